This design comes from an exercise in tuning for small area, a short achievable clock period and few clock cycles per item on the open sky130 flow, not from production work. At most, simulation tests tie the RTL to the original design; equivalence was not proved. The runs stand in the order in which they began. Some may have run side by side, so a run need not build on the results above it, and the first need not be the original design. Some runs may be left out. An edit can pass the tests and still lose a function that they never use. The RTL of runs 4 and 5 was laid out without a check of its function. Power and IR drop assume default switching activity.

$ cat config.mk
export PLATFORM = sky130hd
export DESIGN_NAME = deque_with_search
export DESIGN_NICKNAME = deque_with_search
export VERILOG_FILES = /design/flow/design.v
export SDC_FILE = /design/flow/constraint.sdc
export NUM_CORES = 4
export LEC_CHECK = 0
export CAP_MARGIN = 20
export CORE_MARGIN = 2
export CORE_UTILIZATION = 40
export SLEW_MARGIN = 20
$ cat constraint.sdc
create_clock -name core_clock -period 6.0 [get_ports {clock}]
set_input_delay 1.2000 -clock core_clock [delete_from_list [all_inputs] [get_ports {clock}]]
set_output_delay 1.2000 -clock core_clock [all_outputs]
set_load 0.01 [all_outputs]
$ cat design.v
`default_nettype none
package dqs_pkg;
   localparam int CAPACITY_DEF = 32;
   localparam int DATA_W   = 32;
   localparam int OPCODE_W = 3;
   localparam int STATUS_W = 2;
   localparam int POS_W    = 6;
   typedef enum logic [OPCODE_W-1:0] {
      OP_PUSH_FRONT = 3'd0,
      OP_PUSH_BACK  = 3'd1,
      OP_POP_FRONT  = 3'd2,
      OP_POP_BACK   = 3'd3,
      OP_DUMP       = 3'd4,
      OP_SEARCH     = 3'd5
   } opcode_type;
   typedef enum logic [STATUS_W-1:0] {
      STATUS_OK        = 2'd0,
      STATUS_UNDERFLOW = 2'd1,
      STATUS_FULL      = 2'd2,
      STATUS_NOT_FOUND = 2'd3
   } status_type;
   typedef enum logic [1:0] {
      ST_IDLE,
      ST_EXEC,
      ST_READ,
      ST_CHECK
   } state_type;
endpackage : dqs_pkg
`default_nettype wire
`default_nettype none
module dqs_store #(
   parameter int DEPTH  = dqs_pkg::CAPACITY_DEF,
   parameter int ADDR_W = $clog2(DEPTH)
) (
   input  wire logic                      clock,
   input  wire logic                      wr_en,
   input  wire logic [ADDR_W-1:0]         wr_addr,
   input  wire logic [dqs_pkg::DATA_W-1:0] wr_data,
   input  wire logic                      rd_en,
   input  wire logic [ADDR_W-1:0]         rd_addr,
   output logic      [dqs_pkg::DATA_W-1:0] rd_data
);
   logic [dqs_pkg::DATA_W-1:0] entry_mem [DEPTH];
   logic [dqs_pkg::DATA_W-1:0] rd_data_ff;
   always_ff @(posedge clock) begin
      if (wr_en) begin
         entry_mem[wr_addr] <= wr_data;
      end
   end
   always_ff @(posedge clock) begin
      if (rd_en) begin
         rd_data_ff <= entry_mem[rd_addr];
      end
   end
   assign rd_data = rd_data_ff;
endmodule
`default_nettype wire
`default_nettype none
module dqs_ctrl #(
   parameter int CAPACITY = dqs_pkg::CAPACITY_DEF,
   parameter int IDX_W    = $clog2(CAPACITY),
   parameter int CNT_W    = $clog2(CAPACITY + 1)
) (
   input  wire logic                          clock,
   input  wire logic                          reset,
   input  wire logic                          req_valid,
   output logic                               req_ready,
   input  wire logic [dqs_pkg::OPCODE_W-1:0]  req_opcode,
   input  wire logic [dqs_pkg::DATA_W-1:0]    req_value,
   output logic                               rsp_valid,
   input  wire logic                          rsp_ready,
   output logic      [dqs_pkg::STATUS_W-1:0]  rsp_status,
   output logic      [dqs_pkg::POS_W-1:0]     rsp_position,
   output logic      [dqs_pkg::DATA_W-1:0]    rsp_entry_data,
   output logic                               rsp_last,
   output logic                               mem_wr_en,
   output logic      [IDX_W-1:0]              mem_wr_addr,
   output logic      [dqs_pkg::DATA_W-1:0]    mem_wr_data,
   output logic                               mem_rd_en,
   output logic      [IDX_W-1:0]              mem_rd_addr,
   input  wire logic [dqs_pkg::DATA_W-1:0]    mem_rd_data
);
   localparam logic [IDX_W:0]   CAP_X    = (IDX_W+1)'(CAPACITY);
   localparam logic [IDX_W-1:0] LAST_IDX = IDX_W'(CAPACITY - 1);
   localparam logic [CNT_W-1:0] CAP_CNT  = CNT_W'(CAPACITY);
   dqs_pkg::state_type          state_ff, state_in;
   logic [dqs_pkg::OPCODE_W-1:0] op_ff, op_in;
   logic [dqs_pkg::DATA_W-1:0]  val_ff, val_in;
   logic [IDX_W-1:0]   front_ff, front_in;
   logic [CNT_W-1:0]   count_ff, count_in;
   logic [CNT_W-1:0]   idx_ff, idx_in;
   logic [IDX_W-1:0]   slot_ff, slot_in;
   logic                rsp_valid_ff, rsp_valid_in;
   logic [dqs_pkg::STATUS_W-1:0] status_ff, status_in;
   logic [dqs_pkg::POS_W-1:0]    position_ff, position_in;
   logic [dqs_pkg::DATA_W-1:0]   data_ff, data_in;
   logic                last_ff, last_in;
   logic               out_free;
   logic               load;
   logic               full;
   logic               empty;
   logic [IDX_W-1:0]   front_dec;
   logic [IDX_W-1:0]   front_inc;
   logic [IDX_W-1:0]   slot_inc;
   logic [IDX_W:0]     back_sum;
   logic [IDX_W-1:0]   back_slot;
   logic [CNT_W-1:0]   idx_next;
   logic               last_entry;
   always_comb begin
      out_free   = !rsp_valid_ff || rsp_ready;
      full       = (count_ff == CAP_CNT);
      empty      = (count_ff == '0);
      front_dec  = (front_ff == '0) ? LAST_IDX : front_ff - 1'b1;
      front_inc  = (front_ff == LAST_IDX) ? '0 : front_ff + 1'b1;
      slot_inc   = (slot_ff == LAST_IDX) ? '0 : slot_ff + 1'b1;
      back_sum   = (IDX_W+1)'(front_ff) + (IDX_W+1)'(count_ff);
      back_slot  = (back_sum >= CAP_X) ? IDX_W'(back_sum - CAP_X) : IDX_W'(back_sum);
      idx_next   = idx_ff + 1'b1;
      last_entry = (idx_next == count_ff);
   end
   always_comb begin
      state_in    = state_ff;
      op_in       = op_ff;
      val_in      = val_ff;
      front_in    = front_ff;
      count_in    = count_ff;
      idx_in      = idx_ff;
      slot_in     = slot_ff;
      load        = 1'b0;
      status_in   = dqs_pkg::STATUS_OK;
      position_in = '0;
      data_in     = '0;
      last_in     = 1'b1;
      mem_wr_en   = 1'b0;
      mem_wr_addr = back_slot;
      mem_wr_data = val_ff;
      mem_rd_en   = 1'b0;
      mem_rd_addr = slot_ff;
      req_ready   = (state_ff == dqs_pkg::ST_IDLE);
      case (state_ff)
         dqs_pkg::ST_IDLE: begin
            if (req_valid) begin
               op_in  = req_opcode;
               val_in = req_value;
               if (req_opcode <= dqs_pkg::OP_SEARCH) begin
                  state_in = dqs_pkg::ST_EXEC;
               end
            end
         end
         dqs_pkg::ST_EXEC: begin
            if (op_ff == dqs_pkg::OP_PUSH_FRONT || op_ff == dqs_pkg::OP_PUSH_BACK) begin
               if (out_free) begin
                  load     = 1'b1;
                  state_in = dqs_pkg::ST_IDLE;
                  if (full) begin
                     status_in = dqs_pkg::STATUS_FULL;
                  end else begin
                     mem_wr_en = 1'b1;
                     count_in  = count_ff + 1'b1;
                     if (op_ff == dqs_pkg::OP_PUSH_FRONT) begin
                        mem_wr_addr = front_dec;
                        front_in    = front_dec;
                     end
                  end
               end
            end else if (empty) begin
               if (out_free) begin
                  load      = 1'b1;
                  status_in = dqs_pkg::STATUS_UNDERFLOW;
                  state_in  = dqs_pkg::ST_IDLE;
               end
            end else if (op_ff == dqs_pkg::OP_POP_FRONT || op_ff == dqs_pkg::OP_POP_BACK) begin
               if (out_free) begin
                  load     = 1'b1;
                  state_in = dqs_pkg::ST_IDLE;
                  count_in = count_ff - 1'b1;
                  if (op_ff == dqs_pkg::OP_POP_FRONT) begin
                     front_in = front_inc;
                  end
               end
            end else begin
               idx_in   = '0;
               slot_in  = front_ff;
               state_in = dqs_pkg::ST_READ;
            end
         end
         dqs_pkg::ST_READ: begin
            mem_rd_en = 1'b1;
            state_in  = dqs_pkg::ST_CHECK;
         end
         dqs_pkg::ST_CHECK: begin
            if (op_ff == dqs_pkg::OP_DUMP) begin
               if (out_free) begin
                  load    = 1'b1;
                  data_in = mem_rd_data;
                  last_in = last_entry;
                  if (last_entry) begin
                     state_in = dqs_pkg::ST_IDLE;
                  end else begin
                     idx_in   = idx_next;
                     slot_in  = slot_inc;
                     state_in = dqs_pkg::ST_READ;
                  end
               end
            end else if (mem_rd_data == val_ff) begin
               if (out_free) begin
                  load        = 1'b1;
                  position_in = dqs_pkg::POS_W'(idx_next);
                  state_in    = dqs_pkg::ST_IDLE;
               end
            end else if (last_entry) begin
               if (out_free) begin
                  load      = 1'b1;
                  status_in = dqs_pkg::STATUS_NOT_FOUND;
                  state_in  = dqs_pkg::ST_IDLE;
               end
            end else begin
               idx_in   = idx_next;
               slot_in  = slot_inc;
               state_in = dqs_pkg::ST_READ;
            end
         end
         default: begin
            state_in = dqs_pkg::ST_IDLE;
         end
      endcase
      rsp_valid_in = load ? 1'b1 : (rsp_ready ? 1'b0 : rsp_valid_ff);
   end
   always_ff @(posedge clock) begin
      if (reset) begin
         state_ff     <= dqs_pkg::ST_IDLE;
         front_ff     <= '0;
         count_ff     <= '0;
         rsp_valid_ff <= 1'b0;
      end else begin
         state_ff     <= state_in;
         front_ff     <= front_in;
         count_ff     <= count_in;
         rsp_valid_ff <= rsp_valid_in;
      end
   end
   always_ff @(posedge clock) begin
      op_ff   <= op_in;
      val_ff  <= val_in;
      idx_ff  <= idx_in;
      slot_ff <= slot_in;
      if (load) begin
         status_ff   <= status_in;
         position_ff <= position_in;
         data_ff     <= data_in;
         last_ff     <= last_in;
      end
   end
   assign rsp_valid      = rsp_valid_ff;
   assign rsp_status     = status_ff;
   assign rsp_position   = position_ff;
   assign rsp_entry_data = data_ff;
   assign rsp_last       = last_ff;
endmodule
`default_nettype wire
`default_nettype none
module deque_with_search #(
   parameter int CAPACITY = dqs_pkg::CAPACITY_DEF
) (
   input  wire logic                                clock,
   input  wire logic                                reset,
   input  wire logic                                req_valid,
   output logic                                     req_ready,
   input  wire logic        [dqs_pkg::OPCODE_W-1:0] req_opcode,
   input  wire logic signed [dqs_pkg::DATA_W-1:0]   req_value,
   output logic                                     rsp_valid,
   input  wire logic                                rsp_ready,
   output logic             [dqs_pkg::STATUS_W-1:0] rsp_status,
   output logic             [dqs_pkg::POS_W-1:0]    rsp_position,
   output logic signed      [dqs_pkg::DATA_W-1:0]   rsp_entry_data,
   output logic                                     rsp_last
);
   localparam int IDX_W = $clog2(CAPACITY);
   localparam int CNT_W = $clog2(CAPACITY + 1);
   logic              mem_wr_en;
   logic [IDX_W-1:0]  mem_wr_addr;
   logic [dqs_pkg::DATA_W-1:0] mem_wr_data;
   logic              mem_rd_en;
   logic [IDX_W-1:0]  mem_rd_addr;
   logic [dqs_pkg::DATA_W-1:0] mem_rd_data;
   logic [dqs_pkg::DATA_W-1:0] entry_data;
   dqs_ctrl #(
      .CAPACITY (CAPACITY),
      .IDX_W    (IDX_W),
      .CNT_W    (CNT_W)
   ) u_ctrl (
      .clock          (clock),
      .reset          (reset),
      .req_valid      (req_valid),
      .req_ready      (req_ready),
      .req_opcode     (req_opcode),
      .req_value      (req_value),
      .rsp_valid      (rsp_valid),
      .rsp_ready      (rsp_ready),
      .rsp_status     (rsp_status),
      .rsp_position   (rsp_position),
      .rsp_entry_data (entry_data),
      .rsp_last       (rsp_last),
      .mem_wr_en      (mem_wr_en),
      .mem_wr_addr    (mem_wr_addr),
      .mem_wr_data    (mem_wr_data),
      .mem_rd_en      (mem_rd_en),
      .mem_rd_addr    (mem_rd_addr),
      .mem_rd_data    (mem_rd_data)
   );
   dqs_store #(
      .DEPTH  (CAPACITY),
      .ADDR_W (IDX_W)
   ) u_store (
      .clock   (clock),
      .wr_en   (mem_wr_en),
      .wr_addr (mem_wr_addr),
      .wr_data (mem_wr_data),
      .rd_en   (mem_rd_en),
      .rd_addr (mem_rd_addr),
      .rd_data (mem_rd_data)
   );
   assign rsp_entry_data = $signed(entry_data);
endmodule
`default_nettype wire
$ cat run.sh
#!/bin/bash
# synth_recipe.tcl (not shown) runs the flow's synth.tcl, then flattens the netlist and writes it again
# the make line also repeats each setting of config.mk as NAME=value (left out here)
make -C /OpenROAD-flow-scripts/flow DESIGN_CONFIG=/design/flow/config.mk WORK_HOME=/design/flow/orfs CLKGATE_MAP_FILE= SYNTH_SCRIPT=/design/flow/synth_recipe.tcl finish
==> results.txt, run 1 <==
status finished clean; Setup CP Type in2reg; maximum VDD drop between 200 and 300 uV; gr ovfl total 0; Clk pin slew, worst setup/hold paths about 0.060 ns; slew at the pin with the worst max-slew slack around 1.1 ns; DR iter-0 viols about 2300; H-tree depth 3; Max Buffers Root-to-Sink 3; row cnt 122; YS warnings 2; Worst Clk Skew 0.0314 ns; Die Y approximately 340 um; Starting Density about two fifths; FF-to-FF Start u_ctrl.front_ff[0]; Fill cells between 9000 and 10000; CP max stage cell nor2_4; drt drc 0; number of global-route vias before repair 21300; hold path startpoint u_store.rd_data_ff[2]; sequential share of the synthesized area between 70% and 80%; cts bufs inserted approximately 120; Ports 82; per-cell routed wire length roughly 30 um; CP Cell Sequence clkdlybuf4s50_1, nand2b_1, nand4b_1, a211oi_2, mux2i_1, nand3_1, nor2_4, buf_4; Util after Layout between 40% and 50%; Bufs and invs on worst path 2; power per cell area around 330 nW/um^2; Synth top cells by count edfxtp_1, mux4_2, nor2_1, clkbuf_1, xnor2_1; clock root buffer clkbuf_16; latest clock arrival within the worst-skew pair around 0.71 ns; detailed placement HPWL 69.5 mm; Final Hold Violating Endpoints 0; largest area contributor in the netlist edfxtp_1; initial antenna violation count 6; worst hold path type reg2reg; Pleak 16.1 nW; Die ar. approximately 110000 um^2; post-CTS setup buffer count 0; RePlAce Congestion approximately 0.84; Crit path max-delay family simple AND/OR/NAND/NOR gates; # resized after CTS 0; Max Cap Viol 0; Worst Reg-to-Reg Cells 7; RSZ-0062 raised after global routing no; critical path launch point type input pin; CP Data Required Time 6.39 ns; Max stage delay on crit path about 0.85 ns; Sink Count approximately 1200; Pins Over Slew Limit 0; average size of a mapped cell about 23 um^2; final setup fails 0; cell count after synthesis ~1900; router iterations before antenna repair 5; setup_tns 0 ns; Synth area leaders edfxtp_1, mux4_2, xnor2_1; period utilization approximately 75%; CP endpoint kind flop; pin count of the biggest net entering global routing 146; Hold Crit Depth 1; Slew HR 26.1%; CP arrival 4.91 ns; synthesized area ~45000 um^2; via count 20900; Syn Nets around 2000; area grow syn2layout 16.3%; first-pass GRT wire length approximately 160 mm; die width around 340 um; critical path launch point rsp_ready; Fmax achieved roughly 0.22 GHz; Layout Nets 2188; Synth top area share around 77%; Port Buf Inserts slightly above 80; FF+latch count, synth between 1000 and 1500; most common cell in the netlist edfxtp_1; Routed Antenna Nets 0; Synth cell types 55; hold_buf cts 0; fin crit period roughly 4.5 ns; Post-synth EDFFs 1143; CTS tree built; core area 111000 um^2; CP Max Fanout 19; Post-Route WL ~110 mm; vias per cell 5.61; share of post-route cells with drive strength above 1 between 20% and 30%; global router's overall resource usage about a fifth; ys flop type edfxtp_1; Async SR Flop Fraction 0%; Crit. path cell count 8
==> metal layers <==
metal  part of all wire (%)  vias up  global-route usage [%]
li1                       -     8601                       -
met1                     41    11300                    26.8
met2                     48      903                    30.8
met3                    8.8      142                    5.31
met4                    2.6        0                    5.19
met5                      0        -                       0
==> cells in the final DEF, fill, tap and decap left out, drive strengths merged, types with 15 or more instances in the layout <==
master         Yosys  final
a21oi             23     23
buf               35     87
mux2              35     35
edfxtp          1143   1143
nor2              63     63
o21ai             15     15
xnor2             50     50
clkinv             1     62
bufinv             0     18
and2              34     34
clkdlybuf4s50      0     81
nand2             28     28
mux4             320    320
clkbuf            55    133
==> flip-flops by register name (all words and copies together) (netlist names) <==
register / cells
u_ctrl.data_ff: 32
u_ctrl.position_ff: 6
u_ctrl.val_ff: 32
u_store.rd_data_ff: 32
u_ctrl.op_ff: 3
u_ctrl.rsp_valid_ff: 1
u_ctrl.front_ff: 5
u_ctrl.idx_ff: 6
u_ctrl.state_ff: 2
u_ctrl.slot_ff: 5
u_ctrl.count_ff: 6
u_store.entry_mem: 1024
u_ctrl.status_ff: 2
u_ctrl.last_ff: 1
==> power by group <==
part | switching (mW) | leakage [nW] | internal, mW
sequential | 0.0570 | 10.4 | 9.01
clock | 3.08 | 1.92 | 4.33
combinational | 0.503 | 3.75 | 0.282
total | 3.64 | 16.1 | 13.6
==> worst paths after layout <==
| check | to | slack, ns |
|---|---|---|
| worst min-delay path | u_ctrl.data_ff[2] | 0.59 |
| worst max register to register | u_store.entry_mem[18][20] | 1.68 |
| worst min register to register | u_ctrl.data_ff[2] | 0.59 |
| worst max-delay path | u_store.entry_mem[18][20] | 1.48 |
==> kinds of logic (layout without fill, tap and decap cells) <==
| family | Yosys count | after routing | synth area share, % |
|---|---|---|---|
| compound gates | 66 | 66 | 0.930 |
| xor+xnor | 64 | 64 | 1.29 |
| fa+ha+maj | 16 | 16 | 0.481 |
| buf+inv | 97 | 393 | 0.889 |
| flops | 1157 | 1157 | 77.3 |
| mux | 361 | 361 | 17.1 |
| other cells | 0 | 4 | 0 |
| simple gates | 177 | 177 | 2.04 |
==> area by class of cell <==
class | count | area (um^2) | area share, %
Sequential cell | 1157 | 34600 | 66.5
Clock inverter | 85 | 952 | 1.83
Antenna cell | 4 | 10.0 | 0.0192
Clock buffer | 133 | 2970 | 5.70
Multi-Input combinational cell | 684 | 10100 | 19.3
Inverter | 7 | 26.3 | 0.0505
Timing Repair Buffer | 168 | 1590 | 3.05
Tap cell | 1488 | 1860 | 3.58
==> stage by stage <==
step	hold slack, ns	instances	instance area (um^2)	total power [mW]	setup slack [ns]
2_1_floorplan	0.507	1938	44800	9.63	0.388
3_3_place_gp	0.578	3504	48100	10.0	0.897
3_5_place_dp	0.583	3504	48100	10.0	0.865
4_1_cts	0.595	3722	52100	17.4	1.60
5_1_grt	0.613	3722	52100	17.8	1.35
6_report	0.589	3726	52100	17.3	1.48
Testbench counts, summed over its fixed seeds: cycles 62,720, requests 5,600.
==> run 2: changes to the inputs <==
==> design.v (replaced) <==
`default_nettype none
package dqs_pkg;
   localparam int CAPACITY_DEF = 32;
   localparam int DATA_W   = 32;
   localparam int OPCODE_W = 3;
   localparam int STATUS_W = 2;
   localparam int POS_W    = 6;
   typedef enum logic [OPCODE_W-1:0] {
      OP_PUSH_FRONT = 3'd0,
      OP_PUSH_BACK  = 3'd1,
      OP_POP_FRONT  = 3'd2,
      OP_POP_BACK   = 3'd3,
      OP_DUMP       = 3'd4,
      OP_SEARCH     = 3'd5
   } opcode_type;
   typedef enum logic [STATUS_W-1:0] {
      STATUS_OK        = 2'd0,
      STATUS_UNDERFLOW = 2'd1,
      STATUS_FULL      = 2'd2,
      STATUS_NOT_FOUND = 2'd3
   } status_type;
   typedef enum logic [1:0] {
      ST_IDLE,
      ST_EXEC,
      ST_READ,
      ST_CHECK
   } state_type;
endpackage : dqs_pkg
`default_nettype wire
`default_nettype none
module dqs_store #(
   parameter int DEPTH  = dqs_pkg::CAPACITY_DEF,
   parameter int ADDR_W = $clog2(DEPTH)
) (
   input  wire logic                       clock,
   input  wire logic [DEPTH-1:0]           wr_sel,     
   input  wire logic [dqs_pkg::DATA_W-1:0] wr_data,
   input  wire logic [ADDR_W-1:0]          rd_addr,
   output logic      [dqs_pkg::DATA_W-1:0] rd_data,
   input  wire logic [dqs_pkg::DATA_W-1:0] key,
   input  wire logic [DEPTH-1:0]           valid,
   output logic      [DEPTH-1:0]           match
);
   logic [dqs_pkg::DATA_W-1:0] entry_mem [DEPTH];
   always_ff @(posedge clock) begin
      for (int i = 0; i < DEPTH; i++) begin
         if (wr_sel[i]) entry_mem[i] <= wr_data;
      end
   end
   assign rd_data = entry_mem[rd_addr];
   always_comb begin
      for (int i = 0; i < DEPTH; i++) begin
         match[i] = valid[i] && (entry_mem[i] == key);
      end
   end
endmodule
`default_nettype wire
`default_nettype none
module dqs_ctrl #(
   parameter int CAPACITY = dqs_pkg::CAPACITY_DEF,
   parameter int IDX_W    = $clog2(CAPACITY),
   parameter int CNT_W    = $clog2(CAPACITY + 1)
) (
   input  wire logic                          clock,
   input  wire logic                          reset,
   input  wire logic                          req_valid,
   output logic                               req_ready,
   input  wire logic [dqs_pkg::OPCODE_W-1:0]  req_opcode,
   input  wire logic [dqs_pkg::DATA_W-1:0]    req_value,
   output logic                               rsp_valid,
   input  wire logic                          rsp_ready,
   output logic      [dqs_pkg::STATUS_W-1:0]  rsp_status,
   output logic      [dqs_pkg::POS_W-1:0]     rsp_position,
   output logic      [dqs_pkg::DATA_W-1:0]    rsp_entry_data,
   output logic                               rsp_last,
   output logic      [CAPACITY-1:0]           mem_wr_sel,
   output logic      [dqs_pkg::DATA_W-1:0]    mem_wr_data,
   output logic      [IDX_W-1:0]              mem_rd_addr,
   input  wire logic [dqs_pkg::DATA_W-1:0]    mem_rd_data,
   output logic      [dqs_pkg::DATA_W-1:0]    mem_key,
   output logic      [CAPACITY-1:0]           mem_valid,
   input  wire logic [CAPACITY-1:0]           mem_match
);
   localparam int DW = dqs_pkg::DATA_W;
   localparam int PW = dqs_pkg::POS_W;
   localparam int SW = dqs_pkg::STATUS_W;
   logic              r_valid;
   logic [2:0]        r_op;
   logic [DW-1:0]     r_val;
   logic [IDX_W-1:0]  front, back;       
   logic [CNT_W-1:0]  count;
   logic              full, empty;
   logic              d_active;          
   logic [IDX_W-1:0]  rd_slot;           
   logic [CNT_W-1:0]  d_left;            
   logic              s_valid;
   logic              s_search;
   logic [SW-1:0]     s_status;
   logic [PW-1:0]     s_pos;             
   logic [DW-1:0]     s_data;            
   logic              s_last;
   logic              q0_valid, q1_valid;
   logic [SW-1:0]     q0_status, q1_status;
   logic [PW-1:0]     q0_pos, q1_pos;
   logic [DW-1:0]     q0_data, q1_data;
   logic              q0_last, q1_last;
   logic              ready_ff;
   logic              e_go;              
   logic              e_fire;            
   logic              r_done;            
   logic              is_pf, is_pb, is_popf, is_popb, is_dump, is_search;
   logic [CAPACITY-1:0] front_oh, back_oh, ge_front, lt_back;
   logic              d_last;
   always_comb begin
      for (int i = 0; i < CAPACITY; i++) begin
         front_oh[i] = (front == IDX_W'(i));
         back_oh[i]  = (back  == IDX_W'(i));
         ge_front[i] = (IDX_W'(i) >= front);
         lt_back[i]  = (IDX_W'(i) <  back);
      end
      if (full)              mem_valid = '1;
      else if (front <= back) mem_valid = ge_front & lt_back;
      else                   mem_valid = ge_front | lt_back;
   end
   assign is_pf     = (r_op == 3'd0);
   assign is_pb     = (r_op == 3'd1);
   assign is_popf   = (r_op == 3'd2);
   assign is_popb   = (r_op == 3'd3);
   assign is_dump   = (r_op == 3'd4);
   assign is_search = (r_op == 3'd5);
   assign e_go    = !s_valid || !q1_valid;
   assign e_fire  = r_valid && e_go;
   assign d_last  = (d_left == '0);
   assign r_done  = e_fire && (!is_dump || empty || d_last);
   assign mem_key     = r_val;
   assign mem_wr_data = r_val;
   assign mem_rd_addr = rd_slot;
   always_comb begin
      for (int i = 0; i < CAPACITY; i++) begin
         mem_wr_sel[i] = e_fire && !full &&
                         ((is_pf && front_oh[(i + 1) % CAPACITY]) || (is_pb && back_oh[i]));
      end
   end
   logic [IDX_W-1:0]  front_n, back_n;
   logic [CNT_W-1:0]  count_n;
   logic              inc, dec;
   always_comb begin
      inc     = e_fire && !full  && (is_pf || is_pb);
      dec     = e_fire && !empty && (is_popf || is_popb);
      front_n = front;
      back_n  = back;
      if (e_fire && !full && is_pf)   front_n = front - 1'b1;
      if (e_fire && !full && is_pb)   back_n  = back + 1'b1;
      if (e_fire && !empty && is_popf) front_n = front + 1'b1;
      if (e_fire && !empty && is_popb) back_n  = back - 1'b1;
      count_n = inc ? count + 1'b1 : (dec ? count - 1'b1 : count);
   end
   logic              s_load;
   logic              s_take;            
   assign s_take = s_valid && !q1_valid;
   assign s_load = e_fire && (!r_op[2] || !r_op[1]);    
   logic [SW-1:0]     b_status;
   logic [PW-1:0]     b_pos;
   logic [DW-1:0]     b_data;
   logic              b_last;
   logic [CAPACITY-1:0] s_ge, s_hi;
   logic [2*CAPACITY-1:0] s_vec;
   logic [IDX_W:0]    s_idx;
   logic              s_found;
   logic [IDX_W-1:0]  s_off;
   always_comb begin
      for (int i = 0; i < CAPACITY; i++) s_ge[i] = (IDX_W'(i) >= s_pos[IDX_W-1:0]);
      s_hi    = s_data & s_ge;
      s_vec   = {s_data, s_hi};
      s_found = |s_data;
      s_idx   = '0;
      for (int i = 2*CAPACITY-1; i >= 0; i--) begin
         if (s_vec[i]) s_idx = (IDX_W+1)'(i);
      end
      s_off   = s_idx[IDX_W-1:0] - s_pos[IDX_W-1:0];
      if (s_search) begin
         b_status = s_found ? dqs_pkg::STATUS_OK : dqs_pkg::STATUS_NOT_FOUND;
         b_pos    = s_found ? PW'(s_off) + 1'b1 : '0;
         b_data   = '0;
      end else begin
         b_status = s_status;
         b_pos    = '0;
         b_data   = s_data;
      end
      b_last = s_last;
   end
   logic q_pop;
   assign q_pop = q0_valid && rsp_ready;
   logic r_valid_n, q0_valid_n, q1_valid_n, s_valid_n, d_active_n;
   logic [CNT_W-1:0] d_left_n;
   logic [2:0] r_op_n;
   logic full_n, empty_n;
   always_comb begin
      if (req_valid && ready_ff) begin
         r_valid_n = 1'b1;
         r_op_n    = req_opcode;
      end else begin
         r_valid_n = r_valid && !r_done;
         r_op_n    = r_op;
      end
      s_valid_n = s_load || (s_valid && !s_take);
      q0_valid_n = (q0_valid && !q_pop) || q1_valid || s_take;
      q1_valid_n = (q0_valid && !q_pop) && (q1_valid || s_take);
      full_n  = (count_n == CNT_W'(CAPACITY));
      empty_n = (count_n == '0);
      d_active_n = d_active;
      d_left_n   = d_left;
      if (e_fire && is_dump && !empty) begin
         d_active_n = !d_last;
         d_left_n   = d_left - 1'b1;
      end
      if (!d_active_n) d_left_n = count_n - 1'b1;
   end
   always_ff @(posedge clock) begin
      if (reset) begin
         r_valid  <= 1'b0;
         s_valid  <= 1'b0;
         q0_valid <= 1'b0;
         q1_valid <= 1'b0;
         front    <= '0;
         back     <= '0;
         count    <= '0;
         full     <= 1'b0;
         empty    <= 1'b1;
         d_active <= 1'b0;
         d_left   <= '1;
         rd_slot  <= '0;
         ready_ff <= 1'b1;
      end else begin
         r_valid  <= r_valid_n;
         s_valid  <= s_valid_n;
         q0_valid <= q0_valid_n;
         q1_valid <= q1_valid_n;
         front    <= front_n;
         back     <= back_n;
         count    <= count_n;
         full     <= full_n;
         empty    <= empty_n;
         d_active <= d_active_n;
         d_left   <= d_left_n;
         if (!d_active_n)  rd_slot <= front_n;
         else if (e_fire)  rd_slot <= rd_slot + 1'b1;
         ready_ff <= !r_valid_n ||
                     ((!s_valid_n || !q1_valid_n) &&
                      (r_op_n != 3'd4 || empty_n || (d_left_n == '0)));
      end
   end
   always_ff @(posedge clock) begin
      if (req_valid && ready_ff) begin
         r_op  <= req_opcode;
         r_val <= req_value;
      end
      if (s_load) begin
         s_search <= is_search && !empty;
         s_status <= (is_pf || is_pb) ? (full ? dqs_pkg::STATUS_FULL : dqs_pkg::STATUS_OK)
                                      : (empty ? dqs_pkg::STATUS_UNDERFLOW : dqs_pkg::STATUS_OK);
         s_pos    <= PW'(front);
         s_data   <= is_search ? mem_match : ((is_dump && !empty) ? mem_rd_data : '0);
         s_last   <= !(is_dump && !empty) || d_last;
      end
      if (!q0_valid || q_pop) begin
         if (q1_valid) begin
            q0_status <= q1_status; q0_pos <= q1_pos; q0_data <= q1_data; q0_last <= q1_last;
         end else if (s_take) begin
            q0_status <= b_status; q0_pos <= b_pos; q0_data <= b_data; q0_last <= b_last;
         end
      end
      if (s_take && (q1_valid || (q0_valid && !q_pop))) begin
         q1_status <= b_status; q1_pos <= b_pos; q1_data <= b_data; q1_last <= b_last;
      end
   end
   assign req_ready      = ready_ff;
   assign rsp_valid      = q0_valid;
   assign rsp_status     = q0_status;
   assign rsp_position   = q0_pos;
   assign rsp_entry_data = q0_data;
   assign rsp_last       = q0_last;
endmodule
`default_nettype wire
`default_nettype none
module deque_with_search #(
   parameter int CAPACITY = dqs_pkg::CAPACITY_DEF
) (
   input  wire logic                                clock,
   input  wire logic                                reset,
   input  wire logic                                req_valid,
   output logic                                     req_ready,
   input  wire logic        [dqs_pkg::OPCODE_W-1:0] req_opcode,
   input  wire logic signed [dqs_pkg::DATA_W-1:0]   req_value,
   output logic                                     rsp_valid,
   input  wire logic                                rsp_ready,
   output logic             [dqs_pkg::STATUS_W-1:0] rsp_status,
   output logic             [dqs_pkg::POS_W-1:0]    rsp_position,
   output logic signed      [dqs_pkg::DATA_W-1:0]   rsp_entry_data,
   output logic                                     rsp_last
);
   localparam int IDX_W = $clog2(CAPACITY);
   localparam int CNT_W = $clog2(CAPACITY + 1);
   logic [CAPACITY-1:0]        mem_wr_sel;
   logic [dqs_pkg::DATA_W-1:0] mem_wr_data;
   logic [IDX_W-1:0]           mem_rd_addr;
   logic [dqs_pkg::DATA_W-1:0] mem_rd_data;
   logic [dqs_pkg::DATA_W-1:0] mem_key;
   logic [CAPACITY-1:0]        mem_valid;
   logic [CAPACITY-1:0]        mem_match;
   logic [dqs_pkg::DATA_W-1:0] entry_data;
   dqs_ctrl #(
      .CAPACITY (CAPACITY),
      .IDX_W    (IDX_W),
      .CNT_W    (CNT_W)
   ) u_ctrl (
      .clock          (clock),
      .reset          (reset),
      .req_valid      (req_valid),
      .req_ready      (req_ready),
      .req_opcode     (req_opcode),
      .req_value      (req_value),
      .rsp_valid      (rsp_valid),
      .rsp_ready      (rsp_ready),
      .rsp_status     (rsp_status),
      .rsp_position   (rsp_position),
      .rsp_entry_data (entry_data),
      .rsp_last       (rsp_last),
      .mem_wr_sel     (mem_wr_sel),
      .mem_wr_data    (mem_wr_data),
      .mem_rd_addr    (mem_rd_addr),
      .mem_rd_data    (mem_rd_data),
      .mem_key        (mem_key),
      .mem_valid      (mem_valid),
      .mem_match      (mem_match)
   );
   dqs_store #(
      .DEPTH  (CAPACITY),
      .ADDR_W (IDX_W)
   ) u_store (
      .clock   (clock),
      .wr_sel  (mem_wr_sel),
      .wr_data (mem_wr_data),
      .rd_addr (mem_rd_addr),
      .rd_data (mem_rd_data),
      .key     (mem_key),
      .valid   (mem_valid),
      .match   (mem_match)
   );
   assign rsp_entry_data = $signed(entry_data);
endmodule
`default_nettype wire
==> results.txt, run 2 <==
most common cell after layout, fill and taps aside edfxtp_1; Fmax achieved a little under 0.2 GHz; row cnt between 100 and 150; CP arrival roughly 5.6 ns; H-tree depth 4; CTS tree built; Layout Nets ~4700; Top reg by flops u_store.entry_mem; router iterations before antenna repair 10; hold path startpoint u_ctrl.s_last; reg2reg end u_ctrl.s_data[31]; commonest non-fill, non-tap cells in the layout edfxtp_1, xor2_1, xnor2_1, buf_4, nand4_1; most common cell in the netlist edfxtp_1; power per cell area between 300 and 400 nW/um^2; Post-Route WL approximately 330 mm; global router's overall resource usage between 40% and 50%; die width 388 um; area grow syn2layout 16.1%; fin crit period between 5 and 6 ns; synthesized area ~59000 um^2; Port Buf Inserts between 80 and 90; Die Y 388 um; Die ar. about 150000 um^2; CP Data Required Time approximately 6.5 ns; latest clock arrival within the worst-skew pair 0.85 ns; post-CTS setup buffer count 0; status finished clean; setup_tns 0 ns; Setup CP Type reg2reg; Ports 82; Worst Clk Skew 0.0431 ns; largest area contributor in the netlist edfxtp_1; Max Cap Viol 0; hold_ws 0.469 ns; via count around 47000; period utilization about 86%; drt drc 0; Max Buffers Root-to-Sink 3; cts bufs inserted 141; max reg flops 1024; FF-to-FF setup slack roughly 0.85 ns; area of the multi-input gates between 20000 and 25000 um^2; maximum VDD drop 267 uV; Hold Crit Depth 0; clock root buffer clkbuf_16; worst hold endpoint u_ctrl.q1_last; Synth top cells by count edfxtp_1, xor2_1, xnor2_1, clkbuf_1, nand4_1; first-pass GRT wire length about 420 mm; Storage cell area 36200 um^2; DR iter-0 viols 9859; CP endpoint kind flop; Clk pin slew, worst setup/hold paths around 0.060 ns; average size of a mapped cell between 10 and 15 um^2; Synth area leaders edfxtp_1, xor2_1, xnor2_1; number of global-route vias before repair 42600; pin count of the biggest net entering global routing 65; Starting Density 40.1%; FF-to-FF Start u_ctrl.rd_slot[4]; design area ~69000 um^2; Slew HR 6.91%; Syn Nets roughly 4500; cell count after synthesis roughly 4500; CP Max Fanout 32; Routed Antenna Nets 0; Pleak roughly 22 nW; hold_buf cts 0; slew at the pin with the worst max-slew slack around 1.4 ns; Synth cell types 87; sequential share of the synthesized area approximately 61%; Synth top area share approximately 60%; per-cell routed wire length just under 50 um; YS warnings 3; Async SR Flop Fraction 0%; Placed Area between 60000 and 70000 um^2; DP Worst Slack 1.23 ns; Post-synth EDFFs about 1200; gr ovfl total 0; Pins Over Slew Limit 0; FF+latch count, synth around 1200; Worst Reg-to-Reg Cells 7; share of post-route cells with drive strength above 1 a little under an eighth; initial antenna violation count 30; RSZ-0062 raised after global routing no; detailed placement HPWL 239 mm; Fill cells ~13000; final setup fails 0; # resized after CTS 0; RePlAce Congestion between 1 and 1.5; fin worst setup slack 0.850 ns; vias per cell between 7 and 8; ys flop type edfxtp_1; Final Hold Violating Endpoints 0; Sink Count about 1200; core area ~150000 um^2; worst hold path type reg2reg; Design Power around 21 mW; critical path launch point type flop
run 2: metal layers:
layer	share of wire [%]	vias to the layer above	global-route usage, %
met1	35	23800	52.3
met4	9.6	26	30.9
li1	-	17600	-
met2	40	4574	58.4
met3	15	1121	19.2
met5	0.050	-	0.0319
run 2: cells by family (layout without fill, tap and decap cells):
kind of cell	count (synthesis)	count (layout)	synth area share (%)
AOI/OAI and AO/OA	817	817	10.4
xor gates and xnor gates	1051	1051	15.6
adders and majority gates	49	49	0.991
buffers and inverters	341	626	2.21
DFF	1217	1217	61.2
muxes	66	66	1.18
other	0	14	0
and+or+nand+nor	919	919	8.40
run 2: critical path, stage by stage (launching register included):
cell       delay [ns]
dfxtp_1          0.65
nand2b_1         0.62
nor2_4           0.06
buf_4            0.37
a222oi_1         1.20
nand4_1          0.53
a2111oi_0        0.96
o22ai_1          0.33
run 2: worst max path at each step:
stage | from | endpoint | depth (start not counted)
after CTS | u_ctrl.rd_slot[4] | u_ctrl.s_data[31] | 7
after detailed placement | u_ctrl.rd_slot[4] | u_ctrl.s_data[31] | 7
after global routing | u_ctrl.s_pos[4] | u_ctrl.q0_pos[5] | 15
after global placement | u_ctrl.rd_slot[3] | u_ctrl.s_data[5] | 10
after floorplan | rsp_ready | u_ctrl.q1_data[0] | 2
final | u_ctrl.rd_slot[4] | u_ctrl.s_data[31] | 7
run 2: cell type report:
class / instances / area share, %
well taps: 1930 / 3.52
clock buffers: 182 / 5.46
diodes: 14 / 0.0511
repair buffers: 329 / 4.37
clock inverters: 74 / 1.14
inverters: 41 / 0.224
multi-input cells: 2902 / 32.5
flip-flops and latches: 1217 / 52.8
run 2: power by group:
part	switching (mW)	internal [mW]	leakage, nW	total [mW]
Combinational	1.74	0.755	8.81	2.50
Sequential	0.191	9.47	11.0	9.66
Clock	3.88	4.86	2.20	8.74
run 2: metrics by stage:
| step | util [%] | instances |
|---|---|---|
| floorplan | - | 4460 |
| global placement | 43.4 | 6411 |
| detailed placement | 43.4 | 6413 |
| CTS | 46.5 | 6669 |
| global route | 46.6 | 6675 |
| finish | 46.6 | 6689 |
Testbench counts for the RTL of run 2, summed over its fixed seeds: cycles 10,548, requests 5,600.
==> run 3: changes to the inputs <==
--- a/design.v
+++ b/design.v
@@ -84,19 +84,17 @@
    localparam int DW = dqs_pkg::DATA_W;
    localparam int PW = dqs_pkg::POS_W;
    localparam int SW = dqs_pkg::STATUS_W;
-   logic              r_valid;
-   logic [2:0]        r_op;
-   logic [DW-1:0]     r_val;
    logic [IDX_W-1:0]  front, back;       
    logic [CNT_W-1:0]  count;
    logic              full, empty;
    logic              d_active;          
    logic [IDX_W-1:0]  rd_slot;           
    logic [CNT_W-1:0]  d_left;            
+   logic              ready_ff;
    logic              s_valid;
    logic              s_search;
    logic [SW-1:0]     s_status;
-   logic [PW-1:0]     s_pos;             
+   logic [IDX_W-1:0]  s_front;           
    logic [DW-1:0]     s_data;            
    logic              s_last;
    logic              q0_valid, q1_valid;
@@ -104,10 +102,10 @@
    logic [PW-1:0]     q0_pos, q1_pos;
    logic [DW-1:0]     q0_data, q1_data;
    logic              q0_last, q1_last;
-   logic              ready_ff;
    logic              e_go;              
-   logic              e_fire;            
-   logic              r_done;            
+   logic              take;              
+   logic              beat_dump;         
+   logic              s_load;
    logic              is_pf, is_pb, is_popf, is_popb, is_dump, is_search;
    logic [CAPACITY-1:0] front_oh, back_oh, ge_front, lt_back;
    logic              d_last;
@@ -118,58 +116,65 @@
          ge_front[i] = (IDX_W'(i) >= front);
          lt_back[i]  = (IDX_W'(i) <  back);
       end
-      if (full)              mem_valid = '1;
+      if (full)               mem_valid = '1;
       else if (front <= back) mem_valid = ge_front & lt_back;
-      else                   mem_valid = ge_front | lt_back;
+      else                    mem_valid = ge_front | lt_back;
    end
-   assign is_pf     = (r_op == 3'd0);
-   assign is_pb     = (r_op == 3'd1);
-   assign is_popf   = (r_op == 3'd2);
-   assign is_popb   = (r_op == 3'd3);
-   assign is_dump   = (r_op == 3'd4);
-   assign is_search = (r_op == 3'd5);
-   assign e_go    = !s_valid || !q1_valid;
-   assign e_fire  = r_valid && e_go;
-   assign d_last  = (d_left == '0);
-   assign r_done  = e_fire && (!is_dump || empty || d_last);
-   assign mem_key     = r_val;
-   assign mem_wr_data = r_val;
+   assign take      = req_valid && ready_ff;
+   assign is_pf     = take && (req_opcode == 3'd0);
+   assign is_pb     = take && (req_opcode == 3'd1);
+   assign is_popf   = take && (req_opcode == 3'd2);
+   assign is_popb   = take && (req_opcode == 3'd3);
+   assign is_dump   = take && (req_opcode == 3'd4);
+   assign is_search = take && (req_opcode == 3'd5);
+   assign e_go      = !s_valid || !q1_valid;
+   assign d_last    = (d_left == '0);
+   assign beat_dump = (is_dump && !empty) || (d_active && e_go);
+   assign s_load    = (take && !(req_opcode[2] && req_opcode[1])) || (d_active && e_go);
+   assign mem_key     = req_value;
+   assign mem_wr_data = req_value;
    assign mem_rd_addr = rd_slot;
    always_comb begin
       for (int i = 0; i < CAPACITY; i++) begin
-         mem_wr_sel[i] = e_fire && !full &&
-                         ((is_pf && front_oh[(i + 1) % CAPACITY]) || (is_pb && back_oh[i]));
+         mem_wr_sel[i] = !full && ((is_pf && front_oh[(i + 1) % CAPACITY]) || (is_pb && back_oh[i]));
       end
    end
    logic [IDX_W-1:0]  front_n, back_n;
    logic [CNT_W-1:0]  count_n;
    logic              inc, dec;
+   logic              d_active_n;
+   logic [CNT_W-1:0]  d_left_n;
    always_comb begin
-      inc     = e_fire && !full  && (is_pf || is_pb);
-      dec     = e_fire && !empty && (is_popf || is_popb);
+      inc     = !full  && (is_pf || is_pb);
+      dec     = !empty && (is_popf || is_popb);
       front_n = front;
       back_n  = back;
-      if (e_fire && !full && is_pf)   front_n = front - 1'b1;
-      if (e_fire && !full && is_pb)   back_n  = back + 1'b1;
-      if (e_fire && !empty && is_popf) front_n = front + 1'b1;
-      if (e_fire && !empty && is_popb) back_n  = back - 1'b1;
+      if (!full && is_pf)    front_n = front - 1'b1;
+      if (!full && is_pb)    back_n  = back + 1'b1;
+      if (!empty && is_popf) front_n = front + 1'b1;
+      if (!empty && is_popb) back_n  = back - 1'b1;
       count_n = inc ? count + 1'b1 : (dec ? count - 1'b1 : count);
+      d_active_n = d_active;
+      d_left_n   = d_left;
+      if (beat_dump) begin
+         d_active_n = !d_last;
+         d_left_n   = d_left - 1'b1;
+      end
+      if (!d_active_n) d_left_n = count_n - 1'b1;
    end
-   logic              s_load;
    logic              s_take;            
-   assign s_take = s_valid && !q1_valid;
-   assign s_load = e_fire && (!r_op[2] || !r_op[1]);    
    logic [SW-1:0]     b_status;
    logic [PW-1:0]     b_pos;
    logic [DW-1:0]     b_data;
    logic              b_last;
-   logic [CAPACITY-1:0] s_ge, s_hi;
+   logic [CAPACITY-1:0]   s_ge, s_hi;
    logic [2*CAPACITY-1:0] s_vec;
    logic [IDX_W:0]    s_idx;
    logic              s_found;
    logic [IDX_W-1:0]  s_off;
+   assign s_take = s_valid && !q1_valid;
    always_comb begin
-      for (int i = 0; i < CAPACITY; i++) s_ge[i] = (IDX_W'(i) >= s_pos[IDX_W-1:0]);
+      for (int i = 0; i < CAPACITY; i++) s_ge[i] = (IDX_W'(i) >= s_front);
       s_hi    = s_data & s_ge;
       s_vec   = {s_data, s_hi};
       s_found = |s_data;
@@ -177,7 +182,7 @@
       for (int i = 2*CAPACITY-1; i >= 0; i--) begin
          if (s_vec[i]) s_idx = (IDX_W+1)'(i);
       end
-      s_off   = s_idx[IDX_W-1:0] - s_pos[IDX_W-1:0];
+      s_off   = s_idx[IDX_W-1:0] - s_front;
       if (s_search) begin
          b_status = s_found ? dqs_pkg::STATUS_OK : dqs_pkg::STATUS_NOT_FOUND;
          b_pos    = s_found ? PW'(s_off) + 1'b1 : '0;
@@ -190,35 +195,15 @@
       b_last = s_last;
    end
    logic q_pop;
+   logic s_valid_n, q0_valid_n, q1_valid_n;
    assign q_pop = q0_valid && rsp_ready;
-   logic r_valid_n, q0_valid_n, q1_valid_n, s_valid_n, d_active_n;
-   logic [CNT_W-1:0] d_left_n;
-   logic [2:0] r_op_n;
-   logic full_n, empty_n;
    always_comb begin
-      if (req_valid && ready_ff) begin
-         r_valid_n = 1'b1;
-         r_op_n    = req_opcode;
-      end else begin
-         r_valid_n = r_valid && !r_done;
-         r_op_n    = r_op;
-      end
-      s_valid_n = s_load || (s_valid && !s_take);
+      s_valid_n  = s_load || (s_valid && !s_take);
       q0_valid_n = (q0_valid && !q_pop) || q1_valid || s_take;
       q1_valid_n = (q0_valid && !q_pop) && (q1_valid || s_take);
-      full_n  = (count_n == CNT_W'(CAPACITY));
-      empty_n = (count_n == '0);
-      d_active_n = d_active;
-      d_left_n   = d_left;
-      if (e_fire && is_dump && !empty) begin
-         d_active_n = !d_last;
-         d_left_n   = d_left - 1'b1;
-      end
-      if (!d_active_n) d_left_n = count_n - 1'b1;
    end
    always_ff @(posedge clock) begin
       if (reset) begin
-         r_valid  <= 1'b0;
          s_valid  <= 1'b0;
          q0_valid <= 1'b0;
          q1_valid <= 1'b0;
@@ -232,36 +217,30 @@
          rd_slot  <= '0;
          ready_ff <= 1'b1;
       end else begin
-         r_valid  <= r_valid_n;
          s_valid  <= s_valid_n;
          q0_valid <= q0_valid_n;
          q1_valid <= q1_valid_n;
          front    <= front_n;
          back     <= back_n;
          count    <= count_n;
-         full     <= full_n;
-         empty    <= empty_n;
+         full     <= (count_n == CNT_W'(CAPACITY));
+         empty    <= (count_n == '0);
          d_active <= d_active_n;
          d_left   <= d_left_n;
-         if (!d_active_n)  rd_slot <= front_n;
-         else if (e_fire)  rd_slot <= rd_slot + 1'b1;
-         ready_ff <= !r_valid_n ||
-                     ((!s_valid_n || !q1_valid_n) &&
-                      (r_op_n != 3'd4 || empty_n || (d_left_n == '0)));
+         if (!d_active_n)    rd_slot <= front_n;
+         else if (beat_dump) rd_slot <= rd_slot + 1'b1;
+         ready_ff <= !d_active_n && (!s_valid_n || !q1_valid_n);
       end
    end
    always_ff @(posedge clock) begin
-      if (req_valid && ready_ff) begin
-         r_op  <= req_opcode;
-         r_val <= req_value;
-      end
       if (s_load) begin
          s_search <= is_search && !empty;
          s_status <= (is_pf || is_pb) ? (full ? dqs_pkg::STATUS_FULL : dqs_pkg::STATUS_OK)
-                                      : (empty ? dqs_pkg::STATUS_UNDERFLOW : dqs_pkg::STATUS_OK);
-         s_pos    <= PW'(front);
-         s_data   <= is_search ? mem_match : ((is_dump && !empty) ? mem_rd_data : '0);
-         s_last   <= !(is_dump && !empty) || d_last;
+                                      : (empty && !d_active ? dqs_pkg::STATUS_UNDERFLOW
+                                                            : dqs_pkg::STATUS_OK);
+         s_front  <= front;
+         s_data   <= is_search ? mem_match : (beat_dump ? mem_rd_data : '0);
+         s_last   <= !beat_dump || d_last;
       end
       if (!q0_valid || q_pop) begin
          if (q1_valid) begin
@@ -270,7 +249,7 @@
             q0_status <= b_status; q0_pos <= b_pos; q0_data <= b_data; q0_last <= b_last;
          end
       end
-      if (s_take && (q1_valid || (q0_valid && !q_pop))) begin
+      if (s_take && q0_valid && !q_pop) begin
          q1_status <= b_status; q1_pos <= b_pos; q1_data <= b_data; q1_last <= b_last;
       end
    end
==> results.txt, run 3 <==
status finished clean; hold_buf cts 0; via count 48000; drt drc 0; Async SR Flop Fraction 0%; number of global-route vias before repair roughly 43000; Port Buf Inserts a little over 80; commonest non-fill, non-tap cells in the layout edfxtp_1, xor2_1, buf_4, nor4_1, xnor2_1; post-CTS setup buffer count 0; router iterations before antenna repair 9; Clk pin slew, worst setup/hold paths 0.06 ns; Design Power around 20 mW; DR iter-0 viols ~10000; initial antenna violation count 36; Starting Density about two fifths; YS warnings 3; die width between 300 and 400 um; critical path launch point type flop; Layout Nets around 4700; Fmax achieved 0.191 GHz; clock root buffer clkbuf_16; crit path to u_ctrl.s_data[24]; DP Worst Slack 0.807 ns; Die ar. approximately 150000 um^2; synthesized area 58300 um^2; sequential share of the synthesized area 60.2%; Synth area leaders edfxtp_1, xor2_1, xnor2_1; CP Max Fanout 14; Slew HR under 10%; final setup fails 0; period utilization slightly below 90%; slew at the pin with the worst max-slew slack between 1 and 1.5 ns; critical path launch point u_ctrl.rd_slot[0]; Sink Count 1181; Max Cap Viol 0; CP Data Required Time 6.47 ns; setup_tns 0 ns; Pins Over Slew Limit 0; worst hold path type reg2reg; fin crit period approximately 5.2 ns; RePlAce Congestion roughly 1.1; fin worst setup slack just under 0.8 ns; Post-synth EDFFs 1147; Synth top cells by count edfxtp_1, xor2_1, nor4_1, xnor2_1, a221oi_1; FF+latch count, synth roughly 1200; share of post-route cells with drive strength above 1 13.9%; per-cell routed wire length ~52 um; Max Buffers Root-to-Sink 3; CP arrival approximately 5.7 ns; area grow syn2layout 16.6%; Ports 82; first-pass GRT wire length 443 mm; Synth top area share approximately 59%; largest area contributor in the netlist edfxtp_1; vias per cell 7.19; Top reg by flops u_store.entry_mem; Synth cell types between 80 and 90; FF-to-FF Start u_ctrl.rd_slot[0]; Routed Antenna Nets 0; average size of a mapped cell 13.2 um^2; detailed placement HPWL between 200 and 300 mm; CTS tree built; row cnt 140; H-tree depth 4; gr ovfl total 0; Setup CP Type reg2reg; CP endpoint kind flop; Post-Route WL approximately 350 mm; ys flop type edfxtp_1; core area 145000 um^2; most common cell in the netlist edfxtp_1; pin count of the biggest net entering global routing 57; cell count after synthesis roughly 4400; Syn Nets 4504; max reg flops about 1000; maximum VDD drop roughly 260 uV; RSZ-0062 raised after global routing no; Pleak 22.4 nW; FF-to-FF setup slack slightly below 0.8 ns; most common cell after layout, fill and taps aside edfxtp_1; Worst Clk Skew roughly 0.045 ns; Final Hold Violating Endpoints 0; global router's overall resource usage roughly 46%; Die Y approximately 390 um; power per cell area slightly below 300 nW/um^2; reg2reg end u_ctrl.s_data[24]; latest clock arrival within the worst-skew pair slightly above 0.8 ns; # resized after CTS 0; Worst Reg-to-Reg Cells 11; cts bufs inserted roughly 140
## run 3: changes by cell type after synthesis, sizes merged, moves of 41 or more
cell and change:
xnor2 -123, xor2 +113, a221oi +63, nor4 +63
buf +59, a21oi -55, a22o +51, nor2 -48
o21ai +46, nand4 -42, clkbuf -41
## run 3: how the worst min path moves through the flow
| stage | cells after the start | start | to | slack [ns] |
|---|---|---|---|---|
| after floorplan | 0 | u_ctrl.s_last | u_ctrl.q1_last | 0.42 |
| after global placement | 0 | u_ctrl.s_last | u_ctrl.q1_last | 0.44 |
| after detailed placement | 0 | u_ctrl.s_last | u_ctrl.q1_last | 0.46 |
| after CTS | 0 | u_ctrl.s_last | u_ctrl.q1_last | 0.48 |
| after global routing | 0 | u_ctrl.s_last | u_ctrl.q1_last | 0.50 |
| final | 0 | u_ctrl.s_last | u_ctrl.q1_last | 0.46 |
## run 3: cells by family (layout without fill, tap and decap cells)
group	count (synthesis)	after routing	synth area share, %
buf+inv	362	666	2.47
fa+ha+maj	59	59	1.16
mux	41	41	0.777
other cells	0	22	0
xor+xnor	1041	1041	15.6
flops	1181	1181	60.2
compound gates	824	824	10.8
simple gates	925	925	8.92
## run 3: power breakdown
| group | switching [mW] | internal, mW |
|---|---|---|
| registers | 0.104 | 9.12 |
| clock network | 3.75 | 4.90 |
| logic | 1.58 | 0.607 |
## run 3: through the flow
stage / hold WS [ns] / std cells / utilization [%] / area [um^2]
global placement: 0.441 / 6387 / 43.5 / 63200
floorplan: 0.422 / 4433 / - / 58300
detailed placement: 0.464 / 6390 / 43.6 / 63300
global route: 0.496 / 6654 / 46.8 / 68000
finish: 0.465 / 6676 / 46.8 / 68000
CTS: 0.479 / 6643 / 46.7 / 67800
## run 3: layout make-up
type	count	area, um^2
Clock buffer	169	3630
Clock inverter	84	872
Sequential cell	1181	35100
Tap cell	1917	2400
Antenna cell	22	55.1
Inverter	44	165
Fill cell	12900	77200
Multi-Input combinational cell	2890	22500
Timing Repair Buffer	369	3270
## run 3: worst max-delay path: stages, from the launching register on
cell and delay (ns):
dfxtp_1 0.37, ha_1 0.49, and3_1 0.34, ha_1 0.47, buf_4 0.32, a222oi_1 0.52, buf_4 0.31, nand3_1 0.11
nor3_1 1.12, nand3b_1 0.31, o211ai_1 0.24, o21ai_0 0.27
## run 3: routing by layer
metal	wire length, um	GRT usage (%)	part of all wire, %
met1	120000	55.5	35
met2	139000	63.7	40
met3	51200	19.6	15
met4	36400	37.0	10
met5	314	0	0.090
Testbench counts for the RTL of run 3, summed over its fixed seeds: cycles 10,540, requests 5,600.
==> run 4: changes to the inputs <==
--- a/design.v
+++ b/design.v
@@ -35,7 +35,7 @@
    input  wire logic                       clock,
    input  wire logic [DEPTH-1:0]           wr_sel,     
    input  wire logic [dqs_pkg::DATA_W-1:0] wr_data,
-   input  wire logic [ADDR_W-1:0]          rd_addr,
+   input  wire logic [DEPTH-1:0]           rd_sel,     
    output logic      [dqs_pkg::DATA_W-1:0] rd_data,
    input  wire logic [dqs_pkg::DATA_W-1:0] key,
    input  wire logic [DEPTH-1:0]           valid,
@@ -47,7 +47,12 @@
          if (wr_sel[i]) entry_mem[i] <= wr_data;
       end
    end
-   assign rd_data = entry_mem[rd_addr];
+   always_comb begin
+      rd_data = '0;
+      for (int i = 0; i < DEPTH; i++) begin
+         rd_data = rd_data | (entry_mem[i] & {dqs_pkg::DATA_W{rd_sel[i]}});
+      end
+   end
    always_comb begin
       for (int i = 0; i < DEPTH; i++) begin
          match[i] = valid[i] && (entry_mem[i] == key);
@@ -75,7 +80,7 @@
    output logic                               rsp_last,
    output logic      [CAPACITY-1:0]           mem_wr_sel,
    output logic      [dqs_pkg::DATA_W-1:0]    mem_wr_data,
-   output logic      [IDX_W-1:0]              mem_rd_addr,
+   output logic      [CAPACITY-1:0]           mem_rd_sel,
    input  wire logic [dqs_pkg::DATA_W-1:0]    mem_rd_data,
    output logic      [dqs_pkg::DATA_W-1:0]    mem_key,
    output logic      [CAPACITY-1:0]           mem_valid,
@@ -92,27 +97,37 @@
    logic [CNT_W-1:0]  d_left;            
    logic              ready_ff;
    logic              s_valid;
-   logic              s_search;
+   logic              s_search, s_dump;
    logic [SW-1:0]     s_status;
-   logic [IDX_W-1:0]  s_front;           
-   logic [DW-1:0]     s_data;            
+   logic [IDX_W-1:0]  s_front;
+   logic [DW-1:0]     s_data;
    logic              s_last;
+   logic              t_valid;
+   logic              t_search;
+   logic [SW-1:0]     t_status;
+   logic [IDX_W-1:0]  t_front;
+   logic [DW-1:0]     t_data;
+   logic              t_last;
    logic              q0_valid, q1_valid;
    logic [SW-1:0]     q0_status, q1_status;
    logic [PW-1:0]     q0_pos, q1_pos;
    logic [DW-1:0]     q0_data, q1_data;
    logic              q0_last, q1_last;
-   logic              e_go;              
+   logic              t_move, s_move, e_go;
+   assign t_move = t_valid && !q1_valid;
+   assign s_move = s_valid && (!t_valid || !q1_valid);
+   assign e_go   = !s_valid || !t_valid || !q1_valid;
    logic              take;              
    logic              beat_dump;         
    logic              s_load;
    logic              is_pf, is_pb, is_popf, is_popb, is_dump, is_search;
-   logic [CAPACITY-1:0] front_oh, back_oh, ge_front, lt_back;
+   logic [CAPACITY-1:0] front_oh, back_oh, rd_oh, ge_front, lt_back;
    logic              d_last;
    always_comb begin
       for (int i = 0; i < CAPACITY; i++) begin
-         front_oh[i] = (front == IDX_W'(i));
-         back_oh[i]  = (back  == IDX_W'(i));
+         front_oh[i] = (front   == IDX_W'(i));
+         back_oh[i]  = (back    == IDX_W'(i));
+         rd_oh[i]    = (rd_slot == IDX_W'(i));
          ge_front[i] = (IDX_W'(i) >= front);
          lt_back[i]  = (IDX_W'(i) <  back);
       end
@@ -127,13 +142,11 @@
    assign is_popb   = take && (req_opcode == 3'd3);
    assign is_dump   = take && (req_opcode == 3'd4);
    assign is_search = take && (req_opcode == 3'd5);
-   assign e_go      = !s_valid || !q1_valid;
    assign d_last    = (d_left == '0);
    assign beat_dump = (is_dump && !empty) || (d_active && e_go);
    assign s_load    = (take && !(req_opcode[2] && req_opcode[1])) || (d_active && e_go);
    assign mem_key     = req_value;
    assign mem_wr_data = req_value;
-   assign mem_rd_addr = rd_slot;
    always_comb begin
       for (int i = 0; i < CAPACITY; i++) begin
          mem_wr_sel[i] = !full && ((is_pf && front_oh[(i + 1) % CAPACITY]) || (is_pb && back_oh[i]));
@@ -162,49 +175,59 @@
       end
       if (!d_active_n) d_left_n = count_n - 1'b1;
    end
-   logic              s_take;            
+   logic [CAPACITY-1:0] s_ge, s_hi;
+   logic [IDX_W-1:0]  s_idx_hi, s_idx_all;
+   logic              s_any_hi, s_found;
+   logic [DW-1:0]     s_tdata;
+   always_comb begin
+      for (int i = 0; i < CAPACITY; i++) s_ge[i] = (IDX_W'(i) >= s_front);
+      s_hi      = s_data & s_ge;
+      s_any_hi  = |s_hi;
+      s_found   = |s_data;
+      s_idx_hi  = '0;
+      s_idx_all = '0;
+      for (int i = CAPACITY-1; i >= 0; i--) begin
+         if (s_hi[i])   s_idx_hi  = IDX_W'(i);
+         if (s_data[i]) s_idx_all = IDX_W'(i);
+      end
+      mem_rd_sel = s_data;
+      if (s_search)    s_tdata = DW'({s_found, s_any_hi ? s_idx_hi : s_idx_all});
+      else if (s_dump) s_tdata = mem_rd_data;
+      else             s_tdata = '0;
+   end
    logic [SW-1:0]     b_status;
    logic [PW-1:0]     b_pos;
    logic [DW-1:0]     b_data;
    logic              b_last;
-   logic [CAPACITY-1:0]   s_ge, s_hi;
-   logic [2*CAPACITY-1:0] s_vec;
-   logic [IDX_W:0]    s_idx;
-   logic              s_found;
-   logic [IDX_W-1:0]  s_off;
-   assign s_take = s_valid && !q1_valid;
+   logic              t_found;
+   logic [IDX_W-1:0]  t_off;
    always_comb begin
-      for (int i = 0; i < CAPACITY; i++) s_ge[i] = (IDX_W'(i) >= s_front);
-      s_hi    = s_data & s_ge;
-      s_vec   = {s_data, s_hi};
-      s_found = |s_data;
-      s_idx   = '0;
-      for (int i = 2*CAPACITY-1; i >= 0; i--) begin
-         if (s_vec[i]) s_idx = (IDX_W+1)'(i);
-      end
-      s_off   = s_idx[IDX_W-1:0] - s_front;
-      if (s_search) begin
-         b_status = s_found ? dqs_pkg::STATUS_OK : dqs_pkg::STATUS_NOT_FOUND;
-         b_pos    = s_found ? PW'(s_off) + 1'b1 : '0;
+      t_found = t_data[IDX_W];
+      t_off   = t_data[IDX_W-1:0] - t_front;
+      if (t_search) begin
+         b_status = t_found ? dqs_pkg::STATUS_OK : dqs_pkg::STATUS_NOT_FOUND;
+         b_pos    = t_found ? PW'(t_off) + 1'b1 : '0;
          b_data   = '0;
       end else begin
-         b_status = s_status;
+         b_status = t_status;
          b_pos    = '0;
-         b_data   = s_data;
+         b_data   = t_data;
       end
-      b_last = s_last;
+      b_last = t_last;
    end
    logic q_pop;
-   logic s_valid_n, q0_valid_n, q1_valid_n;
+   logic s_valid_n, t_valid_n, q0_valid_n, q1_valid_n;
    assign q_pop = q0_valid && rsp_ready;
    always_comb begin
-      s_valid_n  = s_load || (s_valid && !s_take);
-      q0_valid_n = (q0_valid && !q_pop) || q1_valid || s_take;
-      q1_valid_n = (q0_valid && !q_pop) && (q1_valid || s_take);
+      s_valid_n  = s_load || (s_valid && !s_move);
+      t_valid_n  = s_move || (t_valid && !t_move);
+      q0_valid_n = (q0_valid && !q_pop) || q1_valid || t_move;
+      q1_valid_n = (q0_valid && !q_pop) && (q1_valid || t_move);
    end
    always_ff @(posedge clock) begin
       if (reset) begin
          s_valid  <= 1'b0;
+         t_valid  <= 1'b0;
          q0_valid <= 1'b0;
          q1_valid <= 1'b0;
          front    <= '0;
@@ -218,6 +241,7 @@
          ready_ff <= 1'b1;
       end else begin
          s_valid  <= s_valid_n;
+         t_valid  <= t_valid_n;
          q0_valid <= q0_valid_n;
          q1_valid <= q1_valid_n;
          front    <= front_n;
@@ -229,27 +253,35 @@
          d_left   <= d_left_n;
          if (!d_active_n)    rd_slot <= front_n;
          else if (beat_dump) rd_slot <= rd_slot + 1'b1;
-         ready_ff <= !d_active_n && (!s_valid_n || !q1_valid_n);
+         ready_ff <= !d_active_n && (!s_valid_n || !t_valid_n || !q1_valid_n);
       end
    end
    always_ff @(posedge clock) begin
       if (s_load) begin
          s_search <= is_search && !empty;
+         s_dump   <= beat_dump;
          s_status <= (is_pf || is_pb) ? (full ? dqs_pkg::STATUS_FULL : dqs_pkg::STATUS_OK)
                                       : (empty && !d_active ? dqs_pkg::STATUS_UNDERFLOW
                                                             : dqs_pkg::STATUS_OK);
          s_front  <= front;
-         s_data   <= is_search ? mem_match : (beat_dump ? mem_rd_data : '0);
+         s_data   <= is_search ? mem_match : (beat_dump ? rd_oh : '0);
          s_last   <= !beat_dump || d_last;
       end
+      if (s_move) begin
+         t_search <= s_search;
+         t_status <= s_status;
+         t_front  <= s_front;
+         t_data   <= s_tdata;
+         t_last   <= s_last;
+      end
       if (!q0_valid || q_pop) begin
          if (q1_valid) begin
             q0_status <= q1_status; q0_pos <= q1_pos; q0_data <= q1_data; q0_last <= q1_last;
-         end else if (s_take) begin
+         end else if (t_move) begin
             q0_status <= b_status; q0_pos <= b_pos; q0_data <= b_data; q0_last <= b_last;
          end
       end
-      if (s_take && q0_valid && !q_pop) begin
+      if (t_move && q0_valid && !q_pop) begin
          q1_status <= b_status; q1_pos <= b_pos; q1_data <= b_data; q1_last <= b_last;
       end
    end
@@ -282,7 +314,7 @@
    localparam int CNT_W = $clog2(CAPACITY + 1);
    logic [CAPACITY-1:0]        mem_wr_sel;
    logic [dqs_pkg::DATA_W-1:0] mem_wr_data;
-   logic [IDX_W-1:0]           mem_rd_addr;
+   logic [CAPACITY-1:0]        mem_rd_sel;
    logic [dqs_pkg::DATA_W-1:0] mem_rd_data;
    logic [dqs_pkg::DATA_W-1:0] mem_key;
    logic [CAPACITY-1:0]        mem_valid;
@@ -307,7 +339,7 @@
       .rsp_last       (rsp_last),
       .mem_wr_sel     (mem_wr_sel),
       .mem_wr_data    (mem_wr_data),
-      .mem_rd_addr    (mem_rd_addr),
+      .mem_rd_sel     (mem_rd_sel),
       .mem_rd_data    (mem_rd_data),
       .mem_key        (mem_key),
       .mem_valid      (mem_valid),
@@ -320,7 +352,7 @@
       .clock   (clock),
       .wr_sel  (mem_wr_sel),
       .wr_data (mem_wr_data),
-      .rd_addr (mem_rd_addr),
+      .rd_sel  (mem_rd_sel),
       .rd_data (mem_rd_data),
       .key     (mem_key),
       .valid   (mem_valid),
--- a/config.mk
+++ b/config.mk
@@ -8,4 +8,6 @@
 export CAP_MARGIN = 20
 export CORE_MARGIN = 2
 export CORE_UTILIZATION = 40
+export CTS_BUF_LIST = sky130_fd_sc_hd__clkbuf_8
+export SETUP_SLACK_MARGIN = 2.5
 export SLEW_MARGIN = 20
==> results.txt, run 4 <==
Port Buf Inserts between 80 and 90; per-cell routed wire length just over 50 um; drt drc 0; Syn Nets roughly 4500; pin count of the biggest net entering global routing between 50 and 60; Ports 82; via count approximately 48000; Fill cells roughly 13000; max reg flops around 1000; ys flop type edfxtp_1; FF-to-FF setup slack approximately 2.1 ns; Max stage delay on crit path between 0.8 and 0.9 ns; worst hold path type reg2reg; Setup CP Type reg2reg; YS warnings 3; RePlAce Congestion 1.10; clock root buffer clkbuf_8; setup_tns 0 ns; sequential share of the synthesized area around 60%; CP max stage cell a221oi_1; cts bufs inserted 211; Fmax achieved between 0.2 and 0.3 GHz; latest clock arrival within the worst-skew pair around 1.0 ns; CP Cell Sequence a22o_1, a221oi_1, nand4_1, nor3_1, nor2_1; average size of a mapped cell ~13 um^2; Max Cap Viol 0; synthesized area between 50000 and 60000 um^2; Worst Reg-to-Reg Cells 5; Worst Clk Skew around 0.063 ns; area grow syn2layout 15.3%; RSZ-0062 raised after global routing yes; Synth top area share between 60% and 70%; most common cell in the netlist edfxtp_1; critical path launch point type flop; Bufs and invs on worst path 0; power per cell area between 200 and 300 nW/um^2; cell count after synthesis ~4500; Placed Cells approximately 6400; first-pass GRT wire length 442 mm; core area around 150000 um^2; most common cell after layout, fill and taps aside edfxtp_1; xor and xnor fraction of the mapped netlist area between 10% and 20%; multiplexer area fraction after synthesis less than 1%; Die Y around 400 um; Clk pin slew, worst setup/hold paths about 0.07 ns; Crit path max-delay family simple AND/OR/NAND/NOR gates; Sink Count around 1200; Design Power between 15 and 20 mW; router iterations before antenna repair 8; largest family of logic cells by synthesized area XOR/XNOR gates; slew at the pin with the worst max-slew slack roughly 1.4 ns; Slew HR between 8 and 9%; Flop pwr share roughly half; Clock power frac roughly 38%; Adder-Cell Fraction of Synth Area about 1.1%; hold path startpoint u_ctrl.s_status[0]; commonest non-fill, non-tap cells in the layout edfxtp_1, xor2_1, xnor2_1, buf_4, a22oi_1; Async SR Flop Fraction 0%; simple-gate share of the synthesized area approximately 8.7%; Post-Route WL 349 mm; gr ovfl total 0; detailed placement HPWL 261 mm; final setup fails 0; CP endpoint kind flop; Pleak between 20 and 25 nW; initial antenna violation count 32; DR iter-0 viols between 9000 and 10000; Post-synth EDFFs 1189; largest area contributor in the netlist edfxtp_1; CP Data Required Time between 6 and 7 ns; H-tree depth 4; FF+latch count, synth approximately 1200; reg2reg end u_ctrl.t_data[19]; die width 389 um; Layout Nets around 4800; Pins Over Slew Limit 0; Top reg by flops u_store.entry_mem; fin crit period 3.89 ns; maximum VDD drop roughly 160 uV; Die ar. around 150000 um^2; vias per cell around 7; period utilization 64.9%; CP Max Fanout 9; hold_ws roughly 0.42 ns; Synth cell types 82; Post-Layout Cell Count approximately 6800; Starting Density about 40%; FF-to-FF Start u_ctrl.s_data[10]; row cnt about 140; Hold Crit Depth 0; number of global-route vias before repair around 43000; internal cell power approximately 14 mW; switching pwr about 5.6 mW; Max Buffers Root-to-Sink 3; worst hold endpoint u_ctrl.t_status[0]; CTS tree built; status finished clean; combinational power share roughly an eighth; Synth top cells by count edfxtp_1, xor2_1, xnor2_1, a22oi_1, nand4_1; Synth area leaders edfxtp_1, xor2_1, xnor2_1; Routed Antenna Nets 0; Compound-Gate Fraction of Synth Area 10.2%; Final Hold Violating Endpoints 0; share of post-route cells with drive strength above 1 about 15%; sw frac approximately 29%; global router's overall resource usage 45.1%; CP arrival ~4.6 ns
run 4: changes by cell type after synthesis, moves of 42 or more:
| cell | previous run | this run |
|---|---|---|
| a221oi_1 | 181 | 127 |
| a22oi_1 | 103 | 263 |
| edfxtp_1 | 1147 | 1189 |
| nand3_1 | 83 | 39 |
| nand4_1 | 155 | 249 |
| nor4_1 | 260 | 183 |
| o21ai_0 | 115 | 71 |
| xnor2_1 | 201 | 476 |
| xor2_1 | 840 | 567 |
run 4: power groups by stage:
stage | combinational, mW | clock (mW) | sequential, mW
2_1_floorplan | 1.10 | 0 | 9.70
3_3_place_gp | 2.22 | 0 | 9.76
3_5_place_dp | 2.22 | 0 | 9.76
4_1_cts | 2.24 | 7.22 | 9.58
5_1_grt | 2.36 | 7.57 | 9.59
6_report | 2.37 | 7.24 | 9.59
run 4: per-layer routing:
metal / track usage [%] / vias up / part of all wire (%)
met3: 18.1 / 998 / 15
met5: 0 / - / 0.060
li1: - / 17800 / -
met1: 57.6 / 24400 / 36
met4: 33.4 / 32 / 9.1
met2: 61.2 / 4496 / 40
run 4: cells by family (layout without fill, tap and decap cells):
family          Yosys count  count (layout)
flops                  1224            1224
mux                      42              42
fa+ha+maj                55              55
compound gates          796             796
other cells               0              13
simple gates            941             941
buf+inv                 364             786
xor+xnor               1043            1043
run 4: worst max-delay path by stage:
stage | from | end | slack [ns] | depth (start not counted)
after floorplan | req_opcode[2] | u_store.entry_mem[12][0] | 1.99 | 6
after global placement | req_opcode[2] | u_store.entry_mem[8][2] | 1.02 | 8
after detailed placement | req_valid | u_store.entry_mem[8][2] | 0.95 | 8
after CTS | u_ctrl.back[1] | u_ctrl.s_data[26] | 2.30 | 10
after global routing | u_ctrl.back[2] | u_ctrl.s_data[26] | 2.33 | 10
final | u_ctrl.s_data[10] | u_ctrl.t_data[19] | 2.11 | 5
run 4: worst reg2reg max path, cell delays in order (launching register included):
cell	delay [ns]
edfxtp_1	0.81
a22o_1	0.44
a221oi_1	0.85
nand4_1	0.62
nor3_1	0.82
nor2_1	0.07
run 4: area by class of cell:
type | instances | area [um^2] | area share [%]
Antenna cell | 13 | 32.5 | 0.0476
Clock buffer | 215 | 2960 | 4.33
Clock inverter | 158 | 782 | 1.14
Inverter | 41 | 154 | 0.225
Multi-Input combinational cell | 2877 | 22100 | 32.4
Sequential cell | 1224 | 36400 | 53.3
Tap cell | 1930 | 2410 | 3.54
Timing Repair Buffer | 372 | 3410 | 4.99
run 4: repair_timing:
action                     in CTS  in global routing
pin swaps                       6                  6
setup endpoints to repair     727                570
setup buffers                  12                  9
gates resized for setup        17                 29
hold buffers                    0                  0
run 4: metrics by stage:
stage,utilization [%],setup WS (ns),instance area [um^2]
6_report,46.3,2.11,68300
5_1_grt,46.3,2.33,68300
2_1_floorplan,-,1.99,59500
4_1_cts,46.1,2.30,68000
3_5_place_dp,43.4,0.953,64000
3_3_place_gp,43.4,1.02,64000
==> run 5: changes to the inputs <==
--- a/design.v
+++ b/design.v
@@ -96,8 +96,9 @@
    logic [IDX_W-1:0]  rd_slot;           
    logic [CNT_W-1:0]  d_left;            
    logic              ready_ff;
+   logic [CAPACITY-1:0] valid;           
    logic              s_valid;
-   logic              s_search, s_dump;
+   logic              s_search;
    logic [SW-1:0]     s_status;
    logic [IDX_W-1:0]  s_front;
    logic [DW-1:0]     s_data;
@@ -121,20 +122,16 @@
    logic              beat_dump;         
    logic              s_load;
    logic              is_pf, is_pb, is_popf, is_popb, is_dump, is_search;
-   logic [CAPACITY-1:0] front_oh, back_oh, rd_oh, ge_front, lt_back;
+   logic [CAPACITY-1:0] front_oh, back_oh, rd_oh;
    logic              d_last;
    always_comb begin
       for (int i = 0; i < CAPACITY; i++) begin
          front_oh[i] = (front   == IDX_W'(i));
          back_oh[i]  = (back    == IDX_W'(i));
          rd_oh[i]    = (rd_slot == IDX_W'(i));
-         ge_front[i] = (IDX_W'(i) >= front);
-         lt_back[i]  = (IDX_W'(i) <  back);
       end
-      if (full)               mem_valid = '1;
-      else if (front <= back) mem_valid = ge_front & lt_back;
-      else                    mem_valid = ge_front | lt_back;
    end
+   assign mem_valid = valid;
    assign take      = req_valid && ready_ff;
    assign is_pf     = take && (req_opcode == 3'd0);
    assign is_pb     = take && (req_opcode == 3'd1);
@@ -157,6 +154,7 @@
    logic              inc, dec;
    logic              d_active_n;
    logic [CNT_W-1:0]  d_left_n;
+   logic [CAPACITY-1:0] valid_n;
    always_comb begin
       inc     = !full  && (is_pf || is_pb);
       dec     = !empty && (is_popf || is_popb);
@@ -174,6 +172,11 @@
          d_left_n   = d_left - 1'b1;
       end
       if (!d_active_n) d_left_n = count_n - 1'b1;
+      for (int i = 0; i < CAPACITY; i++) begin
+         valid_n[i] = (valid[i] || mem_wr_sel[i]) &&
+                      !(!empty && is_popf && front_oh[i]) &&
+                      !(!empty && is_popb && back_oh[(i + 1) % CAPACITY]);
+      end
    end
    logic [CAPACITY-1:0] s_ge, s_hi;
    logic [IDX_W-1:0]  s_idx_hi, s_idx_all;
@@ -191,9 +194,8 @@
          if (s_data[i]) s_idx_all = IDX_W'(i);
       end
       mem_rd_sel = s_data;
-      if (s_search)    s_tdata = DW'({s_found, s_any_hi ? s_idx_hi : s_idx_all});
-      else if (s_dump) s_tdata = mem_rd_data;
-      else             s_tdata = '0;
+      if (s_search) s_tdata = DW'({s_found, s_any_hi ? s_idx_hi : s_idx_all});
+      else          s_tdata = mem_rd_data;
    end
    logic [SW-1:0]     b_status;
    logic [PW-1:0]     b_pos;
@@ -239,6 +241,7 @@
          d_left   <= '1;
          rd_slot  <= '0;
          ready_ff <= 1'b1;
+         valid    <= '0;
       end else begin
          s_valid  <= s_valid_n;
          t_valid  <= t_valid_n;
@@ -251,6 +254,7 @@
          empty    <= (count_n == '0);
          d_active <= d_active_n;
          d_left   <= d_left_n;
+         valid    <= valid_n;
          if (!d_active_n)    rd_slot <= front_n;
          else if (beat_dump) rd_slot <= rd_slot + 1'b1;
          ready_ff <= !d_active_n && (!s_valid_n || !t_valid_n || !q1_valid_n);
@@ -259,7 +263,6 @@
    always_ff @(posedge clock) begin
       if (s_load) begin
          s_search <= is_search && !empty;
-         s_dump   <= beat_dump;
          s_status <= (is_pf || is_pb) ? (full ? dqs_pkg::STATUS_FULL : dqs_pkg::STATUS_OK)
                                       : (empty && !d_active ? dqs_pkg::STATUS_UNDERFLOW
                                                             : dqs_pkg::STATUS_OK);
==> results.txt, run 5 <==
status finished clean; Die ar. ~150000 um^2; Pleak roughly 23 nW; most common cell after layout, fill and taps aside edfxtp_1; largest area contributor in the netlist edfxtp_1; Synth top area share around three fifths; pin count of the biggest net entering global routing 62; first-pass GRT wire length about 430 mm; Post-Route WL between 300 and 400 mm; Post-Layout Cell Count 6858; area grow syn2layout 15.1%; average size of a mapped cell between 10 and 15 um^2; gr ovfl total 0; router iterations before antenna repair 7; Synth top cells by count edfxtp_1, xor2_1, xnor2_1, a22oi_1, nand4_1; cts bufs inserted ~220; Pins Over Slew Limit 0; share of post-route cells with drive strength above 1 ~14%; YS warnings 3; global-route met3 utilization a little over a fifth; met2 Track Usage GR about three fifths; Slew HR 11.7%; Max Cap Viol 0; RePlAce Congestion about 1.1; fin crit period between 3 and 4 ns; Async SR Flop Fraction 0%; Die Y 390 um; Top reg by flops u_store.entry_mem; Port Buf Inserts between 80 and 90; Clk pin slew, worst setup/hold paths around 0.06 ns; Placed Area between 60000 and 70000 um^2; Sink Count 1255; Layout Nets between 4000 and 5000; setup_tns 0 ns; switching pwr between 5 and 6 mW; hold_buf cts 0; combinational power share between 10% and 20%; clock root buffer clkbuf_8; Setup CP Type reg2reg; sequential share of the synthesized area between 60% and 70%; DR iter-0 viols approximately 9500; CP Data Required Time ~6.7 ns; Starting Density 40.3%; synthesized area between 50000 and 60000 um^2; Synth area leaders edfxtp_1, xor2_1, xnor2_1; CTS tree built; maximum VDD drop between 200 and 250 uV; CP Max Fanout 18; row cnt ~140; Routed Antenna Nets 0; busiest grt layer met2; number of global-route vias before repair 43700; CP endpoint kind flop; drt drc 0; internal cell power around 14 mW; sw frac between 20% and 30%; critical path launch point type flop; met1 Use GR between 50% and 60%; initial antenna violation count 35; final setup fails 0; Ports slightly above 80; die width 390 um; Synth cell types 75; Final Hold Violating Endpoints 0; via count ~50000; Fmax achieved 0.265 GHz; Util after Layout between 40% and 50%; period utilization approximately 63%; CP arrival between 4 and 5 ns; commonest non-fill, non-tap cells in the layout edfxtp_1, xor2_1, xnor2_1, buf_4, a22oi_1; Clock power frac between 30% and 40%; cell count after synthesis ~4500; FF+latch count, synth 1255; power per cell area 285 nW/um^2; worst hold path type reg2reg; vias per cell ~7; Post-synth EDFFs approximately 1200; Flop pwr share 50.1%; Max Buffers Root-to-Sink 3; detailed placement HPWL roughly 250 mm; global router's overall resource usage 43.6%; H-tree depth 4; max reg flops 1024; ys flop type edfxtp_1; Worst Clk Skew 0.0797 ns; hold_ws between 0.4 and 0.5 ns; latest clock arrival within the worst-skew pair a little over 1 ns; Placed Cells about 6400; RSZ-0062 raised after global routing yes; per-cell routed wire length ~49 um; most common cell in the netlist edfxtp_1; core area around 150000 um^2; slew at the pin with the worst max-slew slack about 1.3 ns; design area 68600 um^2; Syn Nets 4562
[run 5: changes by cell type in the layout (fill, tap and decap cells not counted), sizes merged, moves of 22 or more]
cell and change:
maj3 -22, o22ai +48, nor3 +48, o21ai -22
a22oi -26, dfxtp +32, nand4 -27, xnor2 -204
xor2 +196, buf -31
[run 5: timing repair]
item | CTS | global route
pin swaps | 6 | 5
setup buffers | 23 | 9
gates cloned | 0 | 1
gates resized for setup | 15 | 19
setup endpoints to repair | 775 | 382
[run 5: worst max-delay path, stage by stage, from the launching register on]
cell	delay, ns
edfxtp_1	0.44
buf_4	0.29
buf_4	0.37
a22o_1	0.27
a221oi_1	0.77
nand4_1	0.52
nor3_2	0.61
a21oi_1	0.15
[run 5: logic make-up after synthesis]
kind of cell / Yosys count / synth area share (%)
fa+ha+maj: 30 / 0.639
xor+xnor: 1035 / 15.2
compound gates: 790 / 10.1
simple gates: 977 / 8.82
flops: 1255 / 62.1
mux: 39 / 0.735
buf+inv: 368 / 2.37
[run 5: power by group through the flow]
stage | clock [mW] | sequential [mW] | combinational (mW)
6_report | 7.58 | 9.80 | 2.18
3_5_place_dp | 0 | 9.98 | 2.02
5_1_grt | 7.93 | 9.80 | 2.16
4_1_cts | 7.56 | 9.79 | 2.03
3_3_place_gp | 0 | 9.98 | 2.01
2_1_floorplan | 0 | 9.91 | 0.994
[run 5: area by class of cell]
cell class | instances | area, um^2
antenna | 23 | 57.6
clock buffer | 227 | 3120
clock inverter | 167 | 887
fill | 13400 | 79300
inverter | 45 | 171
multi-input combinational | 2872 | 21900
sequential | 1255 | 37000
tap | 1930 | 2410
timing repair buffer | 339 | 3020
[run 5: final timing paths]
path / slack [ns] / from / endpoint / cells after the start
max: 2.22 / u_ctrl.s_data[1] / u_ctrl.t_data[2] / 7
min: 0.42 / u_ctrl.s_status[0] / u_ctrl.t_status[0] / 0
max reg2reg: 2.22 / u_ctrl.s_data[1] / u_ctrl.t_data[2] / 7
min reg2reg: 0.42 / u_ctrl.s_status[0] / u_ctrl.t_status[0] / 0
[run 5: stage by stage]
step / setup slack, ns / power, mW
floorplan: 1.49 / 10.9
global placement: 0.805 / 12.0
detailed placement: 0.690 / 12.0
CTS: 2.49 / 19.4
global route: 2.37 / 19.9
finish: 2.22 / 19.6
[run 5: routing by layer]
metal  routed length [um]  share of wire [%]  vias up
met2               134000                 39     4974
met1               117000                 34    24600
met5                  169              0.050        -
met4                33900                 10       24
met3                54400                 16     1215
li1                     -                  -    17800
==> run 6: changes to the inputs <==
--- a/design.v
+++ b/design.v
@@ -95,6 +95,7 @@
    logic              d_active;          
    logic [IDX_W-1:0]  rd_slot;           
    logic [CNT_W-1:0]  d_left;            
+   logic [CNT_W-1:0]  count_m1;          
    logic              ready_ff;
    logic [CAPACITY-1:0] valid;           
    logic              s_valid;
@@ -139,14 +140,14 @@
    assign is_popb   = take && (req_opcode == 3'd3);
    assign is_dump   = take && (req_opcode == 3'd4);
    assign is_search = take && (req_opcode == 3'd5);
-   assign d_last    = (d_left == '0);
+   assign d_last    = d_active ? (d_left == '0) : (count_m1 == '0);
    assign beat_dump = (is_dump && !empty) || (d_active && e_go);
    assign s_load    = (take && !(req_opcode[2] && req_opcode[1])) || (d_active && e_go);
    assign mem_key     = req_value;
    assign mem_wr_data = req_value;
    always_comb begin
       for (int i = 0; i < CAPACITY; i++) begin
-         mem_wr_sel[i] = !full && ((is_pf && front_oh[(i + 1) % CAPACITY]) || (is_pb && back_oh[i]));
+         mem_wr_sel[i] = !full && (front_oh[(i + 1) % CAPACITY] || back_oh[i]);
       end
    end
    logic [IDX_W-1:0]  front_n, back_n;
@@ -166,14 +167,11 @@
       if (!empty && is_popb) back_n  = back - 1'b1;
       count_n = inc ? count + 1'b1 : (dec ? count - 1'b1 : count);
       d_active_n = d_active;
-      d_left_n   = d_left;
-      if (beat_dump) begin
-         d_active_n = !d_last;
-         d_left_n   = d_left - 1'b1;
-      end
-      if (!d_active_n) d_left_n = count_n - 1'b1;
+      d_left_n   = (d_active ? d_left : count_m1) - 1'b1;
+      if (beat_dump) d_active_n = !d_last;
       for (int i = 0; i < CAPACITY; i++) begin
-         valid_n[i] = (valid[i] || mem_wr_sel[i]) &&
+         valid_n[i] = (valid[i] || (!full && ((is_pf && front_oh[(i + 1) % CAPACITY]) ||
+                                              (is_pb && back_oh[i])))) &&
                       !(!empty && is_popf && front_oh[i]) &&
                       !(!empty && is_popb && back_oh[(i + 1) % CAPACITY]);
       end
@@ -238,8 +236,7 @@
          full     <= 1'b0;
          empty    <= 1'b1;
          d_active <= 1'b0;
-         d_left   <= '1;
-         rd_slot  <= '0;
+         count_m1 <= '1;
          ready_ff <= 1'b1;
          valid    <= '0;
       end else begin
@@ -253,21 +250,23 @@
          full     <= (count_n == CNT_W'(CAPACITY));
          empty    <= (count_n == '0);
          d_active <= d_active_n;
-         d_left   <= d_left_n;
+         count_m1 <= inc ? count : (dec ? count_m1 - 1'b1 : count_m1);
          valid    <= valid_n;
-         if (!d_active_n)    rd_slot <= front_n;
-         else if (beat_dump) rd_slot <= rd_slot + 1'b1;
          ready_ff <= !d_active_n && (!s_valid_n || !t_valid_n || !q1_valid_n);
       end
    end
    always_ff @(posedge clock) begin
+      if (beat_dump) begin
+         d_left  <= d_left_n;
+         rd_slot <= (d_active ? rd_slot : front) + 1'b1;
+      end
       if (s_load) begin
          s_search <= is_search && !empty;
          s_status <= (is_pf || is_pb) ? (full ? dqs_pkg::STATUS_FULL : dqs_pkg::STATUS_OK)
                                       : (empty && !d_active ? dqs_pkg::STATUS_UNDERFLOW
                                                             : dqs_pkg::STATUS_OK);
          s_front  <= front;
-         s_data   <= is_search ? mem_match : (beat_dump ? rd_oh : '0);
+         s_data   <= is_search ? mem_match : (beat_dump ? (d_active ? rd_oh : front_oh) : '0);
          s_last   <= !beat_dump || d_last;
       end
       if (s_move) begin
==> results.txt, run 6 <==
Ports slightly above 80; Design Power about 23 mW; Post-synth EDFFs about 1200; Async SR Flop Fraction 0%; final setup fails 0; CP max stage cell a221oi_1; YS warnings 3; worst hold path type reg2reg; core area approximately 150000 um^2; status finished clean; Sink Count 1261; Max stage delay on crit path 0.89 ns; worst hold endpoint u_ctrl.t_last; Pleak 21.3 nW; commonest non-fill, non-tap cells in the layout edfxtp_1, xnor2_1, nand4_1, buf_4, a22oi_1; sequential share of the synthesized area about 62%; drt drc 0; Slew HR under 10%; Crit path max-delay family simple AND/OR/NAND/NOR gates; RSZ-0062 raised after global routing no; initial antenna violation count 37; Synth cell types 76; per-cell routed wire length approximately 50 um; gr ovfl total 0; pin count of the biggest net entering global routing 87; CP Data Required Time 6.69 ns; clock root buffer clkbuf_8; Syn Nets around 4700; DR iter-0 viols approximately 11000; die width between 300 and 400 um; Final Hold Violating Endpoints 0; Post-Route WL 350 mm; average size of a mapped cell about 13 um^2; Synth top cells by count edfxtp_1, xnor2_1, nand4_1, a22oi_1, clkbuf_1; Hold Crit Depth 0; CP endpoint kind flop; cts bufs inserted ~220; FF-to-FF setup slack approximately 2.1 ns; Setup CP Type reg2reg; share of post-route cells with drive strength above 1 13.7%; Bufs and invs on worst path 1; Placed Area around 65000 um^2; reg2reg end u_ctrl.t_data[29]; CP Max Fanout 12; Die ar. 154000 um^2; slew at the pin with the worst max-slew slack between 1 and 1.5 ns; FF-to-FF Start u_ctrl.s_data[31]; RePlAce Congestion between 1 and 1.5; H-tree depth 4; Starting Density between 40% and 50%; FF+latch count, synth approximately 1300; Layout Nets slightly below 5000; area grow syn2layout 14.4%; maximum VDD drop 241 uV; Worst Reg-to-Reg Cells 6; Fmax achieved ~0.26 GHz; number of global-route vias before repair 44000; Clk pin slew, worst setup/hold paths ~0.060 ns; global router's overall resource usage between 40% and 50%; setup_tns 0 ns; CP arrival 4.55 ns; first-pass GRT wire length ~450 mm; via count 49800; Max Cap Viol 0; most common cell in the netlist edfxtp_1; vias per cell around 7; latest clock arrival within the worst-skew pair 1.04 ns; Max Buffers Root-to-Sink 3; Synth area leaders edfxtp_1, xnor2_1, nand4_1; Routed Antenna Nets 0; Die Y between 300 and 400 um; max reg flops ~1000; Top reg by flops u_store.entry_mem; power per cell area 333 nW/um^2; fin worst setup slack roughly 2.1 ns; Pins Over Slew Limit 0; detailed placement HPWL about 250 mm; most common cell after layout, fill and taps aside edfxtp_1; hold path startpoint u_ctrl.s_last; CP Cell Sequence buf_4, a22o_1, a221oi_1, nand4_1, nor3_2, nor2_1; row cnt 142; ys flop type edfxtp_1; Worst Clk Skew 0.109 ns; fin crit period between 3 and 4 ns; Port Buf Inserts 81; period utilization between 60% and 70%; router iterations before antenna repair 7; cell count after synthesis approximately 4600; CTS tree built; critical path launch point type flop; largest area contributor in the netlist edfxtp_1; synthesized area just over 60000 um^2; DP Worst Slack between 1.5 and 2 ns; design area a little under 70000 um^2; Synth top area share about three fifths
## run 6: changes by cell type in the layout (fill, tap and decap cells not counted), sizes merged, moves of 25 or more
cell / change
nor2: -71
o21ai: +55
xor2: -602
a21oi: +60
buf: -28
nor4: -108
nand4: +126
xnor2: +612
nor3: -36
a211oi: +25
## run 6: layout make-up
class,instances,area (um^2)
Antenna cell,20,50.0
Clock buffer,224,3080
Clock inverter,176,1030
Fill cell,13600,80800
Inverter,38,143
Multi-Input combinational cell,2949,22500
Sequential cell,1261,37300
Tap cell,2016,2520
Timing Repair Buffer,313,2630
## run 6: worst max path at each step
stage                      start                end  slack (ns)  depth (start not counted)
5_1_grt        u_ctrl.s_data[28]  u_ctrl.t_data[10]        2.53                          7
4_1_cts        u_ctrl.s_data[20]  u_ctrl.t_data[21]        2.52                          5
3_5_place_dp       req_value[30]  u_ctrl.s_data[10]        1.63                          8
2_1_floorplan          req_valid  u_ctrl.s_data[11]        2.49                          9
3_3_place_gp       req_value[30]  u_ctrl.s_data[10]        1.62                          8
6_report       u_ctrl.s_data[31]  u_ctrl.t_data[29]        2.14                          6
## run 6: layer usage
| metal | part of all wire (%) | up-vias | track usage [%] | wire, um |
|---|---|---|---|---|
| met5 | 0.18 | - | 2.39 | 617 |
| met4 | 9.5 | 30 | 32.2 | 33100 |
| met3 | 17 | 1231 | 25.7 | 60300 |
| met2 | 39 | 5265 | 60.0 | 137000 |
| met1 | 34 | 25100 | 53.5 | 120000 |
| li1 | - | 18200 | - | - |
## run 6: per-stage QoR
stage	hold slack (ns)	std cells	utilization [%]
finish	0.420	6997	46.1
global route	0.428	6981	46.1
CTS	0.422	6959	45.8
detailed placement	0.407	6557	43.1
global placement	0.424	6553	43.0
floorplan	0.400	4604	-
## run 6: where the power goes
part	switching, mW	internal, mW
Combinational	3.53	1.21
Clock	3.98	3.87
Sequential	0.380	10.1
Total	7.89	15.1
## run 6: timing repair
action / in CTS / in global routing
endpoints found under the hold margin: 0 / 0
hold buffers: 0 / 0
pin swaps: 1 / 4
setup endpoints to repair: 21 / 47
setup buffers: 2 / 8
resized for setup: 4 / 5
gates cloned: 0 / 0
## run 6: cells by family after synthesis
family          count (synthesis)  synth area share, %
mux                            50                0.906
buf+inv                       394                 2.50
simple gates                  913                 8.35
fa+ha+maj                      26                0.550
flops                        1261                 61.6
compound gates                915                 11.0
xor+xnor                     1045                 15.1
Testbench counts for the RTL of run 6, summed over its fixed seeds: cycles 10,548, requests 5,600.
==> run 7: changes to the inputs <==
--- a/config.mk
+++ b/config.mk
@@ -9,5 +9,5 @@
 export CORE_MARGIN = 2
 export CORE_UTILIZATION = 40
 export CTS_BUF_LIST = sky130_fd_sc_hd__clkbuf_8
-export SETUP_SLACK_MARGIN = 2.5
+export SETUP_SLACK_MARGIN = 3.2
 export SLEW_MARGIN = 20
==> results.txt, run 7 <==
FF+latch count, synth between 1000 and 1500; Sink Count about 1300; Util after Layout a little under half; Compound-Gate Fraction of Synth Area approximately 11%; critical path launch point u_ctrl.s_data[2]; largest family of logic cells by synthesized area XOR/XNOR gates; Layout Nets around 4900; Die ar. around 150000 um^2; CTS tree built; Worst Clk Skew 0.123 ns; Port Buf Inserts 81; YS warnings 3; RSZ-0062 raised after global routing yes; RePlAce Congestion 1.17; reg2reg end u_ctrl.t_data[1]; Adder-Cell Fraction of Synth Area 0.550%; Post-synth EDFFs 1199; setup_tns 0 ns; status finished clean; slew at the pin with the worst max-slew slack 1.37 ns; first-pass GRT wire length 468 mm; pin count of the biggest net entering global routing between 70 and 80; core area 150000 um^2; number of global-route vias before repair about 45000; multiplexer area fraction after synthesis less than 1%; period utilization 52.3%; Design Power 23.8 mW; FF-to-FF Start u_ctrl.s_data[2]; gr ovfl total 0; CP Max Fanout 10; commonest non-fill, non-tap cells in the layout edfxtp_1, xnor2_1, nand4_1, buf_4, a22oi_1; latest clock arrival within the worst-skew pair between 1 and 1.5 ns; Post-Route WL roughly 370 mm; Final Hold Violating Endpoints 0; Async SR Flop Fraction 0%; ys flop type edfxtp_1; synthesized area ~60000 um^2; worst hold path type reg2reg; Fmax achieved ~0.32 GHz; xor and xnor fraction of the mapped netlist area between 15 and 20%; Ports 82; fin worst setup slack 2.86 ns; Synth area leaders edfxtp_1, xnor2_1, nand4_1; DR iter-0 viols ~11000; CP Data Required Time about 6.7 ns; CP arrival ~3.8 ns; H-tree depth 4; die width ~390 um; area grow syn2layout 18.6%; Pins Over Slew Limit 0; most common cell after layout, fill and taps aside edfxtp_1; maximum VDD drop between 150 and 200 uV; via count approximately 52000; Max Cap Viol 0; share of post-route cells with drive strength above 1 between 10% and 20%; power per cell area 331 nW/um^2; Syn Nets between 4000 and 5000; sequential share of the synthesized area approximately 62%; CP endpoint kind flop; Worst Reg-to-Reg Cells 7; Synth top area share roughly three fifths; initial antenna violation count 48; fin crit period around 3.1 ns; per-cell routed wire length roughly 52 um; DP Worst Slack about 1.6 ns; simple-gate share of the synthesized area 8.35%; Die Y between 300 and 400 um; final setup fails 0; Routed Antenna Nets 0; Synth top cells by count edfxtp_1, xnor2_1, nand4_1, a22oi_1, clkbuf_1; largest area contributor in the netlist edfxtp_1; router iterations before antenna repair 9; hold_buf cts 0; Slew HR just under 9%; critical path launch point type flop; Starting Density 40.3%; vias per cell between 7 and 8; Top reg by flops u_store.entry_mem; detailed placement HPWL between 200 and 300 mm; cts bufs inserted 220; Synth cell types 76; crit path to u_ctrl.t_data[1]; Clk pin slew, worst setup/hold paths around 0.060 ns; clock root buffer clkbuf_8; average size of a mapped cell 13.1 um^2; Max Buffers Root-to-Sink 3; cell count after synthesis 4604; global router's overall resource usage 47.2%; Setup CP Type reg2reg; drt drc 0; Pleak 22.5 nW; FF-to-FF setup slack about 2.9 ns; row cnt 142; most common cell in the netlist edfxtp_1; max reg flops a little over 1000
run 7: cell types whose count changed in the layout (fill, tap and decap cells not counted), moves of 24 or more:
cell,before,now
clkdlybuf4s50_1,47,2
a221oi_1,134,98
buf_12,8,42
nor3_1,73,47
buf_2,4,46
buf_6,6,65
a221oi_2,1,25
run 7: cells by family (layout without fill, tap and decap cells):
logic type,Yosys count,count (layout)
compound gates,915,915
xor+xnor,1045,1045
fa+ha+maj,26,26
buf+inv,394,858
flops,1261,1261
mux,50,50
other cells,0,26
simple gates,913,914
run 7: per-layer routing:
| metal | wire length [um] | part of all wire (%) | GRT usage, % |
|---|---|---|---|
| met4 | 40800 | 11 | 37.5 |
| met2 | 140000 | 38 | 61.8 |
| met5 | 937 | 0.25 | 1.75 |
| met1 | 125000 | 33 | 55.6 |
| met3 | 66200 | 18 | 27.0 |
run 7: final cells by class:
| class | instances | area (um^2) |
|---|---|---|
| antenna | 26 | 65.1 |
| multi-input combinational | 2950 | 23500 |
| fill | 13500 | 78200 |
| clock buffer | 220 | 3030 |
| tap | 2016 | 2520 |
| inverter | 38 | 146 |
| clock inverter | 188 | 1080 |
| timing repair buffer | 412 | 4110 |
| sequential | 1261 | 37300 |
run 7: per-stage QoR:
| stage | hold slack [ns] | cells | instance area (um^2) |
|---|---|---|---|
| 3_5_place_dp | 0.405 | 6552 | 64700 |
| 5_1_grt | 0.434 | 7088 | 71700 |
| 4_1_cts | 0.418 | 7023 | 69900 |
| 6_report | 0.418 | 7111 | 71700 |
| 2_1_floorplan | 0.400 | 4604 | 60700 |
| 3_3_place_gp | 0.406 | 6545 | 64500 |
run 7: worst max-delay path: stages, from the launching register on:
cell      delay [ns]
edfxtp_1        0.36
buf_4           0.20
buf_6           0.24
buf_4           0.28
a222oi_1        0.83
nand4_1         0.30
nor3_4          0.41
a31oi_1         0.12
run 7: worst min path at each step:
stage / from / endpoint / slack [ns] / cells after the start
2_1_floorplan: u_ctrl.s_last / u_ctrl.t_last / 0.40 / 0
3_3_place_gp: u_ctrl.s_status[1] / u_ctrl.t_status[1] / 0.41 / 0
3_5_place_dp: u_ctrl.s_status[1] / u_ctrl.t_status[1] / 0.40 / 0
4_1_cts: u_ctrl.s_status[1] / u_ctrl.t_status[1] / 0.42 / 0
5_1_grt: u_ctrl.s_last / u_ctrl.t_last / 0.43 / 0
6_report: u_ctrl.s_status[1] / u_ctrl.t_status[1] / 0.42 / 0
run 7: repair_timing:
action                                  in CTS  in global routing
resized for setup                          313                226
gates cloned                                 0                  7
endpoints found under the setup margin     869                602
pin swaps                                   44                 54
setup buffers                               63                 49
run 7: report_power, final:
group	switching, mW	internal, mW
logic	4.04	1.53
clock network	4.05	3.79
registers	0.313	10.0
total	8.40	15.4
==> run 8: changes to the inputs <==
--- a/design.v
+++ b/design.v
@@ -191,9 +191,9 @@
          if (s_hi[i])   s_idx_hi  = IDX_W'(i);
          if (s_data[i]) s_idx_all = IDX_W'(i);
       end
-      mem_rd_sel = s_data;
-      if (s_search) s_tdata = DW'({s_found, s_any_hi ? s_idx_hi : s_idx_all});
-      else          s_tdata = mem_rd_data;
+      mem_rd_sel = s_data & {CAPACITY{!s_search}};
+      s_tdata    = mem_rd_data;
+      if (s_search) s_tdata[IDX_W:0] = {s_found, s_any_hi ? s_idx_hi : s_idx_all};
    end
    logic [SW-1:0]     b_status;
    logic [PW-1:0]     b_pos;
--- a/config.mk
+++ b/config.mk
@@ -9,5 +9,5 @@
 export CORE_MARGIN = 2
 export CORE_UTILIZATION = 40
 export CTS_BUF_LIST = sky130_fd_sc_hd__clkbuf_8
-export SETUP_SLACK_MARGIN = 3.2
+export SETUP_SLACK_MARGIN = 3.5
 export SLEW_MARGIN = 20
==> results.txt, run 8 <==
Synth top cells by count edfxtp_1, xnor2_1, nand4_1, a22oi_1, xor2_1; RePlAce Congestion 1.15; CP arrival 4.05 ns; Clk pin slew, worst setup/hold paths roughly 0.060 ns; hold path startpoint req_value[18]; Async SR Flop Fraction 0%; CP Cell Sequence inv_2, nor2_4, buf_12, buf_16, a22oi_1, nand4_1, or3_4; Synth cell types 77; met1 WL approximately 140 mm; Worst Reg-to-Reg Cells 7; largest area contributor in the netlist edfxtp_1; CP Max Fanout 14; gr ovfl total 0; most common cell after layout, fill and taps aside edfxtp_1; Placed Cells approximately 6600; critical path launch point type flop; Fmax achieved just over 0.3 GHz; Die Y 393 um; final setup fails 0; Port Buf Inserts slightly above 80; Worst Clk Skew around 0.07 ns; Post-Route WL ~420 mm; CP Data Required Time just under 7 ns; period utilization 54.2%; maximum VDD drop 205 uV; Bufs and invs on worst path 3; Hold Crit Depth 1; drt drc 0; Syn Nets 4669; RSZ-0062 raised after global routing yes; clock root buffer clkbuf_8; Max Cap Viol 1; initial antenna violation count approximately 60; Max Used Layer met5; setup_tns 0 ns; CP endpoint kind flop; max reg flops approximately 1000; router iterations before antenna repair 8; first-pass GRT wire length ~510 mm; Max stage delay on crit path 0.88 ns; Post-synth EDFFs 1199; average size of a mapped cell about 13 um^2; DR iter-0 viols roughly 12000; Ports 82; H-tree depth 4; Starting Density 40.3%; YS warnings 3; Final Hold Violating Endpoints 0; worst hold path type in2reg; Synth area leaders edfxtp_1, xnor2_1, a22oi_1; FF-to-FF setup slack ~2.7 ns; Slew HR -8.31%; most common cell in the netlist edfxtp_1; sequential share of the synthesized area 61.5%; via count 54200; global router's overall resource usage 52.7%; Sink Count 1261; Design Power between 20 and 30 mW; ys flop type edfxtp_1; Violated Checks capacitance limit, slew limit; Die ar. about 150000 um^2; number of global-route vias before repair about 48000; DR WL met3 72.1 mm; power per cell area approximately 320 nW/um^2; vias per cell between 7 and 8; slew at the pin with the worst max-slew slack between 1.5 and 2 ns; cell count after synthesis roughly 4600; detailed placement HPWL between 200 and 300 mm; fin crit period between 3 and 4 ns; share of post-route cells with drive strength above 1 about 29%; Layout Nets 5265; fin worst setup slack about 2.7 ns; die width 393 um; per-cell routed wire length about 56 um; status failed layout checks; DP Worst Slack between 1 and 1.5 ns; area grow syn2layout 30.5%; Pleak around 26 nW; CTS tree built; cts bufs inserted between 200 and 250; Top reg by flops u_store.entry_mem; Post-Layout Cell Count between 7000 and 8000; pin count of the biggest net entering global routing a little over 60; row cnt ~140; routed wl met2 ~160 mm; FF-to-FF Start u_ctrl.s_data[11]; synthesized area 60500 um^2; Pins Over Slew Limit 3; latest clock arrival within the worst-skew pair around 1.1 ns; Synth top area share 59.5%; hold_buf cts 0; Setup CP Type reg2reg; Routed Antenna Nets 0; core area 150000 um^2; Max Buffers Root-to-Sink 3; commonest non-fill, non-tap cells in the layout edfxtp_1, xnor2_1, buf_4, nand4_1, xor2_1; reg2reg end u_ctrl.t_data[9]; FF+latch count, synth roughly 1300; Crit path max-delay family simple AND/OR/NAND/NOR gates; CP max stage cell nand4_1; worst hold endpoint u_store.entry_mem[11][18]
-- run 8: cell types whose count changed after synthesis, sizes merged, moves of 27 or more --
cell / delta
xor2: +78
buf: -27
nand4: -41
a22oi: +55
a22o: -29
nor3: -29
nand3: +35
xnor2: -83
-- run 8: worst max-delay path by stage --
stage | from | to | slack, ns | depth (start not counted)
global placement | req_opcode[2] | u_ctrl.s_data[7] | 0.30 | 5
detailed placement | req_value[28] | u_ctrl.s_data[29] | 1.14 | 8
global route | u_ctrl.s_search | u_ctrl.t_data[9] | 2.78 | 8
CTS | u_ctrl.q0_data[23] | rsp_entry_data[23] | 3.10 | 1
finish | u_ctrl.s_data[11] | u_ctrl.t_data[9] | 2.75 | 7
floorplan | rsp_ready | u_ctrl.q1_data[0] | 3.11 | 2
-- run 8: where the power goes --
part           leakage (nW)  internal, mW  switching [mW]
logic                  12.1          2.34            4.64
clock network          2.38          3.74            4.13
registers              11.4          10.0           0.335
total                  25.9          16.1            9.11
-- run 8: layout make-up --
class / count / area, um^2
Antenna cell: 54 / 135
Clock buffer: 225 / 3100
Clock inverter: 180 / 1010
Fill cell: 12900 / 71200
Inverter: 47 / 180
Multi-Input combinational cell: 2963 / 26000
Sequential cell: 1261 / 37300
Tap cell: 2016 / 2520
Timing Repair Buffer: 707 / 8790
-- run 8: cells by family (layout without fill, tap and decap cells) --
kind of cell | Yosys count | count (layout) | synth area share, %
flops | 1261 | 1261 | 61.5
xor+xnor | 1040 | 1040 | 15.0
simple gates | 934 | 935 | 8.66
compound gates | 913 | 913 | 10.9
buf+inv | 381 | 1159 | 2.46
mux | 49 | 49 | 0.889
fa+ha+maj | 26 | 26 | 0.550
other cells | 0 | 54 | 0
-- run 8: what timing repair did --
action,in CTS,in global routing
pin swaps,194,167
endpoints found under the setup margin,1177,583
gates cloned,28,12
setup buffers,260,107
resized for setup,918,254
-- run 8: layer usage --
metal,track usage [%],vias to the layer above
li1,-,19100
met1,60.4,27300
met2,69.7,5934
met3,30.4,1825
met4,44.2,44
met5,2.58,-
-- run 8: metrics by stage --
step / hold slack (ns) / area, um^2 / util, %
2_1_floorplan: 0.400 / 61200 / -
3_3_place_gp: 0.403 / 65100 / 43.3
3_5_place_dp: 0.408 / 65200 / 43.4
4_1_cts: 0.423 / 76200 / 50.8
5_1_grt: 0.400 / 78900 / 52.5
6_report: 0.403 / 79000 / 52.6
Testbench counts for the RTL of run 8, summed over its fixed seeds: cycles 10,548, requests 5,600.
==> run 9: changes to the inputs <==
--- a/config.mk
+++ b/config.mk
@@ -8,6 +8,8 @@
 export CAP_MARGIN = 20
 export CORE_MARGIN = 2
 export CORE_UTILIZATION = 40
-export CTS_BUF_LIST = sky130_fd_sc_hd__clkbuf_8
+export CTS_BUF_LIST = sky130_fd_sc_hd__clkbuf_16
+export CTS_CLUSTER_DIAMETER = 70
+export CTS_CLUSTER_SIZE = 20
 export SETUP_SLACK_MARGIN = 3.5
 export SLEW_MARGIN = 20
==> results.txt, run 9 <==
status failed layout checks; Violated Checks capacitance limit, slew limit; Layout Nets about 5200; largest area contributor in the netlist edfxtp_1; Util after Layout around 54%; Placed Cells between 6000 and 7000; critical path launch point type input pin; Setup CP Type in2reg; die width between 300 and 400 um; slew at the pin with the worst max-slew slack ~1.5 ns; FF+latch count, synth approximately 1300; Die Y between 300 and 400 um; cts bufs inserted 111; initial antenna violation count between 60 and 70; fin worst setup slack 2.69 ns; Post-Layout Cell Count between 7000 and 8000; synthesized area 60500 um^2; Routed Antenna Nets 0; Worst Reg-to-Reg Cells 10; cell count after synthesis about 4600; Post-synth EDFFs between 1000 and 1500; global router's overall resource usage a little over half; Sink Count between 1000 and 1500; router iterations before antenna repair 9; latest clock arrival within the worst-skew pair 0.82 ns; gr ovfl total 0; Synth cell types 77; Max Cap Viol 1; CP Max Fanout 12; setup_tns 0 ns; Post-Route WL approximately 430 mm; Port Buf Inserts approximately 80; Top reg by flops u_store.entry_mem; Max Used Layer met5; internal cell power approximately 16 mW; max reg flops around 1000; CP Data Required Time between 6 and 7 ns; Pleak between 20 and 30 nW; met1 WL 139 mm; sequential share of the synthesized area roughly 60%; Synth area leaders edfxtp_1, xnor2_1, a22oi_1; Max Buffers Root-to-Sink 3; DR WL met3 74.2 mm; Clk pin slew, worst setup/hold paths approximately 0.080 ns; YS warnings 3; Final Hold Violating Endpoints 0; area of the multi-input gates 27000 um^2; CP arrival ~4 ns; first-pass GRT wire length between 500 and 600 mm; Flop pwr share between 40% and 50%; Async SR Flop Fraction 0%; number of global-route vias before repair ~47000; switching pwr ~9.2 mW; hold path startpoint u_ctrl.s_last; Ports between 80 and 90; pin count of the biggest net entering global routing 61; RePlAce Congestion ~1.2; period utilization 55.2%; Fmax achieved ~0.30 GHz; combinational power share roughly 28%; Synth top cells by count edfxtp_1, xnor2_1, nand4_1, a22oi_1, xor2_1; ys flop type edfxtp_1; per-cell routed wire length ~58 um; core area 150000 um^2; Fill cells approximately 13000; reg2reg end u_ctrl.t_data[24]; most common cell after layout, fill and taps aside edfxtp_1; most common cell in the netlist edfxtp_1; CTS tree built; vias per cell between 7 and 8; row cnt about 140; DR iter-0 viols between 10000 and 15000; Worst Clk Skew 0.0587 ns; average size of a mapped cell about 13 um^2; Syn Nets between 4000 and 5000; Storage cell area approximately 37000 um^2; worst hold path type reg2reg; routed wl met2 160 mm; drt drc 0; power per cell area about 310 nW/um^2; Slew HR -1.74%; Pins Over Slew Limit 3; commonest non-fill, non-tap cells in the layout edfxtp_1, xnor2_1, buf_4, nand4_1; FF-to-FF setup slack 2.77 ns; share of post-route cells with drive strength above 1 roughly 31%; maximum VDD drop between 300 and 400 uV; Hold Crit Depth 0; clock root buffer clkbuf_16; CP endpoint kind flop; final setup fails 0; Synth top area share a little under 60%; RSZ-0062 raised after global routing yes; worst hold endpoint u_ctrl.t_last; FF-to-FF Start u_ctrl.s_search; Clock power frac a little under a third; DP Worst Slack about 1.1 ns; Die ar. between 150000 and 200000 um^2; H-tree depth 3; hold_buf cts 0; via count between 50000 and 60000; fin crit period 3.31 ns; area grow syn2layout 33.9%; sw frac between 30% and 40%; detailed placement HPWL 280 mm; Starting Density between 40% and 50%
-- run 9: cell counts after synthesis --
No cell type changed its count.
-- run 9: worst max path at each step --
stage                    start                 to  depth (start not counted)
6_report         req_value[25]  u_ctrl.s_data[20]                          9
5_1_grt        u_ctrl.s_search   u_ctrl.t_data[7]                         12
4_1_cts        u_ctrl.s_search  u_ctrl.t_data[15]                         10
3_5_place_dp     req_value[28]  u_ctrl.s_data[29]                          8
3_3_place_gp     req_opcode[2]   u_ctrl.s_data[7]                          5
2_1_floorplan        rsp_ready  u_ctrl.q1_data[0]                          2
-- run 9: stage by stage --
stage                     cell area (um^2)  total power [mW]  hold slack (ns)
after floorplan                      61200              12.4            0.400
after global placement               65100              15.1            0.403
after detailed placement             65200              15.1            0.408
after CTS                            77800              24.3            0.429
after global routing                 81000              25.4            0.446
final                                81100              25.5            0.426
-- run 9: area by class of cell --
class	instances	share of cell area, %
sequential	1261	46.0
multi-input combinational	2963	33.3
timing repair buffer	781	12.5
clock buffer	112	3.46
tap	2016	3.11
clock inverter	93	1.34
inverter	47	0.230
antenna	43	0.133
-- run 9: cell families (layout without fill, tap and decap cells) --
| group | Yosys count | in the layout | share of synthesized area (%) |
|---|---|---|---|
| flops | 1261 | 1261 | 61.5 |
| xor+xnor | 1040 | 1040 | 15.0 |
| simple gates | 934 | 935 | 8.66 |
| compound gates | 913 | 913 | 10.9 |
| buf+inv | 381 | 1033 | 2.46 |
| mux | 49 | 49 | 0.889 |
| fa+ha+maj | 26 | 26 | 0.550 |
| other cells | 0 | 43 | 0 |
-- run 9: critical path: stages --
cell	delay [ns]
buf_16	0.11
buf_8	0.16
buf_16	0.16
buf_6	0.17
xnor2_4	0.60
nand4_1	0.54
nor4_4	0.46
nand4_1	0.29
o21ai_1	0.23
-- run 9: routing by layer --
metal | vias to the layer above | global-route usage [%]
met5 | - | 1.95
met4 | 56 | 44.2
met3 | 1965 | 31.1
met2 | 6372 | 71.0
met1 | 27600 | 60.9
li1 | 19000 | -
-- run 9: power by group through the flow --
stage	sequential (mW)	clock (mW)	combinational, mW
final	10.3	8.01	7.18
after global routing	10.3	8.22	6.88
after CTS	10.3	7.92	6.12
after detailed placement	10.6	0	4.51
after global placement	10.6	0	4.52
after floorplan	10.3	0	2.11
-- run 9: repair_timing --
item | 4_1_cts | 5_1_grt
pin swaps | 210 | 193
endpoints found under the setup margin | 1187 | 728
resized for setup | 1058 | 276
setup buffers | 301 | 117
cloned | 45 | 19
==> run 10: changes to the inputs <==
==> config.mk (replaced) <==
export PLATFORM = sky130hd
export DESIGN_NAME = deque_with_search
export DESIGN_NICKNAME = deque_with_search
export VERILOG_FILES = /design/flow/design.v
export SDC_FILE = /design/flow/constraint.sdc
export NUM_CORES = 4
export LEC_CHECK = 0
export CAP_MARGIN = 30
export CORE_MARGIN = 2
export CORE_UTILIZATION = 40
export CTS_BUF_LIST = sky130_fd_sc_hd__clkbuf_8
export SETUP_SLACK_MARGIN = 3.3
export SLEW_MARGIN = 30
==> results.txt, run 10 <==
fin crit period about 3.2 ns; average size of a mapped cell roughly 13 um^2; Routed Antenna Nets 0; die width just under 400 um; Design Power 25.0 mW; largest area contributor in the netlist edfxtp_1; power per cell area approximately 320 nW/um^2; Sink Count between 1000 and 1500; Fmax achieved between 0.3 and 0.4 GHz; Final Hold Violating Endpoints 0; share of post-route cells with drive strength above 1 a little over a quarter; reg2reg end u_ctrl.t_data[24]; Synth area leaders edfxtp_1, xnor2_1, a22oi_1; Synth top area share roughly three fifths; Die Y 393 um; commonest non-fill, non-tap cells in the layout edfxtp_1, xnor2_1, buf_4, nand4_1, xor2_1; Pleak 25.0 nW; CP Max Fanout 5; Max Buffers Root-to-Sink 3; latest clock arrival within the worst-skew pair roughly 1.1 ns; CP arrival approximately 4 ns; maximum VDD drop ~230 uV; hold path startpoint u_ctrl.s_status[1]; status finished clean; Syn Nets about 4700; Clk pin slew, worst setup/hold paths about 0.060 ns; vias per cell roughly 7.4; setup_tns 0 ns; CTS tree built; sequential share of the synthesized area about three fifths; clock root buffer clkbuf_8; synthesized area roughly 60000 um^2; Port Buf Inserts 81; FF+latch count, synth around 1300; first-pass GRT wire length 509 mm; Pins Over Slew Limit 0; slew at the pin with the worst max-slew slack 1.24 ns; max reg flops a little over 1000; Slew HR around 17%; Synth cell types between 70 and 80; number of global-route vias before repair ~47000; Starting Density about two fifths; pin count of the biggest net entering global routing slightly above 60; Hold Crit Depth 0; area grow syn2layout 27.5%; DR iter-0 viols 11600; Util after Layout between 50% and 60%; most common cell after layout, fill and taps aside edfxtp_1; RePlAce Congestion between 1 and 1.5; period utilization between 50% and 60%; router iterations before antenna repair 9; via count 54500; Max Cap Viol 0; Worst Clk Skew roughly 0.075 ns; most common cell in the netlist edfxtp_1; initial antenna violation count 62; row cnt between 100 and 150; ys flop type edfxtp_1; FF-to-FF setup slack between 2 and 3 ns; core area 150000 um^2; Die ar. between 150000 and 200000 um^2; cell count after synthesis approximately 4600; Async SR Flop Fraction 0%; Ports 82; RSZ-0062 raised after global routing yes; hold_ws 0.423 ns; hold_buf cts 0; per-cell routed wire length between 50 and 60 um; Worst Reg-to-Reg Cells 12; global router's overall resource usage 51.9%; Synth top cells by count edfxtp_1, xnor2_1, nand4_1, a22oi_1, xor2_1; Top reg by flops u_store.entry_mem; Post-Route WL 419 mm; Post-synth EDFFs about 1200; gr ovfl total 0; worst hold endpoint u_ctrl.t_status[1]; final setup fails 0; Fill cells approximately 13000; critical path launch point type flop; detailed placement HPWL 285 mm; worst hold path type reg2reg; cts bufs inserted between 200 and 250; Layout Nets 5200; drt drc 0; Setup CP Type reg2reg; FF-to-FF Start u_ctrl.s_search; YS warnings 3; H-tree depth 4; CP Data Required Time 6.78 ns; CP endpoint kind flop
==> run 10: logic make-up (layout without fill, tap and decap cells) <==
| family | Yosys count | count (layout) | share of synthesized area (%) |
|---|---|---|---|
| flops | 1261 | 1261 | 61.5 |
| other cells | 0 | 36 | 0 |
| buf+inv | 381 | 1100 | 2.46 |
| xor+xnor | 1040 | 1040 | 15.0 |
| mux | 49 | 49 | 0.889 |
| fa+ha+maj | 26 | 26 | 0.550 |
| simple gates | 934 | 935 | 8.66 |
| compound gates | 913 | 913 | 10.9 |
==> run 10: area by class of cell <==
cell class / instances / area, um^2 / area share [%]
sequential: 1261 / 37300 / 48.3
timing repair buffer: 642 / 7830 / 10.1
multi-input combinational: 2963 / 25100 / 32.5
clock buffer: 228 / 3140 / 4.07
clock inverter: 183 / 1070 / 1.39
inverter: 47 / 184 / 0.238
tap: 2016 / 2520 / 3.27
antenna: 36 / 90.1 / 0.117
==> run 10: worst max path at each step <==
stage / start / endpoint / cells past startpoint / slack (ns)
floorplan: req_opcode[2] / u_ctrl.ready_ff / 6 / 2.79
global placement: req_value[28] / u_ctrl.s_data[13] / 7 / 0.35
detailed placement: req_value[0] / u_ctrl.s_data[19] / 8 / 1.43
CTS: u_ctrl.s_search / u_ctrl.t_data[7] / 8 / 3.13
global route: u_ctrl.s_search / u_ctrl.t_data[24] / 12 / 2.86
finish: u_ctrl.s_search / u_ctrl.t_data[24] / 12 / 2.84
==> run 10: what timing repair did <==
action | 4_1_cts | 5_1_grt
endpoints found under the setup margin | 935 | 422
cloned | 19 | 20
resized for setup | 620 | 305
pin swaps | 81 | 145
setup buffers | 145 | 128
==> run 10: per-layer routing <==
layer	track usage, %	routed length [um]	up-vias
met5	2.23	1140	-
met4	46.0	50600	58
met3	29.4	74400	1896
met2	67.7	156000	6436
met1	59.6	136000	27200
li1	-	-	19000
==> run 10: through the flow <==
stage          std cells  cell area [um^2]  setup slack (ns)
2_1_floorplan       4604             60900              2.79
3_3_place_gp        6581             65000             0.350
3_5_place_dp        6606             65600              1.43
4_1_cts             7181             73700              3.13
5_1_grt             7350             77100              2.86
6_report            7376             77200              2.84
==> run 10: power by group <==
| group | internal [mW] | switching (mW) |
|---|---|---|
| logic | 2.11 | 4.48 |
| clock network | 3.93 | 4.08 |
| registers | 10.0 | 0.381 |
| total | 16.0 | 8.94 |
==> run 10: critical path: stages, from the launching register on <==
cell	delay (ns)
edfxtp_1	0.42
buf_12	0.17
buf_12	0.11
buf_16	0.11
buf_12	0.10
buf_6	0.09
nor2_4	0.04
buf_12	0.16
buf_12	0.15
buf_4	0.14
a221oi_4	0.80
nand3_1	0.13
or4_1	0.51
==> run 11: changes to the inputs <==
--- a/design.v
+++ b/design.v
@@ -191,9 +191,9 @@
          if (s_hi[i])   s_idx_hi  = IDX_W'(i);
          if (s_data[i]) s_idx_all = IDX_W'(i);
       end
-      mem_rd_sel = s_data & {CAPACITY{!s_search}};
-      s_tdata    = mem_rd_data;
-      if (s_search) s_tdata[IDX_W:0] = {s_found, s_any_hi ? s_idx_hi : s_idx_all};
+      mem_rd_sel = s_data;
+      if (s_search) s_tdata = DW'({s_found, s_any_hi ? s_idx_hi : s_idx_all});
+      else          s_tdata = mem_rd_data;
    end
    logic [SW-1:0]     b_status;
    logic [PW-1:0]     b_pos;
--- a/config.mk
+++ b/config.mk
@@ -9,5 +9,5 @@
 export CORE_MARGIN = 2
 export CORE_UTILIZATION = 40
 export CTS_BUF_LIST = sky130_fd_sc_hd__clkbuf_8
-export SETUP_SLACK_MARGIN = 3.3
+export SETUP_SLACK_MARGIN = 3.5
 export SLEW_MARGIN = 30
==> results.txt, run 11 <==
Pleak between 20 and 25 nW; Worst Clk Skew roughly 0.06 ns; Placed Area approximately 65000 um^2; detailed placement HPWL 263 mm; hold_ws 0.418 ns; DR iter-0 viols 11400; fin crit period 2.98 ns; FF-to-FF Start u_ctrl.s_data[22]; max reg flops 1024; pin count of the biggest net entering global routing a little under 90; FF+latch count, synth around 1300; RePlAce Congestion 1.16; maximum VDD drop 211 uV; Port Buf Inserts a little over 80; H-tree depth 4; period utilization between 40 and 50%; most common cell in the netlist edfxtp_1; Top reg by flops u_store.entry_mem; cell count after synthesis 4604; design area approximately 75000 um^2; commonest non-fill, non-tap cells in the layout edfxtp_1, xnor2_1, nand4_1, buf_4, clkbuf_8; gr ovfl total 0; latest clock arrival within the worst-skew pair 1.00 ns; setup_tns 0 ns; CP Data Required Time about 6.7 ns; hold_buf cts 0; Synth top area share roughly three fifths; DP Worst Slack approximately 1.7 ns; critical path launch point type flop; Max Cap Viol 0; status finished clean; CP arrival around 3.6 ns; critical path launch point u_ctrl.s_data[22]; slew at the pin with the worst max-slew slack around 1.2 ns; row cnt 142; Fill cells roughly 13000; drt drc 0; Max Buffers Root-to-Sink 3; via count just over 50000; worst hold path type reg2reg; fin worst setup slack 3.02 ns; clock root buffer clkbuf_8; Final Hold Violating Endpoints 0; Util after Layout ~50%; first-pass GRT wire length ~470 mm; Starting Density approximately two fifths; Fmax achieved 0.335 GHz; final setup fails 0; Pins Over Slew Limit 0; per-cell routed wire length around 53 um; Synth top cells by count edfxtp_1, xnor2_1, nand4_1, a22oi_1, clkbuf_1; most common cell after layout, fill and taps aside edfxtp_1; CP Max Fanout 26; Layout Nets a little over 5000; Synth area leaders edfxtp_1, xnor2_1, nand4_1; vias per cell 7.21; Die Y just under 400 um; Setup CP Type reg2reg; Post-synth EDFFs roughly 1200; CP endpoint kind flop; cts bufs inserted between 200 and 250; hold path startpoint u_ctrl.s_status[1]; Post-Route WL 380 mm; Synth cell types 76; initial antenna violation count 37; power per cell area 325 nW/um^2; YS warnings 3; share of post-route cells with drive strength above 1 22.9%; ys flop type edfxtp_1; global router's overall resource usage roughly 48%; Die ar. around 150000 um^2; sequential share of the synthesized area 61.6%; Syn Nets approximately 4700; Routed Antenna Nets 0; synthesized area roughly 60000 um^2; largest area contributor in the netlist edfxtp_1; Slew HR around a fifth; CTS tree built; area grow syn2layout 23.4%; Clk pin slew, worst setup/hold paths ~0.06 ns; Sink Count around 1300; router iterations before antenna repair 9; die width approximately 400 um; Async SR Flop Fraction 0%; number of global-route vias before repair 45500; RSZ-0062 raised after global routing yes; Max stage delay on crit path between 0.5 and 0.6 ns; core area approximately 150000 um^2; CP Cell Sequence buf_6, a22o_1, a221oi_4, nand4_1, or3_4, clkinvlp_4, a31oi_1; Ports 82; average size of a mapped cell around 13 um^2; CP max stage cell or3_4
run 11: cell types whose count changed in the layout (fill, tap and decap cells not counted), sizes merged, moves of 16 or more:
cell / previous run / this run
a22oi: 292 / 237
xnor2: 801 / 884
nor3: 50 / 79
or4: 22 / 6
a22o: 108 / 137
diode: 36 / 20
a221oi: 113 / 136
buf: 601 / 496
nand4: 307 / 348
nor2b: 73 / 50
xor2: 239 / 161
clkinv: 108 / 85
nand3: 101 / 66
run 11: cells by family (layout without fill, tap and decap cells):
kind of cell             Yosys count  count (layout)  synth area share [%]
AO/OA/AOI/OAI                    915             915                  11.0
XOR/XNOR                        1045            1045                  15.1
adder cells (fa/ha/maj)           26              26                 0.550
buffers and inverters            394             952                  2.50
flip-flops                      1261            1261                  61.6
multiplexers                      50              50                 0.906
other                              0              20                     0
AND/OR/NAND/NOR                  913             914                  8.35
run 11: final cells by class:
| cell class | instances | area (um^2) | share of cell area (%) |
|---|---|---|---|
| Timing Repair Buffer | 522 | 6040 | 8.10 |
| Clock buffer | 225 | 3100 | 4.15 |
| Clock inverter | 167 | 920 | 1.23 |
| Antenna cell | 20 | 50.0 | 0.0671 |
| Multi-Input combinational cell | 2950 | 24600 | 32.9 |
| Inverter | 38 | 146 | 0.196 |
| Sequential cell | 1261 | 37300 | 49.9 |
| Tap cell | 2016 | 2520 | 3.38 |
run 11: worst paths after layout:
path,slack (ns),cells past startpoint,to
min,0.42,0,u_ctrl.t_status[1]
max,3.02,7,u_ctrl.t_data[0]
max reg2reg,3.02,7,u_ctrl.t_data[0]
min reg2reg,0.42,0,u_ctrl.t_status[1]
run 11: stage by stage:
| stage | instances | power, mW |
|---|---|---|
| floorplan | 4604 | 12.6 |
| global placement | 6568 | 15.1 |
| detailed placement | 6580 | 15.1 |
| CTS | 7113 | 23.4 |
| global route | 7182 | 24.4 |
| finish | 7199 | 24.3 |
run 11: per-layer routing:
layer / GRT usage [%] / part of all wire, % / wire length, um / up-vias
met4: 38.6 / 11 / 42500 / 28
met1: 57.2 / 34 / 128000 / 26000
li1: - / - / - / 18600
met3: 23.6 / 16 / 62700 / 1510
met5: 0 / 0.28 / 1050 / -
met2: 64.2 / 38 / 146000 / 5793
run 11: timing repair:
item | in CTS | in global routing
setup endpoints to repair | 1118 | 658
cloned | 12 | 10
pin swaps | 97 | 119
setup buffers | 129 | 54
resized for setup | 658 | 228
run 11: worst max-delay path: cells and delay by family, from the launching register on:
family	cells	cell delay (ns)
AOI/OAI and AO/OA	3	0.68
DFF	1	0.40
and+or+nand+nor	2	1.03
buffers and inverters	2	0.47
run 11: power by group:
group | internal (mW) | total (mW) | switching [mW]
combinational | 1.93 | 6.17 | 4.24
sequential | 10.1 | 10.4 | 0.313
clock | 3.77 | 7.72 | 3.95
Testbench counts for the RTL of run 11, summed over its fixed seeds: cycles 10,548, requests 5,600.

port drivers added, routing unchanged:
The flow's constraints put no driver on any port. The routed layouts listed below were extracted and timed again, unchanged, in two steps. Step 1 (the two cells are an assumption about what drives the block):
set clk [get_ports {clock}]
set_driving_cell -lib_cell sky130_fd_sc_hd__clkbuf_16 $clk
set_driving_cell -lib_cell sky130_fd_sc_hd__buf_2 [delete_from_list [all_inputs] $clk]
Step 2, shift: input delay + t, output delay - t, t = (earliest + latest rising clock arrival at the registers) / 2. This alone moves slack from input paths to output paths. a / b / c = ideal / step 1 / step 2; a / b = the first two.
run	shift t [ns]	slack for setup (ns)	pins driven straight from the clock port
run 1	0.762	1.480 / 1.518 / 0.756	1
run 2	0.913	0.850 / 0.850 / 0.850	1
run 3	0.883	0.768 / 0.768 / 0.447	1
run 4	1.061	2.108 / 2.108 / 1.245	1
run 5	1.061	2.222 / 2.222 / 1.288	1
run 6	1.062	2.143 / 2.143 / 1.588	1
run 7	1.102	2.865 / 2.865 / 1.876	1
run 8	1.137	2.747 / 2.747 / 1.931	1
run 9	0.875	2.688 / 2.717 / 1.842	1
run 10	1.103	2.843 / 2.724 / 1.621	1
run 11	1.044	3.017 / 3.017 / 2.143	1
The setup slack of run 10, which loses most, moves by -0.119 ns with the drivers and by -1.222 ns with both steps.
